This design comes from an exercise in tuning for small area, a short achievable clock period and few clock cycles per item on the open sky130 flow, not from production work. Where RTL was checked, it was by simulation tests only, not by an equivalence proof against the original. Order is by start time. A run may have started before the one above it ended, and the first run may already hold edits. The series may have gaps, and a smaller design here may also do less where the tests do not look. For runs 2 to 4, only the layout was checked, not whether the RTL still works.

`flow/run.sh`:
```
#!/bin/bash
# synth_recipe.tcl (not shown) runs the flow's synth.tcl, then flattens the netlist and writes it again
# the make line also repeats each setting of config.mk as NAME=value (left out here)
make -C /OpenROAD-flow-scripts/flow DESIGN_CONFIG=/design/flow/config.mk WORK_HOME=/design/flow/orfs CLKGATE_MAP_FILE= SYNTH_SCRIPT=/design/flow/synth_recipe.tcl finish
```
`flow/config.mk`:
```
export PLATFORM = sky130hd
export DESIGN_NAME = chacha_core
export DESIGN_NICKNAME = chacha_core
export VERILOG_FILES = /design/flow/design.v
export SDC_FILE = /design/flow/constraint.sdc
export NUM_CORES = 4
export LEC_CHECK = 0
export CAP_MARGIN = 20
export CORE_MARGIN = 2
export CORE_UTILIZATION = 25
export PLACE_DENSITY = 0.5
export SLEW_MARGIN = 20
```
`flow/constraint.sdc`:
```
create_clock -name core_clock -period 13.0 [get_ports {clk}]
set_input_delay 2.6000 -clock core_clock [delete_from_list [all_inputs] [get_ports {clk}]]
set_output_delay 2.6000 -clock core_clock [all_outputs]
set_load 0.01 [all_outputs]
```
`flow/design.v`:
```
`timescale 1ns/1ns
`default_nettype none
module chacha_qr (
  input  wire  [127:0] in,
  output logic [127:0] out
);
  logic [31:0] a;                             
  logic [31:0] b;
  logic [31:0] c;
  logic [31:0] d;
  always_comb
  begin
    a = in[127:96];
    b = in[95:64];
    c = in[63:32];
    d = in[31:0];
    a = a + b;                                
    d = d ^ a;
    d = {d[15:0], d[31:16]};                  
    c = c + d;                                
    b = b ^ c;
    b = {b[19:0], b[31:20]};                  
    a = a + b;                                
    d = d ^ a;
    d = {d[23:0], d[31:24]};                  
    c = c + d;                                
    b = b ^ c;
    b = {b[24:0], b[31:25]};                  
    out = {a, b, c, d};
  end
endmodule
`default_nettype wire
`timescale 1ns/1ns
`default_nettype none
module chacha_block_setup (
  input  wire          clk,
  input  wire          dr_ctr_rst,
  input  wire  [383:0] cfg,
  input  wire          ctr_set,
  input  wire          ctr_inc,
  output logic [511:0] init_state
);
  localparam logic [31:0] SIGMA0 = 32'h61707865;    
  localparam logic [31:0] SIGMA1 = 32'h3320646e;
  localparam logic [31:0] SIGMA2 = 32'h79622d32;
  localparam logic [31:0] SIGMA3 = 32'h6b206574;
  logic [255:0] key_q;                        
  logic [95:0]  nonce_q;                      
  logic [31:0]  block_ctr;                    
  function automatic logic [31:0] byte_swap(input logic [31:0] w);
    byte_swap = {w[7:0], w[15:8], w[23:16], w[31:24]};
  endfunction
  always_ff @(posedge clk)
  begin
    if (ctr_set)
    begin
      key_q   <= cfg[383:128];                
      nonce_q <= cfg[127:32];
    end
  end
  always_ff @(posedge clk)
  begin
    if (dr_ctr_rst)
      block_ctr <= '0;
    else if (ctr_set)
      block_ctr <= cfg[31:0];                 
    else if (ctr_inc)
      block_ctr <= block_ctr + 32'd1;         
  end
  always_comb
  begin
    init_state[31:0]    = SIGMA0;             
    init_state[63:32]   = SIGMA1;
    init_state[95:64]   = SIGMA2;
    init_state[127:96]  = SIGMA3;
    for (int i = 0; i < 8; i++)
      init_state[32 * (4 + i) +: 32] = byte_swap(key_q[255 - 32 * i -: 32]);    
    init_state[32 * 12 +: 32] = block_ctr;    
    for (int j = 0; j < 3; j++)
      init_state[32 * (13 + j) +: 32] = byte_swap(nonce_q[95 - 32 * j -: 32]);  
  end
endmodule
`default_nettype wire
`timescale 1ns/1ns
`default_nettype none
module chacha_round (
  input  wire          clk,
  input  wire          dr_ctr_rst,
  input  wire          load,
  input  wire          step,
  input  wire  [511:0] init_state,
  output logic [511:0] work_state,
  output logic         diag_done
);
  logic         diag_step;                    
  logic [511:0] next_state;                   
  logic [127:0] qr_in  [4];                   
  logic [127:0] qr_out [4];
  function automatic integer lane_idx(input integer row, input integer lane, input logic diag);
    integer col;
    col = diag ? ((lane + row) % 4) : lane;
    lane_idx = row * 4 + col;
  endfunction
  always_comb
  begin
    for (int g = 0; g < 4; g++)
    begin
      qr_in[g][127:96] = work_state[32 * lane_idx(0, g, diag_step) +: 32];
      qr_in[g][95:64]  = work_state[32 * lane_idx(1, g, diag_step) +: 32];
      qr_in[g][63:32]  = work_state[32 * lane_idx(2, g, diag_step) +: 32];
      qr_in[g][31:0]   = work_state[32 * lane_idx(3, g, diag_step) +: 32];
    end
  end
  for (genvar g = 0; g < 4; g++)
  begin : g_qr
    chacha_qr u_qr (
      .in  (qr_in[g]),
      .out (qr_out[g])
    );
  end
  always_comb
  begin
    next_state = work_state;                  
    for (int g = 0; g < 4; g++)
    begin
      next_state[32 * lane_idx(0, g, diag_step) +: 32] = qr_out[g][127:96];
      next_state[32 * lane_idx(1, g, diag_step) +: 32] = qr_out[g][95:64];
      next_state[32 * lane_idx(2, g, diag_step) +: 32] = qr_out[g][63:32];
      next_state[32 * lane_idx(3, g, diag_step) +: 32] = qr_out[g][31:0];
    end
  end
  always_ff @(posedge clk)
  begin
    if (load)
      work_state <= init_state;               
    else if (step)
      work_state <= next_state;
  end
  always_ff @(posedge clk)
  begin
    if (dr_ctr_rst)
      diag_step <= 1'b0;
    else if (load)
      diag_step <= 1'b0;                      
    else if (step)
      diag_step <= ~diag_step;                
  end
  assign diag_done = step && diag_step;       
endmodule
`default_nettype wire
`timescale 1ns/1ns
`default_nettype none
module chacha_finalize (
  input  wire          clk,
  input  wire          dr_ctr_rst,
  input  wire          capture,
  input  wire  [511:0] init_state,
  input  wire  [511:0] work_state,
  input  wire  [511:0] data_in,
  output logic [511:0] data_out
);
  logic [31:0]  sum_state [16];               
  logic [511:0] keystream;                    
  function automatic logic [31:0] byte_swap(input logic [31:0] w);
    byte_swap = {w[7:0], w[15:8], w[23:16], w[31:24]};
  endfunction
  always_comb
  begin
    for (int i = 0; i < 16; i++)
    begin
      sum_state[i] = init_state[32 * i +: 32] + work_state[32 * i +: 32];    
      keystream[511 - 32 * i -: 32] = byte_swap(sum_state[i]);             
    end
  end
  always_ff @(posedge clk)
  begin
    if (dr_ctr_rst)
      data_out <= '0;
    else if (capture)
      data_out <= data_in ^ keystream;        
  end
endmodule
`default_nettype wire
`timescale 1ns/1ns
`default_nettype none
module chacha_ctrl (
  input  wire        clk,
  input  wire        dr_ctr_rst,
  input  wire        init,
  input  wire        next,
  input  wire  [4:0] rounds,
  input  wire        diag_done,
  output logic       ctr_set,
  output logic       ctr_inc,
  output logic       load,
  output logic       step,
  output logic       capture,
  output logic       ready,
  output logic       data_out_valid
);
  localparam logic [2:0] CTRL_IDLE     = 3'd0;    
  localparam logic [2:0] CTRL_INIT     = 3'd1;    
  localparam logic [2:0] CTRL_ROUNDS   = 3'd2;    
  localparam logic [2:0] CTRL_FINALIZE = 3'd3;    
  localparam logic [2:0] CTRL_DONE     = 3'd4;    
  logic [2:0] state_q;
  logic [2:0] state_d;
  logic [3:0] dr_cnt;                         
  logic       accept_init;
  logic       accept_next;
  logic       last_dr;                        
  assign accept_init = init && (state_q == CTRL_IDLE || state_q == CTRL_DONE);
  assign accept_next = next && !init && (state_q == CTRL_DONE);    
  assign ctr_set = accept_init;
  assign ctr_inc = accept_next;
  assign load    = (state_q == CTRL_INIT);
  assign step    = (state_q == CTRL_ROUNDS);
  assign capture = (state_q == CTRL_FINALIZE);
  assign last_dr = (dr_cnt == rounds[4:1] - 4'd1);
  always_comb
  begin
    state_d = state_q;
    case (state_q)
      CTRL_IDLE, CTRL_DONE:
        if (accept_init || accept_next)
          state_d = CTRL_INIT;
      CTRL_INIT:
        state_d = CTRL_ROUNDS;
      CTRL_ROUNDS:
        if (diag_done && last_dr)
          state_d = CTRL_FINALIZE;            
      CTRL_FINALIZE:
        state_d = CTRL_DONE;
      default:
        state_d = CTRL_IDLE;
    endcase
  end
  always_ff @(posedge clk)
  begin
    if (dr_ctr_rst)
      state_q <= CTRL_IDLE;
    else
      state_q <= state_d;
  end
  always_ff @(posedge clk)
  begin
    if (dr_ctr_rst)
      dr_cnt <= '0;
    else if (load)
      dr_cnt <= '0;
    else if (diag_done)
      dr_cnt <= dr_cnt + 4'd1;
  end
  always_ff @(posedge clk)
  begin
    if (dr_ctr_rst)
    begin
      ready          <= 1'b1;
      data_out_valid <= 1'b0;
    end
    else if (accept_init || accept_next)
    begin
      ready          <= 1'b0;                 
      data_out_valid <= 1'b0;
    end
    else if (capture)
    begin
      ready          <= 1'b1;                 
      data_out_valid <= 1'b1;
    end
  end
endmodule
`default_nettype wire
`timescale 1ns/1ns
`default_nettype none
module chacha_core (
  input  wire          clk,
  input  wire          dr_ctr_rst,
  input  wire          init,
  input  wire          next,
  input  wire  [383:0] cfg,
  input  wire  [4:0]   rounds,
  input  wire  [511:0] data_in,
  output wire          ready,
  output wire  [511:0] data_out,
  output wire          data_out_valid
);
  wire         ctr_set;
  wire         ctr_inc;
  wire         load;
  wire         step;
  wire         capture;
  wire         diag_done;                     
  wire [511:0] init_state;                    
  wire [511:0] work_state;                    
  chacha_ctrl u_ctrl (
    .clk            (clk),
    .dr_ctr_rst     (dr_ctr_rst),
    .init           (init),
    .next           (next),
    .rounds         (rounds),
    .diag_done      (diag_done),
    .ctr_set        (ctr_set),
    .ctr_inc        (ctr_inc),
    .load           (load),
    .step           (step),
    .capture        (capture),
    .ready          (ready),
    .data_out_valid (data_out_valid)
  );
  chacha_block_setup u_block_setup (
    .clk        (clk),
    .dr_ctr_rst (dr_ctr_rst),
    .cfg        (cfg),
    .ctr_set    (ctr_set),
    .ctr_inc    (ctr_inc),
    .init_state (init_state)
  );
  chacha_round u_round (
    .clk        (clk),
    .dr_ctr_rst (dr_ctr_rst),
    .load       (load),
    .step       (step),
    .init_state (init_state),
    .work_state (work_state),
    .diag_done  (diag_done)
  );
  chacha_finalize u_finalize (
    .clk        (clk),
    .dr_ctr_rst (dr_ctr_rst),
    .capture    (capture),
    .init_state (init_state),
    .work_state (work_state),
    .data_in    (data_in),
    .data_out   (data_out)
  );
endmodule
`default_nettype wire
```
==> metrics.csv, run 1 <==
stage,metric,value,unit
logic_synthesis,Post-Syn Area,109200,um2
die,core area,434800,um2
timing,Final Hold Fails,0,
global_route,global-route wire length before repair,1026000,um
logic_synthesis,Post-synth EDFFs,736,
run,max cap viols,0,
clock_network,total number of H-tree levels,4,
timing,worst rel slew slack,0.06264,
logic_synthesis,Synth Register Bits,1418,
place,gpl congestion,1.056,
timing,Fin Clk Skew,0.09041,ns
die,Die H,664.9,um
logic_synthesis,syn avg cell area,9.116,um2
timing,Slew Limit Fails,0,
routing,ANT nets after route,0,
clock_network,cts hold-fix bufs,0,
timing,slew of the pin with the lowest slew margin,1.401,ns
clock_network,# clock sinks,1418,
layout,nets,17890,
routing,total number of vias,115700,
clock_network,CTS Buffer Depth,4,
clock_network,total CTS buffers,193,
die,row count,242,
routing,First DRT Iteration DRCs,12310,
layout,Post-Layout Cell Count,22050,
worst_setup_path,CP Buf/Inv Count,15,
global_route,total grt overflow,0,
worst_setup_path,most used cell along the critical path,buf_4,
place,Detail Placement HPWL,689400,um
logic_synthesis,sequential cell area fraction in the yosys report,0.3274,
routing,WL/cell,36.24,um
worst_setup_path,largest delay contributor family on the critical path,compound AO/OA/AOI/OAI gates,
layout,P&R area growth vs syn,47.36,%
logic_synthesis,Post-Syn Instances,11980,
global_route,largest net degree at the start of global routing,194,
logic_synthesis,Synth Warn #,9,
clock_network,Skew-Pair Late Insertion Delay,1.00,ns
logic_synthesis,ys flop type,edfxtp_1,
logic_synthesis,post-synth top area share,0.2024,
logic_synthesis,synthesized net count,13790,
timing,part of the cycle the worst path needs,0.9793,
layout,layout cell share with drive strength beyond 1,0.2408,
layout,filler cell count,45130,
die,Initial Util,0.2512,
worst_setup_path,CP endpoint kind,flip-flop,
routing,total wire length,799200,um
routing,DRC errors left,0,
worst_setup_path,slowest CP cell,dfxtp_4,
die,chip width,664.9,um
logic_synthesis,Synth area leader,edfxtp_1,
worst_setup_path,delay of the slowest cell on the worst path,0.43,ns
worst_setup_path,crit path max fanout,6,
clock_network,Clock Root Buffer,clkbuf_16,
routing,Vias/cell,5.245,
status,status,timing/DRC/antenna clean,
place,port buffer count,1417,
worst_setup_path,Critical Path AT,13.40,ns
layout,Reg area,35760,um2
hold_path,Hold Path Class,flip-flop to flip-flop,
timing,unrepaired setup endpoints after global routing,yes,
timing,Final setup viols,0,
place,DP Cell Count,21540,
clock_network,Worst-path clk slew,0.06,ns
die,die area,442100,um2
logic_synthesis,Cell variety after synth,108,
logic_synthesis,most common library cells after synthesis,"xnor2_1, a21oi_1, nor2_1, nand2_1, ha_1",
worst_setup_path,Critical Path Start Type,flip-flop,
global_route,gr usage total,0.3463,
worst_setup_path,"Req. time, crit path",13.67,ns
logic_synthesis,"top cells by area, synth","edfxtp_1, dfxtp_1, xnor2_1",
layout,Multi-input gate area,72750,um2
worst_setup_path,Setup Crit Path Kind,flip-flop to flip-flop,
logic_synthesis,Synth async-reset ratio,0,
clock_network,CTS tree,done,
global_route,initial antenna violation count,114,
timing,max frequency,78.55,MHz
timing,min Tclk post-route,12.73,ns
routing,drt first pass iters,6,
logic_synthesis,top-count cell post-synth,xnor2_1,
global_route,vias in the first global route,110400,
die,# IOs,1419,
-- tightest hold or removal path, delay by kind of cell (launching register included) --
family,cells,cell delay [ns]
simple gates,1,0.05
flops,1,0.30
compound gates,1,0.05
-- path summary, 6_finish.rpt --
path                                                      startpoint                              endpoint  slack [ns]  depth (start not counted)
worst max register to register        u_round.diag_step$_SDFFE_PP0P_     u_round.work_state[192]$_DFFE_PP_        0.27                         60
worst max-delay path                  u_round.diag_step$_SDFFE_PP0P_     u_round.work_state[192]$_DFFE_PP_        0.27                         60
worst min-delay path            u_finalize.data_out[89]$_SDFFE_PP0P_  u_finalize.data_out[89]$_SDFFE_PP0P_        0.45                          2
worst min register to register  u_finalize.data_out[89]$_SDFFE_PP0P_  u_finalize.data_out[89]$_SDFFE_PP0P_        0.45                          2
-- cells by family after synthesis --
family / count (synthesis) / share of synthesized area
mux: 507 / 0.04867
fa+ha+maj: 903 / 0.1054
buf+inv: 875 / 0.03016
simple gates: 2699 / 0.1115
compound gates: 3589 / 0.2152
xor+xnor: 1989 / 0.1616
flops: 1418 / 0.3274
-- cells in the final DEF (no fill, tap or decap), drive strengths merged, types with 69 or more instances in the layout --
| cell | instances |
|---|---|
| a22o | 127 |
| or3 | 69 |
| o21ai | 757 |
| nor2 | 905 |
| edfxtp | 736 |
| nand3 | 157 |
| a21o | 416 |
| o21bai | 99 |
| inv | 449 |
| nor3 | 142 |
| xor2 | 556 |
| nand2 | 893 |
| nand2b | 103 |
| mux2i | 315 |
| ha | 875 |
| nor2b | 103 |
| diode | 75 |
| dfxtp | 682 |
| mux2 | 192 |
| xnor2 | 1422 |
| a21oi | 963 |
| clkdlybuf4s50 | 1415 |
| o21a | 108 |
| a31oi | 83 |
| buf | 2931 |
| and3 | 97 |
| clkbuf | 270 |
| a211oi | 416 |
-- per-layer routing --
layer,vias to the layer above,share of wire,track usage
li1,51960,-,-
met1,56970,0.40,0.4207
met2,5315,0.44,0.5512
met3,1364,0.075,0.07019
met4,46,0.084,0.2360
met5,-,0.00037,0
-- state kept, by name, indices dropped and copies added, names as in the netlist --
name / cells
u_round.diag_step: 1
u_ctrl.state_q: 3
u_block_setup.block_ctr: 32
u_ctrl.ready: 1
u_round.work_state: 512
u_ctrl.dr_cnt: 4
u_ctrl.data_out_valid: 1
u_block_setup.nonce_q: 96
u_block_setup.key_q: 256
u_finalize.data_out: 512
-- cell type report --
class                      count  area share
multi-input combinational   9687      0.4521
timing repair buffer        4346      0.2287
sequential                  1418      0.2222
tap                         5734     0.04458
clock buffer                 270     0.03500
inverter                     433     0.01028
clock inverter                90    0.006033
antenna                       75    0.001166
-- stage by stage --
step,cell area (um2),setup slack (ns),hold slack (ns),util,TNS (ns)
final,160900,0.2693,0.4494,0.3701,0
after global routing,160800,-0.04866,0.4667,0.3699,-0.4767
after CTS,158600,0.001326,0.4495,0.3648,0
after detailed placement,151200,-1.046,0.4422,0.3477,-56.46
after global placement,151200,-1.043,0.4392,0.3477,-57.43
after floorplan,109200,0.1086,0.4761,-,0
-- what timing repair did --
| item | in CTS | in global routing |
|---|---|---|
| endpoints found under the setup margin | 150 | 157 |
| setup buffers | 27 | 55 |
| pin swaps | 32 | 159 |
| cloned | 1 | 0 |
| resized for setup | 118 | 301 |
Testbench counts, summed over its fixed seeds: cycles 6,571, blocks 369.
Power of run 1 is not shown: default switching activity piles up to over one toggle a cycle in this logic, so the estimate is an artifact.
==> run 2, diff against run 1 <==
==> flow/design.v (replaced) <==
`timescale 1ns/1ns
`default_nettype none
module chacha_qr_head (
  input  wire  [127:0] in,
  output logic [127:0] out
);
  logic [31:0] a;
  logic [31:0] b;
  logic [31:0] c;
  logic [31:0] d;
  always_comb
  begin
    a = in[127:96];
    b = in[95:64];
    c = in[63:32];
    d = in[31:0];
    a = a + b;                                
    d = d ^ a;
    d = {d[15:0], d[31:16]};                  
    out = {a, b, c, d};
  end
endmodule
module chacha_qr_tail (
  input  wire  [127:0] in,
  output logic [127:0] out
);
  logic [31:0] a;
  logic [31:0] b;
  logic [31:0] c;
  logic [31:0] d;
  always_comb
  begin
    a = in[127:96];
    b = in[95:64];
    c = in[63:32];
    d = in[31:0];
    c = c + d;                                
    b = b ^ c;
    b = {b[19:0], b[31:20]};                  
    a = a + b;                                
    d = d ^ a;
    d = {d[23:0], d[31:24]};                  
    c = c + d;                                
    b = b ^ c;
    b = {b[24:0], b[31:25]};                  
    out = {a, b, c, d};
  end
endmodule
`default_nettype wire
`timescale 1ns/1ns
`default_nettype none
module chacha_block_setup (
  input  wire          clk,
  input  wire  [383:0] cfg,
  input  wire          ctr_set,
  input  wire          ctr_inc,
  input  wire          sel_cfg,              
  output logic [511:0] init_state,
  output logic [511:0] new_state
);
  localparam logic [31:0] SIGMA0 = 32'h61707865;    
  localparam logic [31:0] SIGMA1 = 32'h3320646e;
  localparam logic [31:0] SIGMA2 = 32'h79622d32;
  localparam logic [31:0] SIGMA3 = 32'h6b206574;
  logic [255:0] key_q;                        
  logic [95:0]  nonce_q;                      
  logic [31:0]  block_ctr;                    
  logic [31:0]  ctr_plus;                     
  function automatic logic [31:0] byte_swap(input logic [31:0] w);
    byte_swap = {w[7:0], w[15:8], w[23:16], w[31:24]};
  endfunction
  assign ctr_plus = block_ctr + 32'd1;        
  always_ff @(posedge clk)
  begin
    if (ctr_set)
    begin
      key_q   <= cfg[383:128];                
      nonce_q <= cfg[127:32];
    end
  end
  always_ff @(posedge clk)
  begin
    if (ctr_set)
      block_ctr <= cfg[31:0];                 
    else if (ctr_inc)
      block_ctr <= ctr_plus;
  end
  always_comb
  begin
    init_state[31:0]    = SIGMA0;
    init_state[63:32]   = SIGMA1;
    init_state[95:64]   = SIGMA2;
    init_state[127:96]  = SIGMA3;
    for (int i = 0; i < 8; i++)
      init_state[32 * (4 + i) +: 32] = byte_swap(key_q[255 - 32 * i -: 32]);
    init_state[32 * 12 +: 32] = block_ctr;
    for (int j = 0; j < 3; j++)
      init_state[32 * (13 + j) +: 32] = byte_swap(nonce_q[95 - 32 * j -: 32]);
    new_state = init_state;
    if (sel_cfg)
    begin
      for (int i = 0; i < 8; i++)
        new_state[32 * (4 + i) +: 32] = byte_swap(cfg[383 - 32 * i -: 32]);
      new_state[32 * 12 +: 32] = cfg[31:0];
      for (int j = 0; j < 3; j++)
        new_state[32 * (13 + j) +: 32] = byte_swap(cfg[127 - 32 * j -: 32]);
    end
    else
      new_state[32 * 12 +: 32] = ctr_plus;
  end
endmodule
`default_nettype wire
`timescale 1ns/1ns
`default_nettype none
module chacha_round (
  input  wire          clk,
  input  wire          start,                 
  input  wire          busy,                  
  input  wire          last,                  
  input  wire  [511:0] new_state,             
  input  wire  [511:0] init_state,            
  input  wire  [511:0] data_in,
  output logic [511:0] data_out
);
  logic [511:0] work_state;
  logic [511:0] step_state;                   
  logic [511:0] head_in;
  logic [511:0] head_state;                   
  logic [511:0] final_state;                  
  logic [127:0] tail_qi [4];
  logic [127:0] tail_qo [4];
  logic [127:0] head_qi [4];
  logic [127:0] head_qo [4];
  always_comb
  begin
    for (int g = 0; g < 4; g++)
      for (int r = 0; r < 4; r++)
        tail_qi[g][127 - 32 * r -: 32] = work_state[32 * (4 * r + g) +: 32];
  end
  for (genvar g = 0; g < 4; g++)
  begin : g_tail
    chacha_qr_tail u_qr (
      .in  (tail_qi[g]),
      .out (tail_qo[g])
    );
  end
  always_comb
  begin
    for (int g = 0; g < 4; g++)
      for (int r = 0; r < 4; r++)
        step_state[32 * (4 * r + g) +: 32] = tail_qo[(r - g + 4) % 4][127 - 32 * r -: 32];
  end
  assign head_in = start ? new_state : step_state;
  always_comb
  begin
    for (int g = 0; g < 4; g++)
      for (int r = 0; r < 4; r++)
        head_qi[g][127 - 32 * r -: 32] = head_in[32 * (4 * r + g) +: 32];
  end
  for (genvar g = 0; g < 4; g++)
  begin : g_head
    chacha_qr_head u_qr (
      .in  (head_qi[g]),
      .out (head_qo[g])
    );
  end
  always_comb
  begin
    for (int g = 0; g < 4; g++)
      for (int r = 0; r < 4; r++)
        head_state[32 * (4 * r + g) +: 32] = head_qo[g][127 - 32 * r -: 32];
  end
  chacha_finalize u_finalize (
    .init_state  (init_state),
    .work_state  (step_state),
    .data_in     (data_in),
    .final_state (final_state)
  );
  always_ff @(posedge clk)
  begin
    if (busy && last)
      work_state <= final_state;
    else if (start || busy)
      work_state <= head_state;
  end
  always_comb
  begin
    for (int i = 0; i < 16; i++)
      data_out[511 - 32 * i -: 32] = {work_state[32 * i +: 8], work_state[32 * i + 8 +: 8],
                                      work_state[32 * i + 16 +: 8], work_state[32 * i + 24 +: 8]};
  end
endmodule
`default_nettype wire
`timescale 1ns/1ns
`default_nettype none
module chacha_finalize (
  input  wire  [511:0] init_state,
  input  wire  [511:0] work_state,
  input  wire  [511:0] data_in,
  output logic [511:0] final_state
);
  function automatic logic [31:0] byte_swap(input logic [31:0] w);
    byte_swap = {w[7:0], w[15:8], w[23:16], w[31:24]};
  endfunction
  always_comb
  begin
    for (int i = 0; i < 16; i++)
      final_state[32 * i +: 32] = (init_state[32 * i +: 32] + work_state[32 * i +: 32])    
                                  ^ byte_swap(data_in[511 - 32 * i -: 32]);
  end
endmodule
`default_nettype wire
`timescale 1ns/1ns
`default_nettype none
module chacha_ctrl (
  input  wire        clk,
  input  wire        dr_ctr_rst,
  input  wire        init,
  input  wire        next,
  input  wire  [4:0] rounds,
  output logic       ctr_set,
  output logic       ctr_inc,
  output logic       start,
  output logic       busy,
  output logic       last,
  output logic       ready,
  output logic       data_out_valid
);
  logic [4:0] steps_left;                     
  assign ctr_set = !dr_ctr_rst && init && ready;                    
  assign ctr_inc = !dr_ctr_rst && next && !init && data_out_valid;
  assign start   = ctr_set || ctr_inc;
  assign busy    = !ready;
  assign last    = (steps_left == 5'd0);
  always_ff @(posedge clk)
  begin
    if (start)
      steps_left <= {rounds[4:1], 1'b0} - 5'd1;    
    else if (busy)
      steps_left <= steps_left - 5'd1;
  end
  always_ff @(posedge clk)
  begin
    if (dr_ctr_rst)
    begin
      ready          <= 1'b1;
      data_out_valid <= 1'b0;
    end
    else if (start)
    begin
      ready          <= 1'b0;                 
      data_out_valid <= 1'b0;
    end
    else if (busy && last)
    begin
      ready          <= 1'b1;                 
      data_out_valid <= 1'b1;
    end
  end
endmodule
`default_nettype wire
`timescale 1ns/1ns
`default_nettype none
module chacha_core (
  input  wire          clk,
  input  wire          dr_ctr_rst,
  input  wire          init,
  input  wire          next,
  input  wire  [383:0] cfg,
  input  wire  [4:0]   rounds,
  input  wire  [511:0] data_in,
  output wire          ready,
  output wire  [511:0] data_out,
  output wire          data_out_valid
);
  wire         ctr_set;
  wire         ctr_inc;
  wire         start;
  wire         busy;
  wire         last;
  wire [511:0] init_state;                    
  wire [511:0] new_state;                     
  chacha_ctrl u_ctrl (
    .clk            (clk),
    .dr_ctr_rst     (dr_ctr_rst),
    .init           (init),
    .next           (next),
    .rounds         (rounds),
    .ctr_set        (ctr_set),
    .ctr_inc        (ctr_inc),
    .start          (start),
    .busy           (busy),
    .last           (last),
    .ready          (ready),
    .data_out_valid (data_out_valid)
  );
  chacha_block_setup u_block_setup (
    .clk        (clk),
    .cfg        (cfg),
    .ctr_set    (ctr_set),
    .ctr_inc    (ctr_inc),
    .sel_cfg    (init),
    .init_state (init_state),
    .new_state  (new_state)
  );
  chacha_round u_round (
    .clk        (clk),
    .start      (start),
    .busy       (busy),
    .last       (last),
    .new_state  (new_state),
    .init_state (init_state),
    .data_in    (data_in),
    .data_out   (data_out)
  );
endmodule
`default_nettype wire
==> run 2 against run 1 <==
  * Still clean on timing, DRC and antenna
  * First-iteration DRC count is 15% lower
  * Synthesized cell count is 12% lower
  * Via count is 16% lower
  * Design area is 19% lower
  * Cell count is 17% lower
  * Utilization is 2.9 points lower
  * Wire length is 16% lower
==> metrics.csv, run 2 <==
stage,metric,value,unit,change
place,gpl congestion,1.024,,-3.0%
clock_network,total number of H-tree levels,4,,unchanged
logic_synthesis,Cell variety after synth,110,,+1.9%
place,port buffer count,1417,,unchanged
layout,max reg flops,512,,
worst_setup_path,most used cell along the critical path,buf_4,,
logic_synthesis,Post-Syn Instances,10540,,-12%
layout,Largest regs,"u_round.work_state: 512 flops, u_block_setup.key_q: 256 flops, u_block_setup.nonce_q: 96 flops",,
die,# IOs,1419,,unchanged
logic_synthesis,Synth Register Bits,903,,-36%
timing,max frequency,79.17,MHz,+0.80%
logic_synthesis,top-count cell post-synth,xnor2_1,,
hold_path,Hold Path Class,flip-flop to flip-flop,,
routing,ANT nets after route,0,,unchanged
routing,First DRT Iteration DRCs,10470,,-15%
timing,Slew Limit Fails,0,,unchanged
global_route,total grt overflow,0,,unchanged
routing,drt first pass iters,6,,unchanged
routing,total number of vias,97070,,-16%
die,Initial Util,0.2515,,+0.0003901
timing,Fin Clk Skew,0.06264,ns,-0.02777 ns
timing,min Tclk post-route,12.63,ns,-0.1005 ns
logic_synthesis,Post-Syn Area,95530,um2,-13%
clock_network,Clock Root Buffer,clkbuf_16,,
logic_synthesis,post-synth top area share,0.2832,,+0.08084
clock_network,Skew-Pair Late Insertion Delay,0.91,ns,-0.09 ns
die,row count,226,,-6.6%
routing,WL/cell,36.90,um,+1.8%
layout,Post-Layout Cell Count,18250,,-17%
layout,Reg with most FFs,u_round.work_state,,
die,Die H,622.2,um,-6.4%
logic_synthesis,Post-synth EDFFs,901,,+22%
routing,Vias/cell,5.319,,+1.4%
place,DP Cell Count,17880,,-17%
timing,slew of the pin with the lowest slew margin,1.307,ns,-0.09456 ns
routing,total wire length,673400,um,-16%
logic_synthesis,Synth Warn #,12,,+3
place,Detail Placement HPWL,582700,um,-15%
logic_synthesis,Synth async-reset ratio,0,,unchanged
clock_network,total CTS buffers,140,,-27%
worst_setup_path,"Req. time, crit path",13.67,ns,about the same
global_route,gr usage total,0.3331,,-0.01319
timing,worst rel slew slack,0.1196,,+0.05700
timing,Final Hold Fails,0,,unchanged
layout,layout cell share with drive strength beyond 1,0.1338,,-0.1069
timing,part of the cycle the worst path needs,0.9716,,-0.007727
layout,P&R area growth vs syn,35.65,%,
routing,DRC errors left,0,,unchanged
worst_setup_path,crit path max fanout,5,,-1
layout,"commonest cells after routing, fill and taps aside","clkdlybuf4s50_1, xnor2_1, buf_4",,
worst_setup_path,Critical Path Start Type,flip-flop,,
logic_synthesis,synthesized net count,12360,,-10%
die,core area,379800,um2,-13%
logic_synthesis,most common library cells after synthesis,"xnor2_1, edfxtp_1, a21oi_1, ha_1, nand2_1",,
worst_setup_path,Critical Path AT,13.30,ns,-0.10 ns
worst_setup_path,delay of the slowest cell on the worst path,0.73,ns,+0.30 ns
timing,Final setup viols,0,,unchanged
logic_synthesis,ys flop type,edfxtp_1,,
global_route,global-route wire length before repair,863800,um,-16%
layout,nets,14820,,-17%
die,die area,387100,um2,-12%
worst_setup_path,slowest CP cell,edfxtp_1,,
clock_network,# clock sinks,903,,-36%
clock_network,Worst-path clk slew,0.06,ns,about the same
logic_synthesis,"top cells by area, synth","edfxtp_1, xnor2_1, ha_1",,
logic_synthesis,sequential cell area fraction in the yosys report,0.2836,,-0.04376
global_route,largest net degree at the start of global routing,155,,-20%
worst_setup_path,Setup Crit Path Kind,flip-flop to flip-flop,,
die,chip width,622.2,um,-6.4%
global_route,vias in the first global route,91240,,-17%
layout,"most common cell after layout, fill and taps aside",clkdlybuf4s50_1,,
status,status,timing/DRC/antenna clean,,
global_route,initial antenna violation count,237,,+110%
logic_synthesis,Synth area leader,edfxtp_1,,
worst_setup_path,CP endpoint kind,flip-flop,,
run,max cap viols,0,,unchanged
logic_synthesis,syn avg cell area,9.060,um2,-0.61%
clock_network,CTS Buffer Depth,4,,unchanged
clock_network,CTS tree,done,,
[run 2: cell families after synthesis]
| group | after synthesis | synth area share |
|---|---|---|
| AOI/OAI and AO/OA | 3168 | 0.2113 |
| and+or+nand+nor | 2499 | 0.1215 |
| xor gates and xnor gates | 1959 | 0.1860 |
| adders and majority gates | 907 | 0.1210 |
| DFF | 903 | 0.2836 |
| buffers and inverters | 628 | 0.02479 |
| muxes | 480 | 0.05176 |
[run 2: timing repair]
item | in CTS | in global routing
hold buffers | 0 | 0
endpoints found under the setup margin | 0 | 120
setup buffers | 0 | 8
resized for setup | 0 | 64
[run 2: path summary, 6_finish.rpt]
path	from	to	slack, ns	cells past startpoint
max	u_round.work_state[330]$_DFFE_PP_	u_round.work_state[492]$_DFFE_PP_	0.37	50
min	u_ctrl.data_out_valid$_SDFFE_PP0P_	u_ctrl.data_out_valid$_SDFFE_PP0P_	0.51	2
max reg2reg	u_round.work_state[330]$_DFFE_PP_	u_round.work_state[492]$_DFFE_PP_	0.37	50
min reg2reg	u_ctrl.data_out_valid$_SDFFE_PP0P_	u_ctrl.data_out_valid$_SDFFE_PP0P_	0.51	2
[run 2: final cells by class]
type                       count  area [um2]
clock buffer                 163        3632
inverter                     303        1152
antenna                      121       302.8
fill                       39590      250200
timing repair buffer        2650       23650
clock inverter                82       858.3
tap                         5016        6276
multi-input combinational   9013       66620
sequential                   903       27100
[run 2: metal layers]
layer,global-route usage,part of all wire
met2,0.5223,0.44
met5,0,0.0014
met1,0.3956,0.39
met3,0.07871,0.078
met4,0.2499,0.088
[run 2: worst max-delay path: cells and delay by family (launching register included)]
family / cells / cell delay (ns)
xor gates and xnor gates: 7 / 2.02
muxes: 2 / 0.38
buffers and inverters: 8 / 1.37
adders and majority gates: 4 / 1.41
DFF: 1 / 0.73
AOI/OAI and AO/OA: 20 / 4.57
and+or+nand+nor: 9 / 1.94
[run 2: stage by stage]
stage	cell area [um2]	utilization	hold WS (ns)	TNS, ns	worst slack (ns)
3_3_place_gp	124300	0.3274	0.4974	0	0.07826
5_1_grt	129400	0.3408	0.5679	-0.04215	-0.04215
4_1_cts	128800	0.3392	0.5089	0	0.05459
2_1_floorplan	95530	-	0.5216	0	2.069
3_5_place_dp	124300	0.3274	0.4975	0	0.1053
6_report	129600	0.3412	0.5082	0	0.3697
Power of run 2 is left out for the same reason.
==> run 3, diff against run 2 <==
--- a/flow/design.v
+++ b/flow/design.v
@@ -8,17 +8,19 @@
   logic [31:0] b;
   logic [31:0] c;
   logic [31:0] d;
-  always_comb
-  begin
-    a = in[127:96];
-    b = in[95:64];
-    c = in[63:32];
-    d = in[31:0];
-    a = a + b;                                
-    d = d ^ a;
-    d = {d[15:0], d[31:16]};                  
-    out = {a, b, c, d};
-  end
+  logic [31:0] a1;
+  logic [31:0] d1;
+  logic [31:0] c2;
+  logic [31:0] b2;
+  assign a = in[127:96];
+  assign b = in[95:64];
+  assign c = in[63:32];
+  assign d = in[31:0];
+  chacha_add #(.ARCH(0)) u_add1 (.a(a), .b(b), .s(a1));     
+  assign d1 = {d[15:0] ^ a1[15:0], d[31:16] ^ a1[31:16]};         
+  chacha_add #(.ARCH(0)) u_add2 (.a(c), .b(d1), .s(c2));    
+  assign b2 = {b[19:0] ^ c2[19:0], b[31:20] ^ c2[31:20]};         
+  assign out = {a1, b2, c2, d1};
 endmodule
 module chacha_qr_tail (
   input  wire  [127:0] in,
@@ -28,25 +30,107 @@
   logic [31:0] b;
   logic [31:0] c;
   logic [31:0] d;
+  logic [31:0] a3;
+  logic [31:0] d3;
+  logic [31:0] c4;
+  logic [31:0] b4;
+  assign a = in[127:96];
+  assign b = in[95:64];
+  assign c = in[63:32];
+  assign d = in[31:0];
+  chacha_add #(.ARCH(0)) u_add3 (.a(a), .b(b), .s(a3));     
+  assign d3 = {d[23:0] ^ a3[23:0], d[31:24] ^ a3[31:24]};         
+  chacha_add #(.ARCH(0)) u_add4 (.a(c), .b(d3), .s(c4));    
+  assign b4 = {b[24:0] ^ c4[24:0], b[31:25] ^ c4[31:25]};         
+  assign out = {a3, b4, c4, d3};
+endmodule
+`default_nettype wire
+module chacha_add #(
+  parameter int ARCH = 0
+) (
+  input  wire  [31:0] a,
+  input  wire  [31:0] b,
+  output logic [31:0] s
+);
+  logic [31:0] g0;
+  logic [31:0] p0;
+  logic [31:0] gl [6];                        
+  logic [31:0] pl [6];                        
+  logic [31:0] gc;                            
+  assign g0 = a & b;
+  assign p0 = a ^ b;
   always_comb
   begin
-    a = in[127:96];
-    b = in[95:64];
-    c = in[63:32];
-    d = in[31:0];
-    c = c + d;                                
-    b = b ^ c;
-    b = {b[19:0], b[31:20]};                  
-    a = a + b;                                
-    d = d ^ a;
-    d = {d[23:0], d[31:24]};                  
-    c = c + d;                                
-    b = b ^ c;
-    b = {b[24:0], b[31:25]};                  
-    out = {a, b, c, d};
+    gl[0] = g0;
+    pl[0] = p0;
+    for (int l = 0; l < 5; l++)
+    begin
+      gl[l + 1] = gl[l];
+      pl[l + 1] = pl[l];
+      for (int i = 0; i < 32; i++)
+      begin
+        int j;
+        j = -1;
+        if (ARCH == 0)
+        begin
+          if ((i >> l) & 1)
+            j = ((i >> l) << l) - 1;
+        end
+        else if (ARCH == 2)
+        begin
+          if (i >= (1 << l))
+            j = i - (1 << l);
+        end
+        else if (ARCH == 3)
+        begin
+          if ((i % 2 == 1) && i >= (1 << l))
+            j = i - (1 << l);
+        end
+        if (j >= 0)
+        begin
+          gl[l + 1][i] = gl[l][i] | (pl[l][i] & gl[l][j]);
+          pl[l + 1][i] = pl[l][i] & pl[l][j];
+        end
+      end
+    end
+    gc = gl[5];
+    if (ARCH == 3)
+      for (int i = 2; i < 32; i += 2)
+        gc[i] = gl[5][i] | (pl[5][i] & gl[5][i - 1]);
+    if (ARCH == 4)
+    begin
+      gc[0] = g0[0];
+      for (int i = 1; i < 32; i++)
+        gc[i] = g0[i] | (p0[i] & gc[i - 1]);
+    end
+    if (ARCH == 1)
+    begin
+      logic [31:0] g;
+      logic [31:0] p;
+      g = g0;
+      p = p0;
+      for (int l = 0; l < 5; l++)
+        for (int i = 0; i < 32; i++)
+          if (((i + 1) % (2 << l)) == 0)
+          begin
+            g[i] = g[i] | (p[i] & g[i - (1 << l)]);
+            p[i] = p[i] & p[i - (1 << l)];
+          end
+      for (int l = 3; l >= 0; l--)
+        for (int i = 0; i < 32; i++)
+          if (((i + 1) % (2 << l)) == (1 << l) && i >= (2 << l))
+          begin
+            g[i] = g[i] | (p[i] & g[i - (1 << l)]);
+            p[i] = p[i] & p[i - (1 << l)];
+          end
+      gc = g;
+    end
   end
+  if (ARCH == 5)
+    assign s = a + b;
+  else
+    assign s = p0 ^ {gc[30:0], 1'b0};
 endmodule
-`default_nettype wire
 `timescale 1ns/1ns
 `default_nettype none
 module chacha_block_setup (
@@ -202,11 +286,11 @@
   function automatic logic [31:0] byte_swap(input logic [31:0] w);
     byte_swap = {w[7:0], w[15:8], w[23:16], w[31:24]};
   endfunction
-  always_comb
-  begin
-    for (int i = 0; i < 16; i++)
-      final_state[32 * i +: 32] = (init_state[32 * i +: 32] + work_state[32 * i +: 32])    
-                                  ^ byte_swap(data_in[511 - 32 * i -: 32]);
+  for (genvar i = 0; i < 16; i++)
+  begin : g_word
+    logic [31:0] sum;
+    chacha_add #(.ARCH(0)) u_add (.a(init_state[32 * i +: 32]), .b(work_state[32 * i +: 32]), .s(sum));
+    assign final_state[32 * i +: 32] = sum ^ byte_swap(data_in[511 - 32 * i -: 32]);
   end
 endmodule
 `default_nettype wire
--- a/flow/config.mk
+++ b/flow/config.mk
@@ -5,6 +5,7 @@
 export SDC_FILE = /design/flow/constraint.sdc
 export NUM_CORES = 4
 export LEC_CHECK = 0
+export ABC_AREA = 1
 export CAP_MARGIN = 20
 export CORE_MARGIN = 2
 export CORE_UTILIZATION = 25
==> run 3 against run 2 <==
  * Register-to-register slack gained 0.33 ns
  * Wire length about the same
  * Design area is 5.9% lower
  * Synthesized cell count up 18%
  * Sequential share of layout area increased by 1.3 points
  * Via count rose by 1.9%
  * Critical path depth increased by 23
  * Non-clock buffer count shrank 588
  * Cell count grew 7.0%
  * Clock skew is 0.013 ns lower
  * Die area is 3.2% lower
==> metrics.csv, run 3 <==
stage,metric,value,unit,change
status,status,timing/DRC/antenna clean,,
run,max cap viols,0,,unchanged
routing,First DRT Iteration DRCs,11270,,+7.6%
clock_network,cts hold-fix bufs,0,,unchanged
timing,Fin Clk Skew,0.04985,ns,-0.01279 ns
timing,worst rel slew slack,0.1119,,-0.007787
logic_synthesis,"top cells by area, synth","edfxtp_1, nand2_1, ha_1",,
worst_setup_path,most used cell along the critical path,nand2_1,,
logic_synthesis,Synth Warn #,13,,+1
place,Detail Placement HPWL,583500,um,+0.14%
die,die area,374900,um2,-3.2%
worst_setup_path,Crit path depth,73,,+46%
clock_network,CTS Buffer Depth,4,,unchanged
logic_synthesis,Synth Register Bits,903,,unchanged
worst_setup_path,Critical Path Start Type,flip-flop,,
timing,setup TNS,0,ns,unchanged
logic_synthesis,post-synth top area share,0.2925,,+0.009295
logic_synthesis,top-count cell post-synth,nand2_1,,
hold_path,Hold Path Class,flip-flop to flip-flop,,
logic_synthesis,Post-synth EDFFs,901,,unchanged
logic_synthesis,most common library cells after synthesis,"nand2_1, inv_1, nor2_1, edfxtp_1, ha_1",,
timing,slew of the pin with the lowest slew margin,1.318,ns,+0.01156 ns
logic_synthesis,ys flop type,edfxtp_1,,
die,core area,368600,um2,-2.9%
layout,nets,16290,,+9.9%
timing,max frequency,81.33,MHz,+2.7%
clock_network,CTS tree,done,,
worst_setup_path,Setup Crit Path Kind,flip-flop to flip-flop,,
global_route,initial antenna violation count,218,,-8.0%
worst_setup_path,Register-to-Register Path Depth,73,,+46%
timing,part of the cycle the worst path needs,0.9458,,-0.02573
timing,min Tclk post-route,12.30,ns,-0.3345 ns
layout,fin area,121900,um2,-5.9%
timing,Final setup viols,0,,unchanged
die,row count,223,,-1.3%
layout,Post-Layout Cell Count,19540,,+7.0%
logic_synthesis,sequential cell area fraction in the yosys report,0.2930,,+0.009309
routing,total wire length,673200,um,about the same
timing,unrepaired setup endpoints after global routing,no,,
hold_path,Hold Path End,u_ctrl.data_out_valid$_SDFFE_PP0P_,,
layout,Reg with most FFs,u_round.work_state,,
worst_setup_path,CP Buf/Inv Count,12,,+4
clock_network,Post-CTS Resized,0,,unchanged
layout,max reg flops,512,,unchanged
layout,"commonest cells after routing, fill and taps aside","nand2_1, inv_1, clkdlybuf4s50_1",,
routing,ANT nets after route,0,,unchanged
routing,Vias/cell,5.065,,-4.8%
routing,DRC errors left,0,,unchanged
worst_setup_path,largest delay contributor family on the critical path,simple AND/OR/NAND/NOR gates,,
clock_network,Clock Root Buffer,clkbuf_16,,
worst_setup_path,Critical Path AT,12.91,ns,-0.39 ns
global_route,vias in the first global route,90370,,-0.95%
worst_setup_path,RR Endpoint,u_round.work_state[129]$_DFFE_PP_,,
clock_network,Post-CTS Setup Repair Bufs,0,,unchanged
logic_synthesis,synthesized net count,14390,,+16%
clock_network,Worst-path clk slew,0.07,ns,about the same
worst_setup_path,crit path max fanout,13,,+8
worst_setup_path,delay of the slowest cell on the worst path,0.92,ns,+0.19 ns
global_route,gr usage total,0.3461,,+0.01300
place,Placed Area,117100,um2,-5.8%
clock_network,Skew-Pair Late Insertion Delay,0.90,ns,about the same
worst_setup_path,R2R Setup Slk,0.70,ns,+0.33 ns
die,Die H,612.3,um,-1.6%
die,# IOs,1419,,unchanged
logic_synthesis,Cell variety after synth,71,,-35%
clock_network,# clock sinks,903,,unchanged
timing,Final Hold Fails,0,,unchanged
worst_setup_path,CP endpoint kind,flip-flop,,
hold_path,HP Start,u_ctrl.data_out_valid$_SDFFE_PP0P_,,
routing,drt first pass iters,7,,+1
worst_setup_path,slowest CP cell,xnor2_2,,
layout,Largest regs,"u_round.work_state: 512 flops, u_block_setup.key_q: 256 flops, u_block_setup.nonce_q: 96 flops",,
die,chip width,612.3,um,-1.6%
layout,"most common cell after layout, fill and taps aside",nand2_1,,
routing,total number of vias,98950,,+1.9%
global_route,global-route wire length before repair,855100,um,-1.0%
worst_setup_path,CP Launch Point,u_round.work_state[160]$_DFFE_PP_,,
worst_setup_path,Critical R2R Launch,u_round.work_state[160]$_DFFE_PP_,,
place,gpl congestion,1.032,,+0.76%
logic_synthesis,syn avg cell area,7.408,um2,-18%
worst_setup_path,"Req. time, crit path",13.61,ns,-0.06 ns
layout,P&R area growth vs syn,31.82,%,
hold_path,hold depth,1,,-1
timing,Slew Limit Fails,0,,unchanged
logic_synthesis,Synth area leader,edfxtp_1,,
die,Initial Util,0.2509,,-0.0006057
logic_synthesis,Post-Syn Instances,12490,,+18%
logic_synthesis,Synth async-reset ratio,0,,unchanged
routing,WL/cell,34.46,um,-6.6%
place,port buffer count,1417,,unchanged
global_route,total grt overflow,0,,unchanged
logic_synthesis,Post-Syn Area,92490,um2,-3.2%
layout,layout cell share with drive strength beyond 1,0.07908,,-0.05475
layout,filler cell count,39630,,+0.098%
clock_network,total number of H-tree levels,4,,unchanged
place,DP Cell Count,19190,,+7.3%
clock_network,total CTS buffers,142,,+1.4%
global_route,largest net degree at the start of global routing,155,,unchanged
==> run 3: cell count changes after synthesis, sizes merged, moves of 243 or more <==
cell,change
inv,+1226
nand2,+2524
a21o,-430
mux2i,-340
a21oi,-243
nor2,+382
xnor2,-788
nand3,+591
==> run 3: per-stage QoR <==
stage	hold WS, ns	util	setup slack [ns]
floorplan	0.5556	-	1.977
global placement	0.5313	0.3177	1.061
detailed placement	0.5479	0.3177	1.067
CTS	0.5613	0.3302	1.006
global route	0.5798	0.3305	0.2602
finish	0.5592	0.3308	0.7042
==> run 3: cell type report <==
| cell class | count | area, um2 | share of cell area |
|---|---|---|---|
| Antenna cell | 93 | 232.7 | 0.001909 |
| Timing Repair Buffer | 2062 | 19370 | 0.1589 |
| Inverter | 1530 | 5766 | 0.04729 |
| Clock buffer | 167 | 3690 | 0.03026 |
| Multi-Input combinational cell | 9743 | 58680 | 0.4812 |
| Tap cell | 4950 | 6193 | 0.05080 |
| Clock inverter | 87 | 904.6 | 0.007419 |
| Sequential cell | 903 | 27100 | 0.2222 |
==> run 3: logic make-up (layout without fill, tap and decap cells) <==
logic type	after synthesis	count (layout)	share of synthesized area
other cells	0	93	0
compound gates	1953	1953	0.1188
mux	28	28	0.003030
buf+inv	1839	3846	0.07567
xor+xnor	1150	1150	0.1104
simple gates	5612	5612	0.2525
fa+ha+maj	1000	1000	0.1466
flops	903	903	0.2930
==> run 3: how the worst max path moves through the flow <==
stage | endpoint | slack (ns)
2_1_floorplan | u_round.work_state[0]$_DFFE_PP_ | 1.98
3_3_place_gp | u_round.work_state[129]$_DFFE_PP_ | 1.06
3_5_place_dp | u_round.work_state[129]$_DFFE_PP_ | 1.07
4_1_cts | u_round.work_state[129]$_DFFE_PP_ | 1.01
5_1_grt | u_round.work_state[129]$_DFFE_PP_ | 0.26
6_report | u_round.work_state[129]$_DFFE_PP_ | 0.70
==> run 3: metal layers <==
metal,up-vias,GRT usage,share of wire
li1,45130,-,-
met1,47090,0.4076,0.38
met2,5270,0.5255,0.43
met3,1335,0.09522,0.096
met4,124,0.2831,0.098
met5,-,0,0.0012
Power of run 3 is left out for the same reason.
==> run 4, diff against run 3 <==
--- a/flow/config.mk
+++ b/flow/config.mk
@@ -8,6 +8,6 @@
 export ABC_AREA = 1
 export CAP_MARGIN = 20
 export CORE_MARGIN = 2
-export CORE_UTILIZATION = 25
-export PLACE_DENSITY = 0.5
+export CORE_UTILIZATION = 45
+export PLACE_DENSITY = 0.6
 export SLEW_MARGIN = 20
==> run 4 against run 3 <==
  * Still clean on timing, DRC and antenna
  * Utilization increased by 23 points
  * Register-to-register slack got worse by 0.17 ns
  * Wire length decreased by 14%
  * Non-clock buffer count decreased by 332
==> metrics.csv, run 4 <==
stage,metric,value,unit,change
routing,ANT nets after route,0,,unchanged
layout,fin area,115300,um2,-5.4%
layout,max reg flops,512,,unchanged
timing,Final setup viols,0,,unchanged
logic_synthesis,post-synth top area share,0.2925,,unchanged
timing,min Tclk post-route,12.46,ns,+0.1666 ns
timing,part of the cycle the worst path needs,0.9586,,+0.01281
worst_setup_path,most used cell along the critical path,nand2_1,,
die,core area,204400,um2,-45%
die,row count,166,,-26%
clock_network,total number of H-tree levels,3,,-1
logic_synthesis,top-count cell post-synth,nand2_1,,
timing,setup TNS,0,ns,unchanged
clock_network,Skew-Pair Late Insertion Delay,0.87,ns,-0.03 ns
routing,WL/cell,34.12,um,-0.98%
hold_path,Hold Path Class,flip-flop to flip-flop,,
timing,unrepaired setup endpoints after global routing,no,,
clock_network,Worst-path clk slew,0.06,ns,about the same
routing,drt first pass iters,12,,+5
worst_setup_path,Critical Path AT,13.02,ns,+0.11 ns
logic_synthesis,ys flop type,edfxtp_1,,
layout,"most common cell after layout, fill and taps aside",nand2_1,,
layout,Reg area,27100,um2,unchanged
place,gpl congestion,1.124,,+8.9%
layout,filler cell count,19180,,-52%
place,Placed Area,111300,um2,-5.0%
global_route,global-route wire length before repair,755700,um,-12%
worst_setup_path,slowest CP cell,xnor2_1,,
worst_setup_path,delay of the slowest cell on the worst path,0.96,ns,+0.04 ns
timing,Fin Clk Skew,0.05274,ns,+0.002887 ns
die,die area,209200,um2,-44%
routing,Vias/cell,6.140,,+21%
global_route,total grt overflow,0,,unchanged
layout,nets,15930,,-2.2%
routing,total number of vias,103600,,+4.7%
worst_setup_path,CP endpoint kind,flip-flop,,
logic_synthesis,Cell variety after synth,71,,unchanged
clock_network,CTS Buffer Depth,3,,-1
worst_setup_path,crit path max fanout,13,,unchanged
timing,Final Hold Fails,0,,unchanged
layout,P&R area growth vs syn,24.66,%,
die,Initial Util,0.4526,,+0.2016
logic_synthesis,syn avg cell area,7.408,um2,unchanged
layout,layout cell share with drive strength beyond 1,0.05281,,-0.02626
global_route,vias in the first global route,93920,,+3.9%
run,max cap viols,0,,unchanged
die,# IOs,1419,,unchanged
clock_network,total CTS buffers,120,,-15%
logic_synthesis,Post-synth EDFFs,901,,unchanged
layout,Multi-input gate area,58480,um2,-0.33%
clock_network,# clock sinks,903,,unchanged
timing,max frequency,80.24,MHz,-1.3%
die,chip width,457.4,um,-25%
logic_synthesis,most common library cells after synthesis,"nand2_1, inv_1, nor2_1, edfxtp_1, ha_1",,
logic_synthesis,Synth async-reset ratio,0,,unchanged
routing,total wire length,575900,um,-14%
logic_synthesis,sequential cell area fraction in the yosys report,0.2930,,unchanged
logic_synthesis,Synth Register Bits,903,,unchanged
clock_network,Post-CTS Resized,0,,unchanged
timing,worst rel slew slack,0.08250,,-0.02935
logic_synthesis,synthesized net count,14390,,unchanged
layout,Reg with most FFs,u_round.work_state,,
die,Die H,457.4,um,-25%
worst_setup_path,Critical Path Start Type,flip-flop,,
global_route,gr usage total,0.5277,,+0.1815
status,status,timing/DRC/antenna clean,,
clock_network,Clock Root Buffer,clkbuf_16,,
worst_setup_path,"Req. time, crit path",13.56,ns,-0.05 ns
clock_network,CTS tree,done,,
layout,Largest regs,"u_round.work_state: 512 flops, u_block_setup.key_q: 256 flops, u_block_setup.nonce_q: 96 flops",,
routing,First DRT Iteration DRCs,17600,,+56%
place,Detail Placement HPWL,487500,um,-16%
logic_synthesis,Post-Syn Instances,12490,,unchanged
routing,DRC errors left,0,,unchanged
layout,"commonest cells after routing, fill and taps aside","nand2_1, inv_1, clkdlybuf4s50_1",,
timing,slew of the pin with the lowest slew margin,1.366,ns,+0.04814 ns
logic_synthesis,Synth Warn #,13,,unchanged
logic_synthesis,"top cells by area, synth","edfxtp_1, nand2_1, ha_1",,
place,port buffer count,1417,,unchanged
global_route,largest net degree at the start of global routing,166,,+7.1%
timing,Slew Limit Fails,0,,unchanged
global_route,initial antenna violation count,94,,-57%
logic_synthesis,Post-Syn Area,92490,um2,unchanged
logic_synthesis,Synth area leader,edfxtp_1,,
worst_setup_path,Setup Crit Path Kind,flip-flop to flip-flop,,
## run 4: final timing paths
kind / endpoint / cells after the start / slack [ns] / startpoint
max: u_round.work_state[133]$_DFFE_PP_ / 53 / 0.54 / u_round.work_state[160]$_DFFE_PP_
min: u_ctrl.data_out_valid$_SDFFE_PP0P_ / 1 / 0.52 / u_ctrl.data_out_valid$_SDFFE_PP0P_
max reg2reg: u_round.work_state[133]$_DFFE_PP_ / 53 / 0.54 / u_round.work_state[160]$_DFFE_PP_
min reg2reg: u_ctrl.data_out_valid$_SDFFE_PP0P_ / 1 / 0.52 / u_ctrl.data_out_valid$_SDFFE_PP0P_
## run 4: cell type report
cell class,instances,share of cell area
antenna,62,0.001346
clock inverter,71,0.005784
multi-input combinational,9743,0.5072
timing repair buffer,1730,0.1443
clock buffer,148,0.02714
inverter,1530,0.05001
tap,2688,0.02917
sequential,903,0.2350
## run 4: logic make-up after synthesis
logic type / share of synthesized area
AND/OR/NAND/NOR: 0.2525
AO/OA/AOI/OAI: 0.1188
buffers and inverters: 0.07567
XOR/XNOR: 0.1104
adder cells (fa/ha/maj): 0.1466
flip-flops: 0.2930
multiplexers: 0.003030
## run 4: metrics by stage
step	worst slack [ns]	std cells	hold WS [ns]	utilization
final	0.5376	16880	0.5247	0.5641
after global routing	0.02749	16850	0.5676	0.5638
after CTS	1.022	16810	0.5271	0.5632
after detailed placement	1.067	16590	0.5135	0.5446
after global placement	1.217	16590	0.5125	0.5446
after floorplan	1.977	12490	0.5556	-
## run 4: worst max-delay path, delay by kind of cell, from the launching register on
family | cells | cell delay [ns]
adders and majority gates | 6 | 1.88
xor gates and xnor gates | 6 | 3.02
buffers and inverters | 9 | 1.41
AOI/OAI and AO/OA | 12 | 2.51
and+or+nand+nor | 20 | 2.88
DFF | 1 | 0.46
## run 4: routing by layer
| metal | vias to the layer above | track usage | routed length, um |
|---|---|---|---|
| met2 | 8826 | 0.7406 | 226800 |
| met4 | 24 | 0.5376 | 73290 |
| met5 | - | 0 | 145 |
| li1 | 44340 | - | - |
| met3 | 2099 | 0.1641 | 83980 |
| met1 | 48320 | 0.6215 | 191600 |
## run 4: repair_timing
action / CTS / global route
setup endpoints to repair: 0 / 1
setup buffers: 0 / 2
hold buffers: 0 / 0
Power of run 4 is left out for the same reason.
==> run 5, diff against run 4 <==
--- a/flow/design.v
+++ b/flow/design.v
@@ -181,16 +181,8 @@
     for (int j = 0; j < 3; j++)
       init_state[32 * (13 + j) +: 32] = byte_swap(nonce_q[95 - 32 * j -: 32]);
     new_state = init_state;
-    if (sel_cfg)
-    begin
-      for (int i = 0; i < 8; i++)
-        new_state[32 * (4 + i) +: 32] = byte_swap(cfg[383 - 32 * i -: 32]);
-      new_state[32 * 12 +: 32] = cfg[31:0];
-      for (int j = 0; j < 3; j++)
-        new_state[32 * (13 + j) +: 32] = byte_swap(cfg[127 - 32 * j -: 32]);
-    end
-    else
-      new_state[32 * 12 +: 32] = ctr_plus;
+    if (!sel_cfg)
+      new_state[32 * 12 +: 32] = ctr_plus;    
   end
 endmodule
 `default_nettype wire
@@ -289,7 +281,7 @@
   for (genvar i = 0; i < 16; i++)
   begin : g_word
     logic [31:0] sum;
-    chacha_add #(.ARCH(0)) u_add (.a(init_state[32 * i +: 32]), .b(work_state[32 * i +: 32]), .s(sum));
+    chacha_add #(.ARCH(1)) u_add (.a(init_state[32 * i +: 32]), .b(work_state[32 * i +: 32]), .s(sum));
     assign final_state[32 * i +: 32] = sum ^ byte_swap(data_in[511 - 32 * i -: 32]);
   end
 endmodule
@@ -311,10 +303,11 @@
   output logic       data_out_valid
 );
   logic [4:0] steps_left;                     
+  logic       pending;                        
   assign ctr_set = !dr_ctr_rst && init && ready;                    
   assign ctr_inc = !dr_ctr_rst && next && !init && data_out_valid;
-  assign start   = ctr_set || ctr_inc;
-  assign busy    = !ready;
+  assign start   = ctr_inc || pending;
+  assign busy    = !ready && !pending;
   assign last    = (steps_left == 5'd0);
   always_ff @(posedge clk)
   begin
@@ -326,11 +319,18 @@
   always_ff @(posedge clk)
   begin
     if (dr_ctr_rst)
+      pending <= 1'b0;
+    else
+      pending <= ctr_set;
+  end
+  always_ff @(posedge clk)
+  begin
+    if (dr_ctr_rst)
     begin
       ready          <= 1'b1;
       data_out_valid <= 1'b0;
     end
-    else if (start)
+    else if (ctr_set || ctr_inc)
     begin
       ready          <= 1'b0;                 
       data_out_valid <= 1'b0;
@@ -383,7 +383,7 @@
     .cfg        (cfg),
     .ctr_set    (ctr_set),
     .ctr_inc    (ctr_inc),
-    .sel_cfg    (init),
+    .sel_cfg    (!ctr_inc),
     .init_state (init_state),
     .new_state  (new_state)
   );
==> flow/flow/run.sh (new file) <==
#!/bin/bash
# The standard layout, with the port buffers that buffer_ports inserts made
# from the smallest buffer (sky130_fd_sc_hd__buf_1) instead of its default
# delay buffer. Every port still gets its own buffer; repair_design resizes
# them where a load needs more drive. make's full output goes to flow.log.
set -euo pipefail
export BUFFER_PORTS_ARGS="-buffer_cell sky130_fd_sc_hd__buf_1"
bash standard.sh > flow.log 2>&1
==> flow/standard.sh (new file) <==
#!/bin/bash
# synth_recipe.tcl (not shown) runs the flow's synth.tcl, then flattens the netlist and writes it again
# the make line also repeats each setting of config.mk as NAME=value (left out here)
make -C /OpenROAD-flow-scripts/flow DESIGN_CONFIG=/design/flow/config.mk WORK_HOME=/design/flow/orfs CLKGATE_MAP_FILE= SYNTH_SCRIPT=/design/flow/synth_recipe.tcl "${@:-finish}"
removed: flow/run.sh
==> run 5 against run 4 <==
  * Utilization is 4.0 points lower
  * Cell count is 10% lower
  * Critical path depth is 16 higher
  * Die area is 5.2% lower
  * Area after synthesis is 5.2% lower
  * Hold slack better by 0.0024 ns
  * Fmax is 0.67% lower
  * Critical path type unchanged
==> metrics.csv, run 5 <==
stage,metric,value,unit,change
clock_network,# clock sinks,904,,+0.11%
logic_synthesis,"top cells by area, synth","edfxtp_1, ha_1, nand2_1",,
layout,"commonest cells after routing, fill and taps aside","nand2_1, inv_1, buf_1",,
layout,nets,14530,,-8.8%
timing,Fin Clk Skew,0.03964,ns,-0.01310 ns
logic_synthesis,Synth Warn #,16,,+3
logic_synthesis,Post-synth EDFFs,869,,-3.6%
logic_synthesis,Post-Syn Area,87660,um2,-5.2%
logic_synthesis,post-synth top area share,0.2977,,+0.005159
die,die area,198400,um2,-5.2%
clock_network,total number of H-tree levels,3,,unchanged
timing,hold slack,0.5272,ns,+0.002429 ns
die,core area,194200,um2,-5.0%
timing,unrepaired setup endpoints after global routing,no,,
layout,max reg flops,512,,unchanged
timing,Final Hold Fails,0,,unchanged
worst_setup_path,CP endpoint kind,flip-flop,,
worst_setup_path,Critical Path Start Type,flip-flop,,
routing,drt first pass iters,12,,unchanged
logic_synthesis,syn avg cell area,8.039,um2,+8.5%
global_route,initial antenna violation count,85,,-9.6%
die,# IOs,1419,,unchanged
die,chip width,445.4,um,-2.6%
worst_setup_path,crit path max fanout,8,,-5
routing,ANT nets after route,0,,unchanged
clock_network,Skew-Pair Late Insertion Delay,0.85,ns,-0.02 ns
die,row count,162,,-2.4%
run,max cap viols,0,,unchanged
routing,First DRT Iteration DRCs,13780,,-22%
global_route,largest net degree at the start of global routing,180,,+8.4%
global_route,total grt overflow,0,,unchanged
layout,"most common cell after layout, fill and taps aside",nand2_1,,
logic_synthesis,Post-Syn Instances,10900,,-13%
place,pre-CTS setup slack,0.7068,ns,-0.3602 ns
place,Detail Placement HPWL,465800,um,-4.4%
timing,part of the cycle the worst path needs,0.9651,,+0.006461
worst_setup_path,Critical Path AT,13.11,ns,+0.09 ns
clock_network,total CTS buffers,116,,-3.3%
timing,worst rel slew slack,0.09311,,+0.01061
logic_synthesis,sequential cell area fraction in the yosys report,0.3057,,+0.01272
logic_synthesis,most common library cells after synthesis,"nand2_1, inv_1, ha_1, edfxtp_1, o21ai_0",,
layout,layout cell share with drive strength beyond 1,0.05072,,-0.002090
routing,total wire length,539600,um,-6.3%
logic_synthesis,top-count cell post-synth,nand2_1,,
timing,Final setup viols,0,,unchanged
clock_network,CTS tree,done,,
clock_network,cts hold-fix bufs,0,,unchanged
worst_setup_path,Setup Crit Path Kind,flip-flop to flip-flop,,
worst_setup_path,"Req. time, crit path",13.56,ns,about the same
routing,Vias/cell,6.045,,-1.5%
logic_synthesis,Cell variety after synth,65,,-8.5%
layout,P&R area growth vs syn,16.00,%,
timing,slew of the pin with the lowest slew margin,1.351,ns,-0.01580 ns
die,Die H,445.4,um,-2.6%
layout,Largest regs,"u_round.work_state: 512 flops, u_block_setup.key_q: 256 flops, u_block_setup.nonce_q: 96 flops",,
worst_setup_path,delay of the slowest cell on the worst path,0.73,ns,-0.23 ns
timing,max frequency,79.70,MHz,-0.67%
clock_network,Worst-path clk slew,0.07,ns,about the same
hold_path,Hold Path Class,flip-flop to flip-flop,,
place,DP Cell Count,14880,,-10%
worst_setup_path,slowest CP cell,xor2_1,,
logic_synthesis,Synth async-reset ratio,0,,unchanged
timing,setup TNS,0,ns,unchanged
logic_synthesis,synthesized net count,12970,,-9.8%
timing,min Tclk post-route,12.55,ns,+0.08399 ns
global_route,gr usage total,0.5237,,-0.003964
timing,Final Worst Setup Slack,0.4536,ns,-0.08399 ns
status,status,timing/DRC/antenna clean,,
die,Initial Util,0.4514,,-0.001118
routing,total number of vias,91500,,-12%
clock_network,CTS Buffer Depth,3,,unchanged
timing,Slew Limit Fails,0,,unchanged
worst_setup_path,most used cell along the critical path,nand2_1,,
routing,DRC errors left,0,,unchanged
layout,Reg with most FFs,u_round.work_state,,
clock_network,Clock Root Buffer,clkbuf_16,,
layout,Post-Layout Cell Count,15140,,-10%
global_route,global-route wire length before repair,692700,um,-8.3%
worst_setup_path,R2R Setup Slk,0.45,ns,-0.08 ns
place,port buffer count,1417,,unchanged
place,gpl congestion,1.118,,-0.48%
logic_synthesis,Synth area leader,edfxtp_1,,
routing,WL/cell,35.65,um,+4.5%
global_route,vias in the first global route,82430,,-12%
logic_synthesis,Synth Register Bits,904,,+0.11%
logic_synthesis,ys flop type,edfxtp_1,,
==> run 5: cell count changes after synthesis, moves of 44 or more <==
cell / before / now
a21oi_1: 633 / 450
fa_1: 140 / 272
nand2_1: 3342 / 2880
o211ai_1: 87 / 14
clkbuf_1: 207 / 146
nor2_1: 1058 / 533
xnor2_1: 470 / 679
o31ai_1: 87 / 1
xor2_1: 666 / 576
nand3_1: 753 / 553
inv_1: 1514 / 1470
nand3b_1: 89 / 33
==> run 5: critical path, delay by kind of cell, from the launching register on <==
family / cells / cell delay (ns)
adders and majority gates: 6 / 2.05
and+or+nand+nor: 44 / 5.08
xor gates and xnor gates: 4 / 1.81
buffers and inverters: 9 / 1.26
DFF: 1 / 0.46
AOI/OAI and AO/OA: 6 / 1.55
==> run 5: area by class of cell <==
| cell class | instances | area [um2] |
|---|---|---|
| timing repair buffer | 1660 | 7243 |
| inverter | 1475 | 5552 |
| clock buffer | 124 | 2954 |
| clock inverter | 92 | 1210 |
| antenna | 37 | 92.59 |
| tap | 2542 | 3181 |
| sequential | 904 | 26800 |
| multi-input combinational | 8303 | 54660 |
| fill | 18640 | 92490 |
==> run 5: timing repair <==
item | in CTS | in global routing
gates resized for setup | 0 | 11
endpoints found under the setup margin | 0 | 75
setup buffers | 0 | 2
==> run 5: kinds of logic (layout without fill, tap and decap cells) <==
logic type / after synthesis / in the layout / synth area share
buf+inv: 1697 / 3351 / 0.07342
xor+xnor: 1270 / 1270 / 0.1286
other cells: 0 / 37 / 0
flops: 904 / 904 / 0.3057
simple gates: 4278 / 4278 / 0.2010
fa+ha+maj: 1164 / 1164 / 0.1894
mux: 19 / 19 / 0.002169
compound gates: 1572 / 1572 / 0.09970
==> run 5: final timing paths <==
kind	endpoint	cells past startpoint	startpoint
setup / recovery	u_round.work_state[221]$_DFFE_PP_	69	u_round.work_state[224]$_DFFE_PP_
hold / removal	u_ctrl.data_out_valid$_SDFFE_PP0P_	2	u_ctrl.data_out_valid$_SDFFE_PP0P_
setup reg to reg	u_round.work_state[221]$_DFFE_PP_	69	u_round.work_state[224]$_DFFE_PP_
hold reg to reg	u_ctrl.data_out_valid$_SDFFE_PP0P_	2	u_ctrl.data_out_valid$_SDFFE_PP0P_
==> run 5: routing by layer <==
layer	vias up	share of wire	wire length, um	global-route usage
met3	1881	0.13	70740	0.1446
met5	-	0.00039	210	0
met1	43290	0.34	183000	0.6194
met4	30	0.13	70070	0.5395
met2	7523	0.40	215600	0.7440
li1	38780	-	-	-
==> run 5: through the flow <==
step / utilization / area [um2]
3_3_place_gp: 0.5012 / 97320
5_1_grt: 0.5233 / 101600
3_5_place_dp: 0.5013 / 97330
2_1_floorplan: - / 87670
6_report: 0.5237 / 101700
4_1_cts: 0.5227 / 101500
Testbench counts for the RTL of run 5, summed over its fixed seeds: cycles 5,913, blocks 369.
Power of run 5 is left out for the same reason.
==> run 6, diff against run 5 <==
--- a/flow/design.v
+++ b/flow/design.v
@@ -226,7 +226,12 @@
       for (int r = 0; r < 4; r++)
         step_state[32 * (4 * r + g) +: 32] = tail_qo[(r - g + 4) % 4][127 - 32 * r -: 32];
   end
-  assign head_in = start ? new_state : step_state;
+  always_comb
+  begin
+    head_in = start ? new_state : step_state;
+    if (busy && last)
+      head_in[32 * 4 +: 128] = init_state[0 +: 128];
+  end
   always_comb
   begin
     for (int g = 0; g < 4; g++)
@@ -249,6 +254,7 @@
   chacha_finalize u_finalize (
     .init_state  (init_state),
     .work_state  (step_state),
+    .sum_row0    (head_state[0 +: 128]),
     .data_in     (data_in),
     .final_state (final_state)
   );
@@ -272,13 +278,18 @@
 module chacha_finalize (
   input  wire  [511:0] init_state,
   input  wire  [511:0] work_state,
+  input  wire  [127:0] sum_row0,              
   input  wire  [511:0] data_in,
   output logic [511:0] final_state
 );
   function automatic logic [31:0] byte_swap(input logic [31:0] w);
     byte_swap = {w[7:0], w[15:8], w[23:16], w[31:24]};
   endfunction
-  for (genvar i = 0; i < 16; i++)
+  for (genvar i = 0; i < 4; i++)
+  begin : g_row0
+    assign final_state[32 * i +: 32] = sum_row0[32 * i +: 32] ^ byte_swap(data_in[511 - 32 * i -: 32]);
+  end
+  for (genvar i = 4; i < 16; i++)
   begin : g_word
     logic [31:0] sum;
     chacha_add #(.ARCH(1)) u_add (.a(init_state[32 * i +: 32]), .b(work_state[32 * i +: 32]), .s(sum));
--- a/flow/config.mk
+++ b/flow/config.mk
@@ -8,6 +8,6 @@
 export ABC_AREA = 1
 export CAP_MARGIN = 20
 export CORE_MARGIN = 2
-export CORE_UTILIZATION = 45
-export PLACE_DENSITY = 0.6
+export CORE_UTILIZATION = 35
+export PLACE_DENSITY = 0.55
 export SLEW_MARGIN = 20
==> run 6 against run 5 <==
  * Via count shrank 9.4%
  * Register-to-register slack better by 0.23 ns
  * Critical path depth grew 11
  * First-iteration DRC count shrank 21%
  * Still clean on timing, DRC and antenna
  * Flip-flop and latch count unchanged
  * Global-route usage is 8.0 points lower
  * Sequential share of layout area barely moved
  * Fmax grew 1.9%
  * Clock skew is 0.0045 ns lower
  * Cell count shrank 0.20%
  * Count of clock-buffer cells in the layout up 5
  * Critical path type unchanged
==> metrics.csv, run 6 <==
stage,metric,value,unit,change
clock_network,total number of H-tree levels,3,,unchanged
status,status,timing/DRC/antenna clean,,
routing,DRT met1 WL,208000,um,+14%
clock_network,CTS tree,done,,
timing,Final Hold Fails,0,,unchanged
global_route,initial antenna violation count,50,,-41%
logic_synthesis,post-synth top area share,0.3156,,+0.01789
timing,Slew Limit Fails,0,,unchanged
layout,"most common cell after layout, fill and taps aside",nand2_1,,
worst_setup_path,most used cell along the critical path,nand2_1,,
global_route,gr usage total,0.4433,,-0.08035
clock_network,total CTS buffers,121,,+4.3%
timing,Final setup viols,0,,unchanged
clock_network,Worst-path clk slew,0.06,ns,about the same
routing,ANT nets after route,0,,unchanged
worst_setup_path,Critical Path Start Type,flip-flop,,
routing,Vias/cell,5.488,,-9.2%
die,die area,240200,um2,+21%
worst_setup_path,Critical Path AT,12.90,ns,-0.21 ns
layout,Largest regs,"u_round.work_state: 512 flops, u_block_setup.key_q: 256 flops, u_block_setup.nonce_q: 96 flops",,
routing,DR WL met2,235000,um,+9.0%
layout,fin area,101900,um2,+0.16%
layout,filler cell count,23990,,+29%
worst_setup_path,CP Buf/Inv Count,14,,+5
run,max cap viols,0,,unchanged
logic_synthesis,Post-synth EDFFs,869,,unchanged
worst_setup_path,Register-to-Register Path Depth,80,,+16%
routing,total number of vias,82900,,-9.4%
clock_network,CTS Buffer Depth,3,,unchanged
logic_synthesis,top-count cell post-synth,nand2_1,,
global_route,vias in the first global route,77600,,-5.9%
worst_setup_path,Setup Crit Path Kind,flip-flop to flip-flop,,
logic_synthesis,synthesized net count,11760,,-9.4%
worst_setup_path,Worst Setup EP,u_round.work_state[200]$_DFFE_PP_,,
logic_synthesis,most common library cells after synthesis,"nand2_1, inv_1, edfxtp_1, ha_1, xor2_1",,
logic_synthesis,Post-Syn Area,82690,um2,-5.7%
routing,max layer used,met5,,
clock_network,# clock sinks,904,,unchanged
global_route,total grt overflow,0,,unchanged
worst_setup_path,CP endpoint kind,flip-flop,,
worst_setup_path,delay of the slowest cell on the worst path,0.62,ns,-0.11 ns
die,Die H,490.1,um,+10%
layout,max reg flops,512,,unchanged
logic_synthesis,sequential cell area fraction in the yosys report,0.3240,,+0.01837
worst_setup_path,"Req. time, crit path",13.58,ns,+0.02 ns
timing,worst rel slew slack,0.1514,,+0.05831
layout,Multi-input gate area,50600,um2,-7.4%
global_route,largest net degree at the start of global routing,137,,-24%
routing,First DRT Iteration DRCs,10920,,-21%
die,# IOs,1419,,unchanged
worst_setup_path,RR Endpoint,u_round.work_state[200]$_DFFE_PP_,,
timing,max frequency,81.18,MHz,+1.9%
global_route,global-route wire length before repair,705500,um,+1.8%
timing,min Tclk post-route,12.32,ns,-0.2286 ns
worst_setup_path,slowest CP cell,fa_1,,
timing,unrepaired setup endpoints after global routing,yes,,
timing,slew of the pin with the lowest slew margin,1.260,ns,-0.09107 ns
logic_synthesis,Post-Syn Instances,9751,,-11%
place,Placed Area,97020,um2,-0.32%
routing,drt first pass iters,9,,-3
clock_network,Skew-Pair Late Insertion Delay,0.84,ns,about the same
timing,part of the cycle the worst path needs,0.9475,,-0.01759
routing,DRC errors left,0,,unchanged
clock_network,cts hold-fix bufs,0,,unchanged
logic_synthesis,Synth Warn #,16,,unchanged
die,chip width,490.1,um,+10%
worst_setup_path,R2R Setup Slk,0.68,ns,+0.23 ns
layout,nets,13830,,-4.8%
clock_network,Clock Root Buffer,clkbuf_16,,
place,port buffer count,1417,,unchanged
routing,metal3 WL,54140,um,-23%
logic_synthesis,Synth Register Bits,904,,unchanged
die,core area,235200,um2,+21%
routing,WL/cell,36.55,um,+2.5%
die,Initial Util,0.3516,,-0.09983
worst_setup_path,Crit path depth,80,,+16%
logic_synthesis,ys flop type,edfxtp_1,,
logic_synthesis,Synth async-reset ratio,0,,unchanged
logic_synthesis,Synth area leader,edfxtp_1,,
hold_path,Hold Path Class,flip-flop to flip-flop,,
worst_setup_path,CP Launch Point,u_round.work_state[224]$_DFFE_PP_,,
layout,layout cell share with drive strength beyond 1,0.1034,,+0.05267
logic_synthesis,"top cells by area, synth","edfxtp_1, ha_1, nand2_1",,
layout,Reg with most FFs,u_round.work_state,,
worst_setup_path,Critical R2R Launch,u_round.work_state[224]$_DFFE_PP_,,
place,gpl congestion,1.058,,-5.4%
place,Detail Placement HPWL,483800,um,+3.9%
die,row count,178,,+9.9%
layout,P&R area growth vs syn,23.17,%,
layout,"commonest cells after routing, fill and taps aside","nand2_1, buf_1, inv_1",,
routing,total wire length,552100,um,+2.3%
layout,Reg area,26800,um2,unchanged
worst_setup_path,crit path max fanout,4,,-4
timing,Fin Clk Skew,0.03518,ns,-0.004464 ns
worst_setup_path,largest delay contributor family on the critical path,simple AND/OR/NAND/NOR gates,,
logic_synthesis,Cell variety after synth,69,,+6.2%
logic_synthesis,syn avg cell area,8.480,um2,+5.5%
==> run 6: cell types whose count changed after synthesis, moves of 27 or more <==
cell,delta
xnor2_1,-65
buf_2,-41
xor2_1,+85
nand2_1,-627
nor2_1,-66
o211ai_1,+33
o22ai_1,-36
inv_1,-167
ha_1,-61
nand3_1,-171
nor3_1,+27
o21ai_0,-162
==> run 6: worst min path at each step <==
stage | startpoint | to | slack [ns] | depth (start not counted)
after floorplan | u_block_setup.block_ctr[31]$_DFF_P_ | u_block_setup.block_ctr[31]$_DFF_P_ | 0.49 | 2
after global placement | u_ctrl.data_out_valid$_SDFFE_PP0P_ | u_ctrl.data_out_valid$_SDFFE_PP0P_ | 0.49 | 2
after detailed placement | u_ctrl.data_out_valid$_SDFFE_PP0P_ | u_ctrl.data_out_valid$_SDFFE_PP0P_ | 0.51 | 2
after CTS | u_ctrl.data_out_valid$_SDFFE_PP0P_ | u_ctrl.data_out_valid$_SDFFE_PP0P_ | 0.52 | 2
after global routing | u_ctrl.data_out_valid$_SDFFE_PP0P_ | u_ctrl.data_out_valid$_SDFFE_PP0P_ | 0.56 | 2
final | u_ctrl.data_out_valid$_SDFFE_PP0P_ | u_ctrl.data_out_valid$_SDFFE_PP0P_ | 0.52 | 2
==> run 6: layout make-up <==
type                    count  share of cell area
diodes                     21           0.0005159
inverters                1317             0.04872
flip-flops and latches    904              0.2631
clock buffers             129             0.03033
multi-input cells        7319              0.4968
clock inverters           102             0.01258
repair buffers           2164              0.1093
well taps                3150             0.03870
==> run 6: timing repair <==
item	in CTS	in global routing
setup buffers	0	9
setup endpoints to repair	0	134
resized for setup	0	59
==> run 6: through the flow <==
stage | setup slack (ns) | hold WS [ns] | setup TNS (ns) | std cells | util
floorplan | 1.823 | 0.4931 | 0 | 9751 | -
global placement | 0.4583 | 0.4949 | 0 | 14840 | 0.4125
detailed placement | 0.4174 | 0.5089 | 0 | 14840 | 0.4125
CTS | 0.2711 | 0.5204 | 0 | 15070 | 0.4311
global route | -0.06302 | 0.5647 | -0.3281 | 15090 | 0.4329
finish | 0.6822 | 0.5218 | 0 | 15110 | 0.4331
==> run 6: kinds of logic after synthesis <==
| family | share of synthesized area |
|---|---|
| AO/OA/AOI/OAI | 0.1000 |
| XOR/XNOR | 0.1356 |
| adder cells (fa/ha/maj) | 0.1913 |
| buffers and inverters | 0.06960 |
| flip-flops | 0.3240 |
| multiplexers | 0.003389 |
| AND/OR/NAND/NOR | 0.1760 |
==> run 6: worst reg2reg max path, delay by kind of cell, from the launching register on <==
| family | cells | cell delay [ns] |
|---|---|---|
| and+or+nand+nor | 44 | 4.07 |
| AOI/OAI and AO/OA | 9 | 1.48 |
| xor gates and xnor gates | 5 | 1.21 |
| DFF | 1 | 0.43 |
| adders and majority gates | 8 | 3.08 |
| buffers and inverters | 14 | 1.78 |
==> run 6: layer usage <==
metal | vias up | global-route usage
met5 | - | 0
met2 | 5138 | 0.6652
met1 | 40390 | 0.5446
met4 | 16 | 0.3611
li1 | 36240 | -
met3 | 1119 | 0.1002
Testbench counts for the RTL of run 6, summed over its fixed seeds: cycles 5,913, blocks 369.
Power of run 6 is left out for the same reason.
==> run 7, diff against run 6 <==
--- a/flow/design.v
+++ b/flow/design.v
@@ -226,12 +226,7 @@
       for (int r = 0; r < 4; r++)
         step_state[32 * (4 * r + g) +: 32] = tail_qo[(r - g + 4) % 4][127 - 32 * r -: 32];
   end
-  always_comb
-  begin
-    head_in = start ? new_state : step_state;
-    if (busy && last)
-      head_in[32 * 4 +: 128] = init_state[0 +: 128];
-  end
+  assign head_in = start ? new_state : step_state;
   always_comb
   begin
     for (int g = 0; g < 4; g++)
@@ -254,7 +249,6 @@
   chacha_finalize u_finalize (
     .init_state  (init_state),
     .work_state  (step_state),
-    .sum_row0    (head_state[0 +: 128]),
     .data_in     (data_in),
     .final_state (final_state)
   );
@@ -278,18 +272,13 @@
 module chacha_finalize (
   input  wire  [511:0] init_state,
   input  wire  [511:0] work_state,
-  input  wire  [127:0] sum_row0,              
   input  wire  [511:0] data_in,
   output logic [511:0] final_state
 );
   function automatic logic [31:0] byte_swap(input logic [31:0] w);
     byte_swap = {w[7:0], w[15:8], w[23:16], w[31:24]};
   endfunction
-  for (genvar i = 0; i < 4; i++)
-  begin : g_row0
-    assign final_state[32 * i +: 32] = sum_row0[32 * i +: 32] ^ byte_swap(data_in[511 - 32 * i -: 32]);
-  end
-  for (genvar i = 4; i < 16; i++)
+  for (genvar i = 0; i < 16; i++)
   begin : g_word
     logic [31:0] sum;
     chacha_add #(.ARCH(1)) u_add (.a(init_state[32 * i +: 32]), .b(work_state[32 * i +: 32]), .s(sum));
--- a/flow/config.mk
+++ b/flow/config.mk
@@ -10,4 +10,5 @@
 export CORE_MARGIN = 2
 export CORE_UTILIZATION = 35
 export PLACE_DENSITY = 0.55
+export SETUP_SLACK_MARGIN = 1.5
 export SLEW_MARGIN = 20
==> run 7 against run 6 <==
  * Hold slack lost 0.0053 ns
  * Register-to-register slack improved by 1.1 ns
  * Worst setup slack improved by 1.1 ns
  * First-iteration DRC count increased by 13%
  * Sequential share of layout area down 0.73 points
  * Still clean on timing, DRC and antenna
  * Clock skew up 0.0081 ns
  * Fmax increased by 10%
  * Utilization down 1.2 points
  * Via count increased by 6.7%
  * Design area increased by 2.8%
  * Critical path type unchanged
  * Highest routed layer unchanged
==> metrics.csv, run 7 <==
stage,metric,value,unit,change
global_route,initial antenna violation count,107,,+110%
place,gpl congestion,1.064,,+0.61%
timing,slew of the pin with the lowest slew margin,1.342,ns,+0.08212 ns
logic_synthesis,synthesized net count,12970,,+10%
worst_setup_path,CP endpoint kind,flip-flop,,
die,die area,254500,um2,+6.0%
logic_synthesis,Post-synth EDFFs,869,,unchanged
die,chip width,504.5,um,+2.9%
routing,drt first pass iters,7,,-2
routing,Vias/cell,5.470,,-0.33%
worst_setup_path,"Req. time, crit path",13.55,ns,-0.03 ns
layout,layout cell share with drive strength beyond 1,0.07454,,-0.02885
timing,Final Hold Fails,0,,unchanged
timing,worst rel slew slack,0.09609,,-0.05533
clock_network,Worst-path clk slew,0.07,ns,about the same
global_route,global-route wire length before repair,711900,um,+0.90%
clock_network,# clock sinks,904,,unchanged
logic_synthesis,most common library cells after synthesis,"nand2_1, inv_1, ha_1, edfxtp_1, o21ai_0",,
routing,WL/cell,34.38,um,-5.9%
logic_synthesis,Synth area leader,edfxtp_1,,
die,row count,183,,+2.8%
worst_setup_path,Critical Path Start Type,flip-flop,,
clock_network,total CTS buffers,119,,-1.7%
timing,Final Worst Setup Slack,1.816,ns,+1.134 ns
logic_synthesis,top-count cell post-synth,nand2_1,,
layout,"commonest cells after routing, fill and taps aside","nand2_1, inv_1, buf_1",,
logic_synthesis,Cell variety after synth,65,,-5.8%
logic_synthesis,Compound-Gate Fraction of Synth Area,0.09970,,-0.0003162
logic_synthesis,mux cell area share after synthesis,0.002170,,-0.001220
layout,Reg with most FFs,u_round.work_state,,
logic_synthesis,largest family of logic cells by synthesized area,simple AND/OR/NAND/NOR gates,,
logic_synthesis,synthesized-area fraction occupied by adder cells,0.1894,,-0.001910
logic_synthesis,syn avg cell area,8.039,um2,-5.2%
hold_path,Hold Path Class,flip-flop to flip-flop,,
routing,ANT nets after route,0,,unchanged
logic_synthesis,Post-Syn Area,87660,um2,+6.0%
logic_synthesis,Post-Syn Instances,10900,,+12%
layout,nets,14750,,+6.6%
layout,fin area,104700,um2,+2.8%
logic_synthesis,simple-gate share of the synthesized area,0.2010,,+0.02502
logic_synthesis,Synth Warn #,16,,unchanged
routing,total wire length,555900,um,+0.70%
status,status,timing/DRC/antenna clean,,
timing,min Tclk post-route,11.18,ns,-1.134 ns
timing,unrepaired setup endpoints after global routing,yes,,
die,# IOs,1419,,unchanged
place,pre-CTS setup slack,1.164,ns,+0.7470 ns
routing,DRC errors left,0,,unchanged
logic_synthesis,"top cells by area, synth","edfxtp_1, ha_1, nand2_1",,
timing,Final setup viols,0,,unchanged
clock_network,Clock Root Buffer,clkbuf_16,,
global_route,gr usage total,0.4205,,-0.02285
global_route,total grt overflow,0,,unchanged
worst_setup_path,Setup Crit Path Kind,flip-flop to flip-flop,,
die,Initial Util,0.3522,,+0.0006025
logic_synthesis,Synth Register Bits,904,,unchanged
logic_synthesis,post-synth top area share,0.2977,,-0.01789
place,Detail Placement HPWL,486800,um,+0.63%
worst_setup_path,most used cell along the critical path,nand2_1,,
clock_network,total number of H-tree levels,3,,unchanged
run,max cap viols,0,,unchanged
timing,setup TNS,0,ns,unchanged
layout,P&R area growth vs syn,19.49,%,
logic_synthesis,Synth async-reset ratio,0,,unchanged
worst_setup_path,crit path max fanout,5,,+1
logic_synthesis,sequential cell area fraction in the yosys report,0.3057,,-0.01837
layout,Largest regs,"u_round.work_state: 512 flops, u_block_setup.key_q: 256 flops, u_block_setup.nonce_q: 96 flops",,
clock_network,cts hold-fix bufs,0,,unchanged
logic_synthesis,xor and xnor area share after synthesis,0.1286,,-0.007031
routing,total number of vias,88430,,+6.7%
clock_network,CTS tree,done,,
worst_setup_path,R2R Setup Slk,1.82,ns,+1.13 ns
worst_setup_path,Critical Path AT,11.74,ns,-1.16 ns
worst_setup_path,delay of the slowest cell on the worst path,0.99,ns,+0.37 ns
die,Die H,504.5,um,+2.9%
clock_network,CTS Buffer Depth,3,,unchanged
clock_network,Skew-Pair Late Insertion Delay,0.85,ns,about the same
timing,Fin Clk Skew,0.04331,ns,+0.008129 ns
timing,Slew Limit Fails,0,,unchanged
place,port buffer count,1417,,unchanged
timing,part of the cycle the worst path needs,0.8603,,-0.08720
die,core area,248900,um2,+5.8%
layout,"most common cell after layout, fill and taps aside",nand2_1,,
timing,max frequency,89.41,MHz,+10%
layout,max reg flops,512,,unchanged
logic_synthesis,ys flop type,edfxtp_1,,
layout,final core utilization,0.4208,,-0.01224
worst_setup_path,slowest CP cell,xnor2_2,,
global_route,largest net degree at the start of global routing,151,,+10%
place,Placed Area,99780,um2,+2.8%
global_route,vias in the first global route,79220,,+2.1%
routing,First DRT Iteration DRCs,12300,,+13%
## run 7: changes by cell type after synthesis, moves of 61 or more
cell / before / now
nand3_1: 382 / 553
xor2_1: 661 / 576
nand2_1: 2253 / 2880
nor2_1: 467 / 533
inv_1: 1303 / 1470
xnor2_1: 614 / 679
o21ai_0: 550 / 712
ha_1: 831 / 892
## run 7: logic make-up after synthesis
logic type | Yosys count
AOI/OAI and AO/OA | 1572
DFF | 904
xor gates and xnor gates | 1270
and+or+nand+nor | 4278
buffers and inverters | 1697
muxes | 19
adders and majority gates | 1164
## run 7: worst max-delay path: cells and delay by family (launching register included)
family	cells	cell delay, ns
AO/OA/AOI/OAI	6	0.83
XOR/XNOR	5	1.76
adder cells (fa/ha/maj)	8	2.82
buffers and inverters	12	1.55
flip-flops	1	0.55
AND/OR/NAND/NOR	30	3.36
## run 7: repair_timing
action	in CTS	in global routing
pin swaps	2	13
setup endpoints to repair	69	202
gates resized for setup	16	116
setup buffers	5	29
## run 7: worst paths after layout
| kind | to | cells after the start | startpoint |
|---|---|---|---|
| worst min-delay path | u_ctrl.data_out_valid$_SDFFE_PP0P_ | 2 | u_ctrl.data_out_valid$_SDFFE_PP0P_ |
| worst max register to register | u_round.work_state[221]$_DFFE_PP_ | 61 | u_round.work_state[227]$_DFFE_PP_ |
| worst max-delay path | u_round.work_state[221]$_DFFE_PP_ | 61 | u_round.work_state[227]$_DFFE_PP_ |
| worst min register to register | u_ctrl.data_out_valid$_SDFFE_PP0P_ | 2 | u_ctrl.data_out_valid$_SDFFE_PP0P_ |
## run 7: layer usage
| layer | vias to the layer above | global-route usage | wire length [um] |
|---|---|---|---|
| li1 | 39250 | - | - |
| met1 | 42280 | 0.5202 | 208900 |
| met2 | 5740 | 0.6220 | 231600 |
| met3 | 1138 | 0.1150 | 63770 |
| met4 | 24 | 0.3177 | 51510 |
| met5 | - | 0 | 146 |
## run 7: area by class of cell
type / instances / area, um2
Multi-Input combinational cell: 8303 / 55140
Clock inverter: 94 / 964.7
Inverter: 1475 / 5567
Sequential cell: 904 / 26800
Clock buffer: 130 / 3040
Tap cell: 3330 / 4167
Fill cell: 25970 / 144100
Antenna cell: 52 / 130.1
Timing Repair Buffer: 1879 / 8941
## run 7: metrics by stage
stage,hold slack [ns],cells
floorplan,0.5192,10900
CTS,0.5181,16090
finish,0.5166,16170
global route,0.5509,16140
global placement,0.5025,15860
detailed placement,0.5050,15860
Testbench counts for the RTL of run 7, summed over its fixed seeds: cycles 5,913, blocks 369.
Power of run 7 is left out for the same reason.
==> run 8, diff against run 7 <==
--- a/flow/design.v
+++ b/flow/design.v
@@ -226,7 +226,12 @@
       for (int r = 0; r < 4; r++)
         step_state[32 * (4 * r + g) +: 32] = tail_qo[(r - g + 4) % 4][127 - 32 * r -: 32];
   end
-  assign head_in = start ? new_state : step_state;
+  always_comb
+  begin
+    head_in = start ? new_state : step_state;
+    if (busy && last)
+      head_in[32 * 4 +: 128] = init_state[0 +: 128];
+  end
   always_comb
   begin
     for (int g = 0; g < 4; g++)
@@ -249,6 +254,7 @@
   chacha_finalize u_finalize (
     .init_state  (init_state),
     .work_state  (step_state),
+    .sum_row0    (head_state[0 +: 128]),
     .data_in     (data_in),
     .final_state (final_state)
   );
@@ -272,13 +278,18 @@
 module chacha_finalize (
   input  wire  [511:0] init_state,
   input  wire  [511:0] work_state,
+  input  wire  [127:0] sum_row0,              
   input  wire  [511:0] data_in,
   output logic [511:0] final_state
 );
   function automatic logic [31:0] byte_swap(input logic [31:0] w);
     byte_swap = {w[7:0], w[15:8], w[23:16], w[31:24]};
   endfunction
-  for (genvar i = 0; i < 16; i++)
+  for (genvar i = 0; i < 4; i++)
+  begin : g_row0
+    assign final_state[32 * i +: 32] = sum_row0[32 * i +: 32] ^ byte_swap(data_in[511 - 32 * i -: 32]);
+  end
+  for (genvar i = 4; i < 16; i++)
   begin : g_word
     logic [31:0] sum;
     chacha_add #(.ARCH(1)) u_add (.a(init_state[32 * i +: 32]), .b(work_state[32 * i +: 32]), .s(sum));
==> run 8 against run 7 <==
  * Cell count fell by 5.3%
  * Worst setup slack got worse by 0.11 ns
  * Global-route usage rose by 2.5 points
  * Critical path type unchanged
==> metrics.csv, run 8 <==
stage,metric,value,unit,change
status,status,timing/DRC/antenna clean,,
clock_network,CTS Buffer Depth,3,,unchanged
layout,nets,14040,,-4.8%
routing,total wire length,556200,um,about the same
worst_setup_path,CP Buf/Inv Count,10,,-2
die,Initial Util,0.3516,,-0.0006025
worst_setup_path,most used cell along the critical path,nand2_2,,
run,max cap viols,0,,unchanged
layout,Multi-input gate area,52600,um2,-4.6%
worst_setup_path,delay of the slowest cell on the worst path,0.65,ns,-0.34 ns
global_route,initial antenna violation count,51,,-52%
place,gpl congestion,1.058,,-0.60%
timing,min Tclk post-route,11.29,ns,+0.1094 ns
timing,slew of the pin with the lowest slew margin,1.305,ns,-0.03630 ns
place,Placed Area,97020,um2,-2.8%
logic_synthesis,synthesized net count,11760,,-9.4%
worst_setup_path,CP Launch Point,u_round.work_state[242]$_DFFE_PP_,,
logic_synthesis,Post-synth EDFFs,869,,unchanged
layout,Reg with most FFs,u_round.work_state,,
die,core area,235200,um2,-5.5%
routing,WL/cell,36.33,um,+5.7%
layout,"most common cell after layout, fill and taps aside",nand2_1,,
logic_synthesis,post-synth top area share,0.3156,,+0.01789
worst_setup_path,Critical Path AT,11.84,ns,+0.10 ns
worst_setup_path,Worst Setup EP,u_round.work_state[221]$_DFFE_PP_,,
layout,fin area,105500,um2,+0.70%
worst_setup_path,"Req. time, crit path",13.55,ns,about the same
routing,total number of vias,84240,,-4.7%
clock_network,Skew-Pair Late Insertion Delay,0.84,ns,about the same
timing,Fin Clk Skew,0.03366,ns,-0.009646 ns
logic_synthesis,Cell variety after synth,69,,+6.2%
worst_setup_path,Critical R2R Launch,u_round.work_state[242]$_DFFE_PP_,,
worst_setup_path,Setup Crit Path Kind,flip-flop to flip-flop,,
routing,Vias/cell,5.504,,+0.61%
layout,"commonest cells after routing, fill and taps aside","nand2_1, buf_1, inv_1",,
global_route,total grt overflow,0,,unchanged
die,# IOs,1419,,unchanged
logic_synthesis,Synth async-reset ratio,0,,unchanged
timing,Slew Limit Fails,0,,unchanged
die,row count,178,,-2.7%
layout,max reg flops,512,,unchanged
logic_synthesis,Synth Register Bits,904,,unchanged
worst_setup_path,crit path max fanout,4,,-1
worst_setup_path,CP endpoint kind,flip-flop,,
logic_synthesis,Post-Syn Area,82690,um2,-5.7%
logic_synthesis,Synth Warn #,16,,unchanged
clock_network,total number of H-tree levels,3,,unchanged
logic_synthesis,sequential cell area fraction in the yosys report,0.3240,,+0.01837
routing,DRC errors left,0,,unchanged
worst_setup_path,Critical Path Start Type,flip-flop,,
worst_setup_path,largest delay contributor family on the critical path,adder cells,,
layout,layout cell share with drive strength beyond 1,0.1519,,+0.07732
die,die area,240200,um2,-5.6%
clock_network,total CTS buffers,121,,+1.7%
clock_network,# clock sinks,904,,unchanged
place,DP Cell Count,14840,,-6.4%
logic_synthesis,top-count cell post-synth,nand2_1,,
timing,worst rel slew slack,0.1235,,+0.02740
layout,Largest regs,"u_round.work_state: 512 flops, u_block_setup.key_q: 256 flops, u_block_setup.nonce_q: 96 flops",,
timing,hold slack,0.5213,ns,+0.004746 ns
logic_synthesis,Synth area leader,edfxtp_1,,
logic_synthesis,ys flop type,edfxtp_1,,
logic_synthesis,most common library cells after synthesis,"nand2_1, inv_1, edfxtp_1, ha_1, xor2_1",,
worst_setup_path,R2R Setup Slk,1.71,ns,-0.11 ns
clock_network,Clock Root Buffer,clkbuf_16,,
timing,setup TNS,0,ns,unchanged
global_route,vias in the first global route,78600,,-0.78%
worst_setup_path,RR Endpoint,u_round.work_state[221]$_DFFE_PP_,,
global_route,global-route wire length before repair,710300,um,-0.23%
die,Die H,490.1,um,-2.9%
hold_path,Hold Path Class,flip-flop to flip-flop,,
layout,Reg area,26800,um2,unchanged
timing,part of the cycle the worst path needs,0.8687,,+0.008415
layout,Post-Layout Cell Count,15310,,-5.3%
routing,drt first pass iters,6,,-1
worst_setup_path,Crit path depth,62,,+1.6%
global_route,largest net degree at the start of global routing,137,,-9.3%
clock_network,cts hold-fix bufs,0,,unchanged
logic_synthesis,Post-Syn Instances,9751,,-11%
routing,First DRT Iteration DRCs,10840,,-12%
logic_synthesis,"top cells by area, synth","edfxtp_1, ha_1, nand2_1",,
timing,Final setup viols,0,,unchanged
layout,filler cell count,23840,,-8.2%
place,Detail Placement HPWL,483800,um,-0.62%
logic_synthesis,syn avg cell area,8.480,um2,+5.5%
routing,ANT nets after route,0,,unchanged
layout,P&R area growth vs syn,27.55,%,
clock_network,Worst-path clk slew,0.06,ns,about the same
die,chip width,490.1,um,-2.9%
timing,max frequency,88.55,MHz,-0.97%
clock_network,CTS tree,done,,
global_route,gr usage total,0.4455,,+0.02503
timing,Final Hold Fails,0,,unchanged
worst_setup_path,Register-to-Register Path Depth,62,,+1.6%
timing,unrepaired setup endpoints after global routing,yes,,
worst_setup_path,slowest CP cell,xnor2_1,,
place,port buffer count,1417,,unchanged
==> run 8: cell types whose count changed after synthesis, moves of 61 or more <==
cell | before | now
ha_1 | 892 | 831
inv_1 | 1470 | 1303
nand2_1 | 2880 | 2253
nand3_1 | 553 | 382
nor2_1 | 533 | 467
o21ai_0 | 712 | 550
xnor2_1 | 679 | 614
xor2_1 | 576 | 661
==> run 8: what timing repair did <==
item | CTS | global route
pin swaps | 91 | 205
endpoints found under the hold margin | 0 | 0
setup buffers | 136 | 81
resized for setup | 185 | 399
setup endpoints to repair | 175 | 183
==> run 8: cell families (layout without fill, tap and decap cells) <==
family,count (synthesis),count (layout),share of synthesized area
adder cells (fa/ha/maj),1102,1102,0.1913
multiplexers,28,28,0.003389
AO/OA/AOI/OAI,1442,1442,0.1000
flip-flops,904,904,0.3240
buffers and inverters,1528,3920,0.06960
AND/OR/NAND/NOR,3469,3469,0.1760
other,0,14,0
XOR/XNOR,1278,1278,0.1356
==> run 8: how the worst min path moves through the flow <==
stage / endpoint / slack, ns / cells after the start / startpoint
floorplan: u_block_setup.block_ctr[31]$_DFF_P_ / 0.49 / 2 / u_block_setup.block_ctr[31]$_DFF_P_
global placement: u_ctrl.data_out_valid$_SDFFE_PP0P_ / 0.49 / 2 / u_ctrl.data_out_valid$_SDFFE_PP0P_
detailed placement: u_ctrl.data_out_valid$_SDFFE_PP0P_ / 0.51 / 2 / u_ctrl.data_out_valid$_SDFFE_PP0P_
CTS: u_ctrl.data_out_valid$_SDFFE_PP0P_ / 0.52 / 2 / u_ctrl.data_out_valid$_SDFFE_PP0P_
global route: u_ctrl.data_out_valid$_SDFFE_PP0P_ / 0.56 / 2 / u_ctrl.data_out_valid$_SDFFE_PP0P_
finish: u_ctrl.data_out_valid$_SDFFE_PP0P_ / 0.52 / 2 / u_ctrl.data_out_valid$_SDFFE_PP0P_
==> run 8: layout make-up <==
| cell class | instances | area share |
|---|---|---|
| well taps | 3150 | 0.03737 |
| inverters | 1317 | 0.04727 |
| flip-flops and latches | 904 | 0.2540 |
| multi-input cells | 7319 | 0.4987 |
| diodes | 14 | 0.0003321 |
| repair buffers | 2372 | 0.1209 |
| clock buffers | 129 | 0.02929 |
| clock inverters | 102 | 0.01215 |
==> run 8: tightest hold or removal path, stage by stage, from the launching register on <==
cell	delay [ns]
dfxtp_1	0.32
nor2_1	0.10
nor3_1	0.05
==> run 8: through the flow <==
step / utilization / setup WS (ns)
2_1_floorplan: - / 1.823
3_3_place_gp: 0.4125 / 0.4583
3_5_place_dp: 0.4125 / 0.4174
4_1_cts: 0.4388 / 1.504
5_1_grt: 0.4484 / 1.342
6_report: 0.4485 / 1.706
==> run 8: metal layers <==
metal  global-route usage  share of wire
met4               0.3702           0.10
met3              0.09938          0.096
met2               0.6669           0.42
met5                    0        0.00021
met1               0.5466           0.38
Testbench counts for the RTL of run 8, summed over its fixed seeds: cycles 5,913, blocks 369.
Power of run 8 is left out for the same reason.
==> run 9, diff against run 8 <==
--- a/flow/config.mk
+++ b/flow/config.mk
@@ -10,5 +10,5 @@
 export CORE_MARGIN = 2
 export CORE_UTILIZATION = 35
 export PLACE_DENSITY = 0.55
-export SETUP_SLACK_MARGIN = 1.5
+export SETUP_SLACK_MARGIN = 1.0
 export SLEW_MARGIN = 20
==> run 9 against run 8 <==
  * Still clean
  * Wire length decreased by 0.38%
  * Hold slack got worse by 0.0022 ns
  * Count of clock-buffer cells in the layout unchanged
  * Area after synthesis unchanged
  * Via count decreased by 0.85%
  * Sequential share of layout area increased by 0.54 points
  * Highest routed layer unchanged
==> metrics.csv, run 9 <==
stage,metric,value,unit,change
logic_synthesis,synthesized net count,11760,,unchanged
place,gpl congestion,1.058,,unchanged
logic_synthesis,Cell variety after synth,69,,unchanged
logic_synthesis,Post-synth EDFFs,869,,unchanged
layout,"most common cell after layout, fill and taps aside",nand2_1,,
die,core area,235200,um2,unchanged
layout,Reg with most FFs,u_round.work_state,,
routing,Vias/cell,5.508,,about the same
worst_setup_path,Critical R2R Launch,u_round.work_state[224]$_DFFE_PP_,,
layout,max reg flops,512,,unchanged
die,chip width,490.1,um,unchanged
logic_synthesis,Synth Warn #,16,,unchanged
logic_synthesis,post-synth top area share,0.3156,,unchanged
clock_network,CTS tree,done,,
logic_synthesis,sequential cell area fraction in the yosys report,0.3240,,unchanged
run,max cap viols,0,,unchanged
layout,layout cell share with drive strength beyond 1,0.1259,,-0.02600
timing,unrepaired setup endpoints after global routing,yes,,
layout,nets,13900,,-1.0%
status,status,timing/DRC/antenna clean,,
layout,"commonest cells after routing, fill and taps aside","nand2_1, buf_1, inv_1",,
routing,ANT nets after route,0,,unchanged
clock_network,CTS Buffer Depth,3,,unchanged
timing,slew of the pin with the lowest slew margin,1.300,ns,-0.005023 ns
logic_synthesis,Synth area leader,edfxtp_1,,
logic_synthesis,syn avg cell area,8.480,um2,unchanged
clock_network,Worst-path clk slew,0.07,ns,about the same
die,row count,178,,unchanged
die,Die H,490.1,um,unchanged
place,port buffer count,1417,,unchanged
worst_setup_path,crit path max fanout,4,,unchanged
timing,Final setup viols,0,,unchanged
timing,Final Hold Fails,0,,unchanged
worst_setup_path,"Req. time, crit path",13.58,ns,+0.03 ns
timing,setup TNS,0,ns,unchanged
layout,Largest regs,"u_round.work_state: 512 flops, u_block_setup.key_q: 256 flops, u_block_setup.nonce_q: 96 flops",,
routing,First DRT Iteration DRCs,11090,,+2.3%
die,# IOs,1419,,unchanged
timing,Slew Limit Fails,0,,unchanged
worst_setup_path,CP Launch Point,u_round.work_state[224]$_DFFE_PP_,,
logic_synthesis,"top cells by area, synth","edfxtp_1, ha_1, nand2_1",,
global_route,global-route wire length before repair,706100,um,-0.59%
logic_synthesis,Post-Syn Instances,9751,,unchanged
global_route,gr usage total,0.4435,,-0.002013
hold_path,Hold Path Class,flip-flop to flip-flop,,
timing,max frequency,85.92,MHz,-3.0%
worst_setup_path,delay of the slowest cell on the worst path,0.64,ns,about the same
clock_network,cts hold-fix bufs,0,,unchanged
layout,P&R area growth vs syn,24.91,%,
place,Detail Placement HPWL,483800,um,unchanged
worst_setup_path,slowest CP cell,fa_1,,
layout,Reg area,26800,um2,unchanged
clock_network,total number of H-tree levels,3,,unchanged
die,Initial Util,0.3516,,unchanged
routing,WL/cell,36.54,um,+0.56%
layout,Multi-input gate area,51540,um2,-2.0%
routing,drt first pass iters,7,,+1
logic_synthesis,most common library cells after synthesis,"nand2_1, inv_1, edfxtp_1, ha_1, xor2_1",,
worst_setup_path,CP Buf/Inv Count,12,,+2
global_route,total grt overflow,0,,unchanged
logic_synthesis,top-count cell post-synth,nand2_1,,
die,die area,240200,um2,unchanged
timing,min Tclk post-route,11.64,ns,+0.3449 ns
clock_network,total CTS buffers,121,,unchanged
clock_network,Clock Root Buffer,clkbuf_16,,
logic_synthesis,Synth Register Bits,904,,unchanged
clock_network,# clock sinks,904,,unchanged
layout,filler cell count,23950,,+0.47%
worst_setup_path,CP endpoint kind,flip-flop,,
worst_setup_path,largest delay contributor family on the critical path,simple AND/OR/NAND/NOR gates,,
worst_setup_path,Critical Path AT,12.21,ns,+0.37 ns
routing,DRC errors left,0,,unchanged
global_route,vias in the first global route,77760,,-1.1%
routing,total number of vias,83530,,-0.85%
global_route,largest net degree at the start of global routing,137,,unchanged
worst_setup_path,most used cell along the critical path,nand2_2,,
logic_synthesis,Synth async-reset ratio,0,,unchanged
worst_setup_path,Setup Crit Path Kind,flip-flop to flip-flop,,
worst_setup_path,Critical Path Start Type,flip-flop,,
global_route,initial antenna violation count,53,,+3.9%
logic_synthesis,ys flop type,edfxtp_1,,
logic_synthesis,Post-Syn Area,82690,um2,unchanged
clock_network,Skew-Pair Late Insertion Delay,0.84,ns,about the same
timing,part of the cycle the worst path needs,0.8953,,+0.02653
routing,total wire length,554100,um,-0.38%
hold_path,HP Start,u_ctrl.data_out_valid$_SDFFE_PP0P_,,
timing,Fin Clk Skew,0.03407,ns,+0.0004115 ns
timing,worst rel slew slack,0.1269,,+0.003372
## run 9: cells by family after synthesis
logic type / count (synthesis) / synth area share
adder cells (fa/ha/maj): 1102 / 0.1913
buffers and inverters: 1528 / 0.06960
flip-flops: 904 / 0.3240
AO/OA/AOI/OAI: 1442 / 0.1000
AND/OR/NAND/NOR: 3469 / 0.1760
XOR/XNOR: 1278 / 0.1356
multiplexers: 28 / 0.003389
## run 9: routing by layer
layer | vias to the layer above | global-route usage | wire (um)
met4 | 20 | 0.3634 | 55590
met5 | - | 0 | 124
li1 | 36370 | - | -
met1 | 40730 | 0.5454 | 209900
met2 | 5257 | 0.6649 | 235400
met3 | 1159 | 0.09866 | 53110
## run 9: stage by stage
step | hold slack, ns | cells | instance area, um2 | setup slack (ns) | utilization
after global routing | 0.5647 | 15150 | 103300 | 0.8738 | 0.4391
after detailed placement | 0.5089 | 14840 | 97020 | 0.4174 | 0.4125
after CTS | 0.5204 | 15080 | 101700 | 0.9810 | 0.4325
final | 0.5191 | 15160 | 103300 | 1.362 | 0.4392
after global placement | 0.4949 | 14840 | 97020 | 0.4583 | 0.4125
after floorplan | 0.4931 | 9751 | 82700 | 1.823 | -
## run 9: final timing paths
path                            slack (ns)  depth (start not counted)                                  to
worst max-delay path                  1.36                         78   u_round.work_state[197]$_DFFE_PP_
worst min-delay path                  0.52                          2  u_ctrl.data_out_valid$_SDFFE_PP0P_
worst max register to register        1.36                         78   u_round.work_state[197]$_DFFE_PP_
worst min register to register        0.52                          2  u_ctrl.data_out_valid$_SDFFE_PP0P_
## run 9: what timing repair did
| action | CTS | global route |
|---|---|---|
| setup buffers | 10 | 62 |
| pin swaps | 12 | 126 |
| resized for setup | 53 | 266 |
| endpoints found under the setup margin | 128 | 179 |
## run 9: area by class of cell
type	count	area share
Clock buffer	129	0.02991
Clock inverter	102	0.01240
Tap cell	3150	0.03816
Multi-Input combinational cell	7319	0.4990
Inverter	1317	0.04814
Timing Repair Buffer	2227	0.1126
Sequential cell	904	0.2594
Antenna cell	16	0.0003876
## run 9: tightest hold or removal path, stage by stage (launching register included)
cell	delay, ns
dfxtp_1	0.32
nor2_1	0.10
nor3_1	0.05
Power of run 9 is left out for the same reason.
==> run 10, diff against run 9 <==
--- a/flow/design.v
+++ b/flow/design.v
@@ -226,12 +226,7 @@
       for (int r = 0; r < 4; r++)
         step_state[32 * (4 * r + g) +: 32] = tail_qo[(r - g + 4) % 4][127 - 32 * r -: 32];
   end
-  always_comb
-  begin
-    head_in = start ? new_state : step_state;
-    if (busy && last)
-      head_in[32 * 4 +: 128] = init_state[0 +: 128];
-  end
+  assign head_in = start ? new_state : step_state;
   always_comb
   begin
     for (int g = 0; g < 4; g++)
@@ -254,7 +249,6 @@
   chacha_finalize u_finalize (
     .init_state  (init_state),
     .work_state  (step_state),
-    .sum_row0    (head_state[0 +: 128]),
     .data_in     (data_in),
     .final_state (final_state)
   );
@@ -278,18 +272,13 @@
 module chacha_finalize (
   input  wire  [511:0] init_state,
   input  wire  [511:0] work_state,
-  input  wire  [127:0] sum_row0,              
   input  wire  [511:0] data_in,
   output logic [511:0] final_state
 );
   function automatic logic [31:0] byte_swap(input logic [31:0] w);
     byte_swap = {w[7:0], w[15:8], w[23:16], w[31:24]};
   endfunction
-  for (genvar i = 0; i < 4; i++)
-  begin : g_row0
-    assign final_state[32 * i +: 32] = sum_row0[32 * i +: 32] ^ byte_swap(data_in[511 - 32 * i -: 32]);
-  end
-  for (genvar i = 4; i < 16; i++)
+  for (genvar i = 0; i < 16; i++)
   begin : g_word
     logic [31:0] sum;
     chacha_add #(.ARCH(1)) u_add (.a(init_state[32 * i +: 32]), .b(work_state[32 * i +: 32]), .s(sum));
--- a/flow/config.mk
+++ b/flow/config.mk
@@ -8,7 +8,7 @@
 export ABC_AREA = 1
 export CAP_MARGIN = 20
 export CORE_MARGIN = 2
-export CORE_UTILIZATION = 35
-export PLACE_DENSITY = 0.55
-export SETUP_SLACK_MARGIN = 1.0
+export CORE_UTILIZATION = 45
+export PLACE_DENSITY = 0.6
+export SETUP_SLACK_MARGIN = 1.5
 export SLEW_MARGIN = 20
==> run 10 against run 9 <==
  * Register-to-register slack better by 0.36 ns
  * Utilization rose by 8.9 points
  * Flip-flop and latch count did not move
==> metrics.csv, run 10 <==
stage,metric,value,unit,change
clock_network,Worst-path clk slew,0.07,ns,about the same
die,die area,198400,um2,-17%
timing,Fin Clk Skew,0.02861,ns,-0.005465 ns
worst_setup_path,Critical R2R Launch,u_round.work_state[233]$_DFFE_PP_,,
worst_setup_path,most used cell along the critical path,nand2_1,,
hold_path,hold depth,2,,unchanged
worst_setup_path,delay of the slowest cell on the worst path,0.92,ns,+0.28 ns
logic_synthesis,"top cells by area, synth","edfxtp_1, ha_1, nand2_1",,
timing,slew of the pin with the lowest slew margin,1.345,ns,+0.04471 ns
global_route,initial antenna violation count,69,,+30%
routing,drt first pass iters,10,,+3
logic_synthesis,Synth async-reset ratio,0,,unchanged
clock_network,# clock sinks,904,,unchanged
logic_synthesis,post-synth top area share,0.2977,,-0.01789
layout,"commonest cells after routing, fill and taps aside","nand2_1, inv_1, buf_1",,
timing,unrepaired setup endpoints after global routing,yes,,
clock_network,Clock Root Buffer,clkbuf_16,,
logic_synthesis,Post-synth EDFFs,869,,unchanged
die,Initial Util,0.4514,,+0.09983
logic_synthesis,Cell variety after synth,65,,-5.8%
worst_setup_path,Critical Path AT,11.88,ns,-0.33 ns
routing,First DRT Iteration DRCs,13530,,+22%
logic_synthesis,synthesized net count,12970,,+10%
logic_synthesis,syn avg cell area,8.039,um2,-5.2%
logic_synthesis,Post-Syn Area,87660,um2,+6.0%
layout,P&R area growth vs syn,17.08,%,
worst_setup_path,Register-to-Register Path Depth,52,,-33%
hold_path,Hold Path End,u_ctrl.data_out_valid$_SDFFE_PP0P_,,
layout,"most common cell after layout, fill and taps aside",nand2_1,,
routing,DR WL met2,215800,um,-8.3%
die,row count,162,,-9.0%
worst_setup_path,Critical Path Start Type,flip-flop,,
timing,Final setup viols,0,,unchanged
logic_synthesis,Synth Warn #,16,,unchanged
routing,total wire length,540900,um,-2.4%
worst_setup_path,"Req. time, crit path",13.60,ns,+0.02 ns
hold_path,Hold Path Class,flip-flop to flip-flop,,
die,Die H,445.4,um,-9.1%
timing,max frequency,88.64,MHz,+3.2%
logic_synthesis,most common library cells after synthesis,"nand2_1, inv_1, ha_1, edfxtp_1, o21ai_0",,
worst_setup_path,CP endpoint kind,flip-flop,,
worst_setup_path,crit path max fanout,8,,+4
die,chip width,445.4,um,-9.1%
die,core area,194200,um2,-17%
place,port buffer count,1417,,unchanged
logic_synthesis,Synth area leader,edfxtp_1,,
global_route,vias in the first global route,82620,,+6.3%
clock_network,CTS Buffer Depth,3,,unchanged
routing,WL/cell,35.63,um,-2.5%
clock_network,CTS tree,done,,
global_route,global-route wire length before repair,693800,um,-1.7%
hold_path,HP Start,u_ctrl.data_out_valid$_SDFFE_PP0P_,,
routing,Vias/cell,6.030,,+9.5%
layout,nets,14560,,+4.8%
timing,setup TNS,0,ns,unchanged
clock_network,cts hold-fix bufs,0,,unchanged
logic_synthesis,top-count cell post-synth,nand2_1,,
timing,part of the cycle the worst path needs,0.8678,,-0.02748
routing,metal3 WL,70100,um,+32%
worst_setup_path,RR Endpoint,u_round.work_state[195]$_DFFE_PP_,,
clock_network,total number of H-tree levels,3,,unchanged
timing,Slew Limit Fails,0,,unchanged
logic_synthesis,sequential cell area fraction in the yosys report,0.3057,,-0.01837
logic_synthesis,Synth Register Bits,904,,unchanged
clock_network,Skew-Pair Late Insertion Delay,0.84,ns,about the same
timing,min Tclk post-route,11.28,ns,-0.3573 ns
run,max cap viols,0,,unchanged
layout,max reg flops,512,,unchanged
global_route,gr usage total,0.5245,,+0.08098
place,gpl congestion,1.118,,+5.7%
global_route,total grt overflow,0,,unchanged
routing,ANT nets after route,0,,unchanged
logic_synthesis,Post-Syn Instances,10900,,+12%
clock_network,total CTS buffers,116,,-4.1%
place,Detail Placement HPWL,465800,um,-3.7%
layout,Reg with most FFs,u_round.work_state,,
worst_setup_path,slowest CP cell,xor2_1,,
worst_setup_path,R2R Setup Slk,1.72,ns,+0.36 ns
timing,Final Hold Fails,0,,unchanged
layout,layout cell share with drive strength beyond 1,0.06108,,-0.06478
routing,DRT met1 WL,184200,um,-12%
global_route,largest net degree at the start of global routing,180,,+31%
timing,worst rel slew slack,0.09684,,-0.03002
worst_setup_path,Setup Crit Path Kind,flip-flop to flip-flop,,
routing,DRC errors left,0,,unchanged
layout,Largest regs,"u_round.work_state: 512 flops, u_block_setup.key_q: 256 flops, u_block_setup.nonce_q: 96 flops",,
logic_synthesis,ys flop type,edfxtp_1,,
status,status,timing/DRC/antenna clean,,
die,# IOs,1419,,unchanged
routing,total number of vias,91550,,+9.6%
routing,max layer used,met5,,
## run 10: worst max-delay path: cells and delay by family (launching register included)
kind            cells  cell delay [ns]
xor+xnor            4             2.07
buf+inv             4             0.57
simple gates       28             3.07
compound gates     12             3.15
flops               1             0.62
fa+ha+maj           4             1.53
## run 10: repair_timing
action	CTS	global route
cloned	0	1
pin swaps	5	19
hold endpoints to repair	0	0
resized for setup	50	114
endpoints found under the setup margin	189	203
setup buffers	6	28
## run 10: kinds of logic (layout without fill, tap and decap cells)
| group | count (synthesis) | in the layout | share of synthesized area |
|---|---|---|---|
| other | 0 | 49 | 0 |
| buffers and inverters | 1697 | 3383 | 0.07342 |
| adder cells (fa/ha/maj) | 1164 | 1164 | 0.1894 |
| flip-flops | 904 | 904 | 0.3057 |
| AND/OR/NAND/NOR | 4278 | 4279 | 0.2010 |
| XOR/XNOR | 1270 | 1270 | 0.1286 |
| multiplexers | 19 | 19 | 0.002169 |
| AO/OA/AOI/OAI | 1572 | 1572 | 0.09970 |
## run 10: cell type report
cell class              instances  area (um2)
repair buffers               1692        7487
clock buffers                 124        2954
clock inverters                92        1210
inverters                    1475        5559
flip-flops and latches        904       26800
diodes                         49       122.6
well taps                    2542        3181
multi-input cells            8304       55330
fillers                     18540       91550
## run 10: how the worst max path moves through the flow
stage / slack (ns) / start / depth (start not counted) / to
floorplan: 2.08 / next / 9 / u_round.work_state[0]$_DFFE_PP_
global placement: 0.90 / u_round.work_state[224]$_DFFE_PP_ / 73 / u_round.work_state[202]$_DFFE_PP_
detailed placement: 0.71 / u_round.work_state[224]$_DFFE_PP_ / 73 / u_round.work_state[202]$_DFFE_PP_
CTS: 1.48 / u_round.work_state[128]$_DFFE_PP_ / 72 / u_round.work_state[169]$_DFFE_PP_
global route: 1.41 / u_round.work_state[163]$_DFFE_PP_ / 68 / u_round.work_state[157]$_DFFE_PP_
finish: 1.72 / u_round.work_state[233]$_DFFE_PP_ / 52 / u_round.work_state[195]$_DFFE_PP_
## run 10: metrics by stage
stage,worst slack (ns),area (um2),cells,util,hold slack [ns]
after global routing,1.406,102500,15140,0.5281,0.5510
after floorplan,2.082,87670,10900,-,0.5192
after detailed placement,0.7068,97330,14880,0.5013,0.5075
after global placement,0.8977,97320,14880,0.5012,0.4962
final,1.719,102600,15180,0.5286,0.5262
after CTS,1.481,101800,15100,0.5240,0.5184
## run 10: metal layers
| layer | up-vias | GRT usage |
|---|---|---|
| li1 | 38890 | - |
| met1 | 43530 | 0.6225 |
| met2 | 7293 | 0.7427 |
| met3 | 1824 | 0.1423 |
| met4 | 12 | 0.5441 |
| met5 | - | 0.0007326 |
Testbench counts for the RTL of run 10, summed over its fixed seeds: cycles 5,913, blocks 369.
Power of run 10 is left out for the same reason.
==> run 11, diff against run 10 <==
--- a/flow/config.mk
+++ b/flow/config.mk
@@ -8,7 +8,7 @@
 export ABC_AREA = 1
 export CAP_MARGIN = 20
 export CORE_MARGIN = 2
-export CORE_UTILIZATION = 45
-export PLACE_DENSITY = 0.6
+export CORE_UTILIZATION = 40
+export PLACE_DENSITY = 0.58
 export SETUP_SLACK_MARGIN = 1.5
 export SLEW_MARGIN = 20
==> run 11 against run 10 <==
  * Clock skew fell by 0.0024 ns
  * Worst setup slack improved by 0.093 ns
  * Count of clock-buffer cells in the layout rose by 17
  * Wire length rose by 3.8%
  * First-iteration DRC count fell by 11%
  * Register-to-register slack improved by 0.09 ns
  * Fmax rose by 0.83%
==> metrics.csv, run 11 <==
stage,metric,value,unit,change
timing,Slew Limit Fails,0,,unchanged
worst_setup_path,Critical Path AT,11.73,ns,-0.15 ns
status,status,timing/DRC/antenna clean,,
timing,Final Worst Setup Slack,1.812,ns,+0.09289 ns
place,gpl congestion,1.079,,-3.5%
layout,Reg with most FFs,u_round.work_state,,
timing,Fin Clk Skew,0.02623,ns,-0.002382 ns
routing,total wire length,561500,um,+3.8%
worst_setup_path,delay of the slowest cell on the worst path,0.68,ns,-0.24 ns
logic_synthesis,sequential cell area fraction in the yosys report,0.3057,,unchanged
logic_synthesis,most common library cells after synthesis,"nand2_1, inv_1, ha_1, edfxtp_1, o21ai_0",,
logic_synthesis,Synth async-reset ratio,0,,unchanged
logic_synthesis,Synth Warn #,16,,unchanged
die,Die H,472.1,um,+6.0%
place,pre-CTS setup slack,0.8071,ns,+0.1002 ns
die,die area,222900,um2,+12%
logic_synthesis,Post-synth EDFFs,869,,unchanged
layout,nets,14730,,+1.1%
worst_setup_path,CP endpoint kind,flip-flop,,
clock_network,CTS Buffer Depth,3,,unchanged
logic_synthesis,Post-Syn Area,87660,um2,unchanged
timing,worst rel slew slack,0.1326,,+0.03571
layout,filler cell count,21840,,+18%
timing,max frequency,89.38,MHz,+0.83%
die,chip width,472.1,um,+6.0%
timing,part of the cycle the worst path needs,0.8606,,-0.007145
global_route,gr usage total,0.4869,,-0.03764
worst_setup_path,Setup Crit Path Kind,flip-flop to flip-flop,,
hold_path,Hold Path Class,flip-flop to flip-flop,,
worst_setup_path,RR Endpoint,u_round.work_state[188]$_DFFE_PP_,,
layout,Multi-input gate area,55160,um2,-0.30%
logic_synthesis,post-synth top area share,0.2977,,unchanged
die,row count,171,,+5.6%
global_route,total grt overflow,0,,unchanged
hold_path,HP Start,u_ctrl.data_out_valid$_SDFFE_PP0P_,,
die,# IOs,1419,,unchanged
clock_network,# clock sinks,904,,unchanged
worst_setup_path,Critical R2R Launch,u_round.work_state[147]$_DFFE_PP_,,
logic_synthesis,Synth area leader,edfxtp_1,,
timing,Final Hold Fails,0,,unchanged
worst_setup_path,slowest CP cell,edfxtp_1,,
clock_network,Skew-Pair Late Insertion Delay,0.84,ns,about the same
clock_network,total CTS buffers,120,,+3.4%
logic_synthesis,Post-Syn Instances,10900,,unchanged
logic_synthesis,top-count cell post-synth,nand2_1,,
routing,WL/cell,35.89,um,+0.74%
logic_synthesis,syn avg cell area,8.039,um2,unchanged
logic_synthesis,ys flop type,edfxtp_1,,
logic_synthesis,"top cells by area, synth","edfxtp_1, ha_1, nand2_1",,
logic_synthesis,Synth Register Bits,904,,unchanged
place,port buffer count,1417,,unchanged
layout,"commonest cells after routing, fill and taps aside","nand2_1, inv_1, buf_1",,
run,max cap viols,0,,unchanged
logic_synthesis,Cell variety after synth,65,,unchanged
logic_synthesis,synthesized net count,12970,,unchanged
global_route,initial antenna violation count,59,,-14%
layout,final core utilization,0.4785,,-0.05009
worst_setup_path,Critical Path Start Type,flip-flop,,
clock_network,cts hold-fix bufs,0,,unchanged
layout,layout cell share with drive strength beyond 1,0.07164,,+0.01057
clock_network,total number of H-tree levels,3,,unchanged
layout,Largest regs,"u_round.work_state: 512 flops, u_block_setup.key_q: 256 flops, u_block_setup.nonce_q: 96 flops",,
worst_setup_path,R2R Setup Slk,1.81,ns,+0.09 ns
worst_setup_path,most used cell along the critical path,nand2_1,,
worst_setup_path,"Req. time, crit path",13.54,ns,-0.06 ns
clock_network,Worst-path clk slew,0.06,ns,about the same
global_route,global-route wire length before repair,720300,um,+3.8%
timing,unrepaired setup endpoints after global routing,no,,
layout,"most common cell after layout, fill and taps aside",nand2_1,,
layout,P&R area growth vs syn,18.76,%,
hold_path,hold depth,2,,unchanged
timing,min Tclk post-route,11.19,ns,-0.09289 ns
worst_setup_path,crit path max fanout,8,,unchanged
routing,Vias/cell,5.770,,-4.3%
worst_setup_path,Register-to-Register Path Depth,47,,-9.6%
place,Detail Placement HPWL,486900,um,+4.5%
routing,First DRT Iteration DRCs,12110,,-11%
hold_path,Hold Path End,u_ctrl.data_out_valid$_SDFFE_PP0P_,,
layout,max reg flops,512,,unchanged
clock_network,CTS tree,done,,
die,core area,217600,um2,+12%
routing,DRC errors left,0,,unchanged
timing,Final setup viols,0,,unchanged
routing,ANT nets after route,0,,unchanged
routing,drt first pass iters,9,,-1
global_route,vias in the first global route,82630,,+0.013%
die,Initial Util,0.4029,,-0.04857
routing,total number of vias,90270,,-1.4%
layout,Reg area,26800,um2,unchanged
timing,slew of the pin with the lowest slew margin,1.292,ns,-0.05318 ns
timing,setup TNS,0,ns,unchanged
clock_network,Clock Root Buffer,clkbuf_16,,
global_route,largest net degree at the start of global routing,165,,-8.3%
==> run 11: logic make-up after synthesis <==
group,synth area share
DFF,0.3057
xor gates and xnor gates,0.1286
buffers and inverters,0.07342
adders and majority gates,0.1894
and+or+nand+nor,0.2010
muxes,0.002169
AOI/OAI and AO/OA,0.09970
==> run 11: worst max path at each step <==
stage | from | slack (ns) | depth (start not counted) | endpoint
after floorplan | next | 2.08 | 9 | u_round.work_state[0]$_DFFE_PP_
final | u_round.work_state[147]$_DFFE_PP_ | 1.81 | 47 | u_round.work_state[188]$_DFFE_PP_
after detailed placement | u_round.work_state[224]$_DFFE_PP_ | 0.81 | 70 | u_round.work_state[344]$_DFFE_PP_
after CTS | u_round.work_state[224]$_DFFE_PP_ | 1.51 | 80 | u_round.work_state[203]$_DFFE_PP_
after global placement | u_round.work_state[224]$_DFFE_PP_ | 0.92 | 70 | u_round.work_state[344]$_DFFE_PP_
after global routing | u_round.work_state[160]$_DFFE_PP_ | 1.47 | 73 | u_round.work_state[135]$_DFFE_PP_
==> run 11: per-stage QoR <==
step                      instance area (um2)  hold WS [ns]  instances
after floorplan                         87670        0.5192      10900
after CTS                              103300        0.5205      15580
final                                  104100        0.5215      15640
after detailed placement                98990        0.5112      15350
after global routing                   104100        0.5462      15620
after global placement                  98990        0.4984      15350
==> run 11: repair_timing <==
action	in CTS	in global routing
resized for setup	26	106
setup buffers	10	36
pin swaps	1	17
setup endpoints to repair	131	200
==> run 11: critical path: cells and delay by family, from the launching register on <==
| family | cells | cell delay, ns |
|---|---|---|
| compound gates | 15 | 2.94 |
| xor+xnor | 4 | 1.80 |
| fa+ha+maj | 6 | 2.25 |
| buf+inv | 4 | 0.62 |
| flops | 1 | 0.68 |
| simple gates | 18 | 2.56 |
==> run 11: cell type report <==
cell class	instances	share of cell area
multi-input cells	8303	0.5298
flip-flops and latches	904	0.2574
repair buffers	1856	0.08482
inverters	1475	0.05343
well taps	2854	0.03430
clock buffers	141	0.03081
clock inverters	79	0.008665
diodes	32	0.0007691
==> run 11: metal layers <==
metal | up-vias | routed length (um) | global-route usage
li1 | 39230 | - | -
met1 | 43410 | 202900 | 0.5863
met2 | 6211 | 230300 | 0.7070
met3 | 1396 | 62350 | 0.1210
met4 | 18 | 65850 | 0.4619
met5 | - | 93 | 0
Power of run 11 is left out for the same reason.

-- port drivers added, routing unchanged --
Ports are ideal in the flow. The routed layouts listed here were re-timed in OpenROAD.
Step 1: set_driving_cell puts a clkbuf_16 on clk and a buf_2 on each other input, an assumption about the parent block.
Step 2 also shifts input and output timing later by t, the mid clock arrival at the registers, as if the neighbouring blocks saw the same clock.
Slacks: ideal / step 1 / step 2; pairs: ideal / step 1.
run | t, ns | setup WS [ns] | latest minus earliest clock arrival (ns) | pins driven straight from the clock port
run 1 | 1.062 | 0.269 / 0.269 / 0.269 | 0.091 / 0.092 | 1
run 2 | 0.985 | 0.370 / 0.370 / 0.370 | 0.062 / 0.063 | 1
run 3 | 0.982 | 0.704 / 0.704 / 0.704 | 0.050 / 0.050 | 1
run 4 | 0.951 | 0.538 / 0.538 / 0.538 | 0.054 / 0.053 | 1
run 5 | 0.944 | 0.454 / 0.454 / 0.454 | 0.040 / 0.040 | 1
run 6 | 0.937 | 0.682 / 0.682 / 0.682 | 0.036 / 0.036 | 1
run 7 | 0.926 | 1.816 / 1.816 / 1.816 | 0.044 / 0.044 | 1
run 8 | 0.936 | 1.706 / 1.706 / 1.706 | 0.034 / 0.034 | 1
run 9 | 0.939 | 1.362 / 1.362 / 1.362 | 0.034 / 0.034 | 1
run 10 | 0.941 | 1.719 / 1.719 / 1.719 | 0.029 / 0.029 | 1
run 11 | 0.945 | 1.812 / 1.812 / 1.812 | 0.026 / 0.026 | 1
After both steps setup and hold are still met in every run listed.
